Background: an optimization exercise with open tools, aiming at small area and a short achievable clock period. Do not read the settings as production practice.
In this exercise RTL edits were held to simulation tests only and were not proved equivalent to the original.
Order is by start time. A run may have started before the one above it ended, and the first run may already hold edits.
Not every run is shown, and edits may drop behaviour that the tests do not exercise.
In runs 2 to 5 the design's own scripts or RTL, not TritonCTS, make the clock network.
The flow treats the clock pin as an ideal source. Dropping or thinning the clock tree relies on that and would not hold on a real chip.
Power figures rest on the tool's default switching activity, not on a simulated workload.

**design/flow/design.v**
```verilog
package mcdf_core_pkg;
    localparam int unsigned ADDR_WIDTH     = 8;
    localparam int unsigned CMD_DATA_WIDTH = 32;
    localparam int unsigned CH_DATA_WIDTH  = 32;
    localparam int unsigned FIFO_DEPTH     = 32;
    localparam int unsigned NUM_CH         = 3;
    localparam int unsigned CNT_WIDTH      = $clog2(FIFO_DEPTH) + 1;
    localparam int unsigned LEN_WIDTH      = 6;
    localparam int unsigned CHID_WIDTH     = 2;
    localparam int unsigned CTRL_WIDTH     = 6;
    typedef enum logic [1:0] {
        CMD_IDLE  = 2'b00,
        CMD_READ  = 2'b01,
        CMD_WRITE = 2'b10
    } cmd_e;
    localparam logic [ADDR_WIDTH-1:0] ADDR_CTRL_BASE   = 8'h00;
    localparam logic [ADDR_WIDTH-1:0] ADDR_MARGIN_BASE = 8'h10;
    localparam logic [ADDR_WIDTH-1:0] ADDR_STRIDE      = 8'h04;
    localparam logic [CMD_DATA_WIDTH-1:0] CTRL_RST_VAL = 32'h0000_0007;
    typedef struct packed {
        logic [2:0] len_code;
        logic [1:0] prio;
        logic       en;
    } ctrl_reg_t;
    typedef enum logic [1:0] {
        FMT_IDLE,
        FMT_REQ,
        FMT_SEND,
        FMT_GAP
    } fmt_state_e;
    function automatic logic [LEN_WIDTH-1:0] pkt_len(input logic [2:0] code);
        case (code)
            3'd0:    pkt_len = 6'd4;
            3'd1:    pkt_len = 6'd8;
            3'd2:    pkt_len = 6'd16;
            default: pkt_len = 6'd32;
        endcase
    endfunction
    function automatic logic [ADDR_WIDTH-1:0] reg_addr(input logic [ADDR_WIDTH-1:0] base,
                                                       input int unsigned idx);
        reg_addr = base + ADDR_WIDTH'(idx) * ADDR_STRIDE;
    endfunction
endpackage
import mcdf_core_pkg::*;
module chnl_fifo
#(
    parameter int unsigned DEPTH = FIFO_DEPTH,
    parameter int unsigned WIDTH = CH_DATA_WIDTH
) (
    input  logic                     clk_i,
    input  logic                     rstn_i,
    input  logic                     push,
    input  logic                     pop,
    input  logic [WIDTH-1:0]         wdata,
    output logic [WIDTH-1:0]         rdata,
    output logic [$clog2(DEPTH):0]   count,
    output logic                     full,
    output logic                     empty
);
    localparam int unsigned AW = $clog2(DEPTH);
    localparam int unsigned CW = AW + 1;
    logic [WIDTH-1:0] mem [DEPTH];
    logic [AW-1:0]    wr_ptr_q, rd_ptr_q;
    logic [CW-1:0]    count_q;
    logic             do_push_c, do_pop_c;
    assign full      = (count_q == CW'(DEPTH));
    assign empty     = (count_q == '0);
    assign count     = count_q;
    assign rdata     = mem[rd_ptr_q];
    assign do_push_c = push && !full;
    assign do_pop_c  = pop && !empty;
    always_ff @(posedge clk_i) begin
        if (do_push_c) mem[wr_ptr_q] <= wdata;
    end
    always_ff @(posedge clk_i or negedge rstn_i) begin
        if (!rstn_i) begin
            wr_ptr_q <= '0;
            rd_ptr_q <= '0;
            count_q  <= '0;
        end else begin
            if (do_push_c) wr_ptr_q <= wr_ptr_q + AW'(1);
            if (do_pop_c)  rd_ptr_q <= rd_ptr_q + AW'(1);
            case ({do_push_c, do_pop_c})
                2'b10:   count_q <= count_q + CW'(1);
                2'b01:   count_q <= count_q - CW'(1);
                default: count_q <= count_q;
            endcase
        end
    end
endmodule
import mcdf_core_pkg::*;
module multi_chnl_data_fmt
(
    input  logic                      clk_i,
    input  logic                      rstn_i,
    input  logic [1:0]                cmd_i,
    input  logic [ADDR_WIDTH-1:0]     cmd_addr_i,
    input  logic [CMD_DATA_WIDTH-1:0] cmd_data_i,
    output logic [CMD_DATA_WIDTH-1:0] cmd_data_o,
    input  logic [CH_DATA_WIDTH-1:0]  ch0_data_i,
    input  logic [CH_DATA_WIDTH-1:0]  ch1_data_i,
    input  logic [CH_DATA_WIDTH-1:0]  ch2_data_i,
    input  logic                      ch0_vld_i,
    input  logic                      ch1_vld_i,
    input  logic                      ch2_vld_i,
    output logic                      ch0_ready_o,
    output logic                      ch1_ready_o,
    output logic                      ch2_ready_o,
    input  logic                      fmt_grant_i,
    output logic [CHID_WIDTH-1:0]     fmt_chid_o,
    output logic                      fmt_req_o,
    output logic [LEN_WIDTH-1:0]      fmt_length_o,
    output logic [CH_DATA_WIDTH-1:0]  fmt_data_o,
    output logic                      fmt_start_o,
    output logic                      fmt_end_o
);
    logic [CH_DATA_WIDTH-1:0]  ch_data   [NUM_CH];
    logic [CH_DATA_WIDTH-1:0]  fifo_head [NUM_CH];
    logic [CNT_WIDTH-1:0]      fifo_count[NUM_CH];
    logic [NUM_CH-1:0]         ch_vld, ch_ready, ch_req;
    logic [NUM_CH-1:0]         fifo_push, fifo_pop, fifo_full, fifo_empty;
    logic [CTRL_WIDTH-1:0]     ctrl_q    [NUM_CH];   
    logic [CMD_DATA_WIDTH-1:0] rd_data_c, cmd_data_q;
    mcdf_core_pkg::fmt_state_e state_q;
    logic [CHID_WIDTH-1:0]     chid_q, win_chid_c;
    logic [LEN_WIDTH-1:0]      len_q, win_len_c, word_cnt_q;
    logic [1:0]                best_prio_c;
    logic                      win_vld_c, pop_c;
    logic                      fmt_req_q, fmt_start_q, fmt_end_q;
    logic [CH_DATA_WIDTH-1:0]  fmt_data_q, head_c;
    logic                      unused_cmd_bits;
    function automatic logic [LEN_WIDTH-1:0] len_of_code(input logic [2:0] code);
        case (code)
            3'd0:    len_of_code = 6'd4;
            3'd1:    len_of_code = 6'd8;
            3'd2:    len_of_code = 6'd16;
            default: len_of_code = 6'd32;
        endcase
    endfunction
    assign ch_data[0] = ch0_data_i;
    assign ch_data[1] = ch1_data_i;
    assign ch_data[2] = ch2_data_i;
    assign ch_vld  = {ch2_vld_i, ch1_vld_i, ch0_vld_i};
    assign unused_cmd_bits = ^cmd_data_i[CMD_DATA_WIDTH-1:CTRL_WIDTH];
    assign ch0_ready_o  = ch_ready[0];
    assign ch1_ready_o  = ch_ready[1];
    assign ch2_ready_o  = ch_ready[2];
    assign cmd_data_o   = cmd_data_q;
    assign fmt_req_o    = fmt_req_q;
    assign fmt_chid_o   = chid_q;
    assign fmt_length_o = len_q;
    assign fmt_data_o   = fmt_data_q;
    assign fmt_start_o  = fmt_start_q;
    assign fmt_end_o    = fmt_end_q;
    for (genvar i = 0; i < NUM_CH; i++) begin : g_ch
        assign ch_ready[i]  = ctrl_q[i][0] && !fifo_full[i];
        assign fifo_push[i] = ch_vld[i] && ch_ready[i];
        assign fifo_pop[i]  = pop_c && (chid_q == CHID_WIDTH'(i)) && !fifo_empty[i];
        assign ch_req[i]    = ctrl_q[i][0] &&
                              (fifo_count[i] >= CNT_WIDTH'(len_of_code(ctrl_q[i][5:3])));
        chnl_fifo #(.DEPTH(FIFO_DEPTH), .WIDTH(CH_DATA_WIDTH)) u_fifo (
            .clk_i (clk_i),
            .rstn_i(rstn_i),
            .push  (fifo_push[i]),
            .pop   (fifo_pop[i]),
            .wdata (ch_data[i]),
            .rdata (fifo_head[i]),
            .count (fifo_count[i]),
            .full  (fifo_full[i]),
            .empty (fifo_empty[i])
        );
    end
    always_comb begin
        rd_data_c = '0;
        for (int unsigned i = 0; i < NUM_CH; i++) begin
            if (cmd_addr_i == (ADDR_CTRL_BASE + ADDR_WIDTH'(i) * ADDR_STRIDE))
                rd_data_c = CMD_DATA_WIDTH'(ctrl_q[i]);
            if (cmd_addr_i == (ADDR_MARGIN_BASE + ADDR_WIDTH'(i) * ADDR_STRIDE))
                rd_data_c = CMD_DATA_WIDTH'(8'(FIFO_DEPTH - 32'(fifo_count[i])));
        end
    end
    always_ff @(posedge clk_i or negedge rstn_i) begin
        if (!rstn_i) begin
            for (int unsigned i = 0; i < NUM_CH; i++)
                ctrl_q[i] <= CTRL_RST_VAL[CTRL_WIDTH-1:0];
            cmd_data_q <= '0;
        end else begin
            if (cmd_i == CMD_WRITE) begin
                for (int unsigned i = 0; i < NUM_CH; i++)
                    if (cmd_addr_i == (ADDR_CTRL_BASE + ADDR_WIDTH'(i) * ADDR_STRIDE))
                        ctrl_q[i] <= cmd_data_i[CTRL_WIDTH-1:0];
            end
            if (cmd_i == CMD_READ) cmd_data_q <= rd_data_c;
        end
    end
    always_comb begin
        win_vld_c   = 1'b0;
        win_chid_c  = '0;
        win_len_c   = '0;
        best_prio_c = '1;
        for (int unsigned i = 0; i < NUM_CH; i++) begin
            if (ch_req[i] && (!win_vld_c || ctrl_q[i][2:1] < best_prio_c)) begin
                win_vld_c   = 1'b1;
                win_chid_c  = CHID_WIDTH'(i);
                best_prio_c = ctrl_q[i][2:1];
                win_len_c   = len_of_code(ctrl_q[i][5:3]);
            end
        end
    end
    always_comb begin
        head_c = '0;
        for (int unsigned i = 0; i < NUM_CH; i++)
            if (chid_q == CHID_WIDTH'(i)) head_c = fifo_head[i];
    end
    assign pop_c = ((state_q == FMT_REQ) && fmt_grant_i) ||
                   ((state_q == FMT_SEND) && (word_cnt_q < len_q));
    always_ff @(posedge clk_i or negedge rstn_i) begin
        if (!rstn_i) begin
            state_q     <= FMT_IDLE;
            chid_q      <= '0;
            len_q       <= '0;
            word_cnt_q  <= '0;
            fmt_req_q   <= 1'b0;
            fmt_start_q <= 1'b0;
            fmt_end_q   <= 1'b0;
            fmt_data_q  <= '0;
        end else begin
            case (state_q)
                FMT_IDLE: begin
                    if (win_vld_c) begin
                        chid_q    <= win_chid_c;
                        len_q     <= win_len_c;
                        fmt_req_q <= 1'b1;
                        state_q   <= FMT_REQ;
                    end
                end
                FMT_REQ: begin
                    if (fmt_grant_i) begin
                        fmt_req_q   <= 1'b0;
                        fmt_start_q <= 1'b1;
                        fmt_end_q   <= (len_q == LEN_WIDTH'(1));
                        fmt_data_q  <= head_c;
                        word_cnt_q  <= LEN_WIDTH'(1);
                        state_q     <= FMT_SEND;
                    end
                end
                FMT_SEND: begin
                    fmt_start_q <= 1'b0;
                    if (word_cnt_q < len_q) begin
                        fmt_end_q  <= (word_cnt_q == len_q - LEN_WIDTH'(1));
                        fmt_data_q <= head_c;
                        word_cnt_q <= word_cnt_q + LEN_WIDTH'(1);
                    end else begin
                        fmt_end_q  <= 1'b0;
                        fmt_data_q <= '0;
                        state_q    <= FMT_GAP;
                    end
                end
                FMT_GAP:  state_q <= FMT_IDLE;
                default:  state_q <= FMT_IDLE;
            endcase
        end
    end
endmodule
```
**design/flow/run.sh**
```bash
#!/bin/bash
# synth_recipe.tcl (not shown) runs the flow's synth.tcl, then flattens the netlist and writes it again
# the make line also repeats each setting of config.mk as NAME=value (left out here)
make -C /OpenROAD-flow-scripts/flow DESIGN_CONFIG=/design/flow/config.mk WORK_HOME=/design/flow/orfs CLKGATE_MAP_FILE= SYNTH_SCRIPT=/design/flow/synth_recipe.tcl finish
```
**design/flow/config.mk**
```make
export PLATFORM = sky130hd
export DESIGN_NAME = multi_chnl_data_fmt
export DESIGN_NICKNAME = multi_chnl_data_fmt
export VERILOG_FILES = /design/flow/design.v
export SDC_FILE = /design/flow/constraint.sdc
export NUM_CORES = 4
export LEC_CHECK = 0
export CAP_MARGIN = 20
export CORE_MARGIN = 2
export CORE_UTILIZATION = 40
export SLEW_MARGIN = 20
```
**design/flow/constraint.sdc**
```tcl
create_clock -name core_clock -period 4.0 [get_ports {clk_i}]
set_input_delay 0.8000 -clock core_clock [delete_from_list [all_inputs] [get_ports {clk_i}]]
set_output_delay 0.8000 -clock core_clock [all_outputs]
set_load 0.01 [all_outputs]
```
==> results of run 1 <==
==> state kept, by name, indices dropped and copies added, names as in the netlist <==
| name | cells |
|---|---|
| g_ch.u_fifo.mem | 3072 |
| fmt_data_q | 32 |
| ctrl_q | 18 |
| g_ch.u_fifo.count_q | 18 |
| g_ch.u_fifo.rd_ptr_q | 15 |
| g_ch.u_fifo.wr_ptr_q | 15 |
| cmd_data_q | 7 |
| word_cnt_q | 6 |
| len_q | 4 |
| chid_q | 2 |
| state_q | 2 |
| fmt_end_q | 1 |
| fmt_req_q | 1 |
| fmt_start_q | 1 |
==> kinds of logic (layout without fill, tap and decap cells) <==
| kind of cell | Yosys count | after routing | share of synthesized area |
|---|---|---|---|
| buf+inv | 392 | 1146 | 0.0153 |
| flops | 3194 | 3194 | 0.770 |
| compound gates | 568 | 568 | 0.0329 |
| other cells | 1 | 36 | 0.0000303 |
| mux | 1014 | 1014 | 0.156 |
| fa+ha+maj | 59 | 59 | 0.00614 |
| simple gates | 417 | 417 | 0.0157 |
| xor+xnor | 58 | 58 | 0.00410 |
==> cell type report <==
type                            instances  area (sq um)
Sequential cell                      3194         95300
Fill cell                           25400        165000
Clock inverter                        169          1450
Inverter                               58           218
Timing Repair Buffer                  529          5360
Multi-Input combinational cell       2142         27600
Antenna cell                           10          25.0
Tap cell                             4120          5150
Clock buffer                          390          8480
==> cells in the mapped netlist (26+ instances only) <==
library cell     n  share of area
edfxtp_1      3072           0.74
buf_4           69         0.0042
nor3_1          26         0.0011
nand2_1        114         0.0035
a221oi_1        78         0.0055
clkbuf_1       152         0.0046
inv_1           58         0.0018
mux4_2         731           0.13
dfrtp_1        113          0.023
a21oi_1         91         0.0037
o21ai_0         90         0.0036
xnor2_1         34         0.0024
ha_1            56         0.0057
o221ai_1        76         0.0054
a22oi_1         50         0.0030
mux2i_1        235          0.019
buf_2           82         0.0033
mux2_2          48         0.0044
a22o_1          54         0.0038
nor2_1         152         0.0046
==> through the flow <==
stage	worst slack, ns	cells	area (sq um)	TNS, ns	hold WS [ns]
after global placement	-0.00861	10000	134000	-0.00861	0.471
after detailed placement	0.110	10000	134000	0	0.473
after global routing	0.00683	10600	144000	0	0.415
after floorplan	0.314	5728	124000	0	0.478
final	0.232	10600	144000	0	0.421
after CTS	0.0780	10600	144000	0	0.415
==> how the worst min path moves through the flow <==
| stage | startpoint | slack, ns | endpoint |
|---|---|---|---|
| finish | ch1_data_i[21] | 0.42 | g_ch[1].u_fifo.mem[10][21]$_DFFE_PP_ |
| global route | ch1_data_i[21] | 0.41 | g_ch[1].u_fifo.mem[14][21]$_DFFE_PP_ |
| CTS | ch1_data_i[4] | 0.41 | g_ch[1].u_fifo.mem[8][4]$_DFFE_PP_ |
| detailed placement | cmd_data_q[3]$_DFFE_PN0N_ | 0.47 | cmd_data_q[3]$_DFFE_PN0N_ |
| global placement | fmt_data_q[28]$_DFFE_PN0P_ | 0.47 | fmt_data_q[28]$_DFFE_PN0P_ |
| floorplan | g_ch[2].u_fifo.count_q[1]$_DFFE_PN0P_ | 0.48 | g_ch[2].u_fifo.count_q[1]$_DFFE_PN0P_ |
==> what timing repair did <==
item | CTS | global route
resized for setup | 0 | 3
hold buffers | 1 | 0
endpoints found under the setup margin | 0 | 4
endpoints found under the hold margin | 61 | 0
==> report_power, final <==
part,switching [uW],total [uW],internal (uW)
sequential,529,37500,36900
clock,12400,28800,16400
combinational,6170,10600,4400
total,19100,76900,57700
==> per-layer routing <==
layer / vias to the layer above / GRT usage / routed length (um)
li1: 25100 / - / -
met1: 33000 / 0.277 / 131000
met2: 2310 / 0.335 / 158000
met3: 503 / 0.0292 / 21500
met4: 16 / 0.0489 / 7650
met5: - / 0 / 105
==> results.py, run 1 <==
metrics = {
    "placement": {
        "portBuffers": 169,
        "dp_hpwl_mm": 190,
        "place_congestion": 0.796,
    },
    "pwr": {
        "total_power_uw": 76900,
        "leakage_uw": 0.0445,
        "p_per_area_nw_per_um2": 535,
        "vdd_drop_max_mv": 0.405,
    },
    "critical_path": {
        "worst-path-stages": 17,
        "crit_start": "ctrl_q[0][5]$_DFFE_PN0P_",
        "endpoint": "len_q[5]$_DFFE_PN0P_",
        "reg2regPathDepth": 17,
        "cp.buffers_inverters": 0,
        "crit_arrival_ns": 4.56,
        "r2r_slack_ns": 0.23,
        "path_class": "reg2reg",
        "rr_startpoint": "ctrl_q[0][5]$_DFFE_PN0P_",
        "cp.required_ns": 4.79,
        "cp-start-kind": "flop",
        "r2r-end": "len_q[5]$_DFFE_PN0P_",
        "endpoint_kind": "flop",
        "crit_chain": "or3b_2 > ha_1 > o21ai_0 > a31o_2 > a21o_1 > nor2_1 > ha_1 > a21oi_1 > o21ai_1 > nand2_1 > o21ai_1 > ha_1 > nor2_1 > nand2_1 > o32ai_4 > nor3_1 > o31ai_1",
        "cpLargestDelayFamily": "compound AO/OA/AOI/OAI gates",
        "crit_path_max_incr_delay_ns": 0.50,
        "crit_top_cell": "ha_1",
        "worstPathMaxFanout": 10,
        "slowest_stage": "or3b_2",
    },
    "status": {
        "status": "finished clean",
    },
    "global_routing": {
        "grt_overflow": 0,
        "antenna_found_initial": 43,
        "grt_max_degree": 72,
        "grt_pass1_wl_mm": 454,
        "grt_use_total": 0.200,
        "grt_pass1_vias": 61900,
    },
    "clocking": {
        "clockBufferDepth": 4,
        "cts_tree": "built",
        "htreeDepth": 5,
        "post-cts-setup-buffers": 0,
        "clock_sinks": 3194,
        "numCtsBuffers": 324,
        "clk_latency_ns": 0.89,
        "cts-root-buf": "clkbuf_16",
        "clk_pin_slew_ns": 0.06,
    },
    "finish": {
        "final_util": 0.465,
        "synthToLayoutAreaGrowth_pct": 15.9,
        "mostFrequentLayoutCell": "edfxtp_1",
        "drive_gt1_frac": 0.273,
        "final_cell_mix": "3072 x edfxtp_1, 731 x mux4_2, 329 x clkbuf_16",
        "final_nets": 6452,
    },
    "detailed_routing": {
        "via_per_inst": 5.74,
        "drc_errors": 0,
        "drt_first_pass_iters": 9,
        "drtIter0Drc": 6623,
        "wl_per_cell_um": 30.0,
        "antenna_left": 0,
        "vias": 60900,
        "wl_mm": 318,
    },
    "logic_synthesis": {
        "yosys_warnings": 8,
        "synth_area_sq_um": 124000,
        "synth-edff-count": 3072,
        "ys_ff_latch": 3194,
        "syn-mean-instance-area_sq_um": 21.7,
        "synthCells": 5703,
        "yosysSeqAreaShare": 0.770,
        "synthArstFlopShare": 0.0382,
        "ys_types": 63,
        "synth_ff_type": "edfxtp_1",
    },
    "hold_path": {
        "hp-class": "in2reg",
        "worstHoldPathCells": 1,
    },
    "floorplan": {
        "design.core.area_sq_um": 309000,
        "io_pins": 222,
        "start_util": 0.401,
        "die_y_um": 560,
        "rows": 204,
        "die-area_sq_um": 314000,
        "fp.dieW_um": 560,
    },
    "timing": {
        "slew_violations": 0,
        "finClkSkew_ns": 0.0793,
        "period_needed_ns": 3.77,
        "slew_headroom": 0.226,
        "fin_crit_sh": 0.942,
        "fmax_mhz": 265,
        "worst_pin_slew_ns": 1.16,
        "setup_violations": 0,
        "hold_viol": 0,
        "rsz0062_at_grt": "no",
    },
    "job": {
        "cap_violations": 0,
    },
}
==> inputs of run 2 (changes only) <==
==> design/flow/design.v (replaced) <==
package mcdf_core_pkg;
    localparam int unsigned ADDR_WIDTH     = 8;
    localparam int unsigned CMD_DATA_WIDTH = 32;
    localparam int unsigned CH_DATA_WIDTH  = 32;
    localparam int unsigned FIFO_DEPTH     = 32;
    localparam int unsigned NUM_CH         = 3;
    localparam int unsigned CNT_WIDTH      = $clog2(FIFO_DEPTH) + 1;
    localparam int unsigned LEN_WIDTH      = 6;
    localparam int unsigned CHID_WIDTH     = 2;
    localparam int unsigned CTRL_WIDTH     = 6;
    typedef enum logic [1:0] {
        CMD_IDLE  = 2'b00,
        CMD_READ  = 2'b01,
        CMD_WRITE = 2'b10
    } cmd_e;
    localparam logic [ADDR_WIDTH-1:0] ADDR_CTRL_BASE   = 8'h00;
    localparam logic [ADDR_WIDTH-1:0] ADDR_MARGIN_BASE = 8'h10;
    localparam logic [ADDR_WIDTH-1:0] ADDR_STRIDE      = 8'h04;
    localparam logic [CMD_DATA_WIDTH-1:0] CTRL_RST_VAL = 32'h0000_0007;
    typedef struct packed {
        logic [2:0] len_code;
        logic [1:0] prio;
        logic       en;
    } ctrl_reg_t;
    typedef enum logic [1:0] {
        FMT_IDLE,
        FMT_REQ,
        FMT_SEND,
        FMT_GAP
    } fmt_state_e;
    function automatic logic [LEN_WIDTH-1:0] pkt_len(input logic [2:0] code);
        case (code)
            3'd0:    pkt_len = 6'd4;
            3'd1:    pkt_len = 6'd8;
            3'd2:    pkt_len = 6'd16;
            default: pkt_len = 6'd32;
        endcase
    endfunction
    function automatic logic [ADDR_WIDTH-1:0] reg_addr(input logic [ADDR_WIDTH-1:0] base,
                                                       input int unsigned idx);
        reg_addr = base + ADDR_WIDTH'(idx) * ADDR_STRIDE;
    endfunction
endpackage
import mcdf_core_pkg::*;
module chnl_fifo
#(
    parameter int unsigned DEPTH = FIFO_DEPTH,
    parameter int unsigned WIDTH = CH_DATA_WIDTH
) (
    input  logic                          clk_i,
    input  logic                          rstn_i,
    input  logic                          push,        
    input  logic                          pop,         
    input  logic [DEPTH-1:0]              rd_oh,       
    input  logic [WIDTH-1:0]              wdata,
    output logic [DEPTH/8-1:0][WIDTH-1:0] rdata_part,  
    output logic [$clog2(DEPTH)-1:0]      rd_ptr,      
    output logic [$clog2(DEPTH):0]        free,        
    output logic                          free_is0,    
    output logic                          free_is1
);
    localparam int unsigned AW = $clog2(DEPTH);
    localparam int unsigned CW = AW + 1;
    localparam int unsigned HW = DEPTH / 4;
    logic [DEPTH-1:0][WIDTH-1:0] mem_q;
    logic [AW-1:0]    rd_ptr_q;
    logic [3:0]       wr_lo_q;               
    logic [HW-1:0]    wr_hi_q;               
    logic             full_q;                
    logic [CW-1:0]    free_q, free_inc, free_dec;
    logic [DEPTH-1:0] we;
    assign free   = free_q;
    assign rd_ptr = rd_ptr_q;
    mcdf_cnt_flags #(.CW(CW)) u_flags (.cnt(free_q), .is0(), .is1(free_is1));
    assign free_is0 = full_q;
    mcdf_incdec #(.W(CW)) u_free (.x(free_q), .inc(free_inc), .dec(free_dec));
    for (genvar k = 0; k < DEPTH; k++) begin : g_word
        assign we[k] = !full_q && wr_hi_q[k/4] && wr_lo_q[k%4];
        always_ff @(posedge clk_i) begin
            if (we[k]) mem_q[k] <= wdata;
        end
    end
    logic [DEPTH/2-1:0][WIDTH-1:0] pair_n;
    for (genvar k = 0; k < DEPTH / 2; k++) begin : g_pair
        for (genvar b = 0; b < WIDTH; b++) begin : g_bit
            mcdf_aoi22 u_aoi (.a(rd_oh[2*k]), .b(mem_q[2*k][b]), .c(rd_oh[2*k+1]),
                              .d(mem_q[2*k+1][b]), .y(pair_n[k][b]));
        end
    end
    for (genvar g = 0; g < DEPTH / 8; g++) begin : g_grp
        for (genvar b = 0; b < WIDTH; b++) begin : g_bit
            mcdf_nand4 u_nand (.a(pair_n[4*g][b]), .b(pair_n[4*g+1][b]), .c(pair_n[4*g+2][b]),
                               .d(pair_n[4*g+3][b]), .y(rdata_part[g][b]));
        end
    end
    always_ff @(posedge clk_i or negedge rstn_i) begin
        if (!rstn_i) begin
            wr_lo_q  <= 4'b0001;
            wr_hi_q  <= HW'(1);
            rd_ptr_q <= '0;
            free_q   <= CW'(DEPTH);
            full_q   <= 1'b0;
        end else begin
            if (push) begin
                wr_lo_q <= {wr_lo_q[2:0], wr_lo_q[3]};
                if (wr_lo_q[3]) wr_hi_q <= {wr_hi_q[HW-2:0], wr_hi_q[HW-1]};
            end
            full_q <= !pop && (full_q || (free_is1 && push));
            if (pop)  rd_ptr_q <= rd_ptr_q + AW'(1);
            if (push && !pop) free_q <= free_dec;
            if (pop && !push) free_q <= free_inc;
        end
    end
endmodule
module mcdf_cnt_flags #(parameter int unsigned CW = 6) (
    input  logic [CW-1:0] cnt,
    output logic          is0,
    output logic          is1
);
    assign is0 = (cnt == '0);
    assign is1 = (cnt == CW'(1));
endmodule
module mcdf_incdec #(parameter int unsigned W = 6) (
    input  logic [W-1:0] x,
    output logic [W-1:0] inc,
    output logic [W-1:0] dec
);
    assign inc = x + W'(1);
    assign dec = x - W'(1);
endmodule
module mcdf_aoi22 (
    input  logic a, b, c, d,
    output logic y
);
    assign y = !((a && b) || (c && d));
endmodule
module mcdf_nand4 (
    input  logic a, b, c, d,
    output logic y
);
    assign y = !(a && b && c && d);
endmodule
module mcdf_nor3 (
    input  logic a, b, c,
    output logic y
);
    assign y = !(a || b || c);
endmodule
module mcdf_aoi41 (
    input  logic a, b, c, d, e_n,
    output logic y
);
    assign y = !(e_n || (a && b && c && d));
endmodule
import mcdf_core_pkg::*;
module multi_chnl_data_fmt
(
    input  logic                      clk_i,
    input  logic                      rstn_i,
    input  logic [1:0]                cmd_i,
    input  logic [ADDR_WIDTH-1:0]     cmd_addr_i,
    input  logic [CMD_DATA_WIDTH-1:0] cmd_data_i,
    output logic [CMD_DATA_WIDTH-1:0] cmd_data_o,
    input  logic [CH_DATA_WIDTH-1:0]  ch0_data_i,
    input  logic [CH_DATA_WIDTH-1:0]  ch1_data_i,
    input  logic [CH_DATA_WIDTH-1:0]  ch2_data_i,
    input  logic                      ch0_vld_i,
    input  logic                      ch1_vld_i,
    input  logic                      ch2_vld_i,
    output logic                      ch0_ready_o,
    output logic                      ch1_ready_o,
    output logic                      ch2_ready_o,
    input  logic                      fmt_grant_i,
    output logic [CHID_WIDTH-1:0]     fmt_chid_o,
    output logic                      fmt_req_o,
    output logic [LEN_WIDTH-1:0]      fmt_length_o,
    output logic [CH_DATA_WIDTH-1:0]  fmt_data_o,
    output logic                      fmt_start_o,
    output logic                      fmt_end_o
);
    localparam int unsigned AW = $clog2(FIFO_DEPTH);
    localparam int unsigned NG = FIFO_DEPTH / 8;
    logic [CH_DATA_WIDTH-1:0]  ch_data   [NUM_CH];
    logic [NG-1:0][CH_DATA_WIDTH-1:0] fifo_rd [NUM_CH];
    logic [NG-1:0][CH_DATA_WIDTH-1:0] grp_n;
    logic [CNT_WIDTH-1:0]      fifo_free [NUM_CH];
    logic [AW-1:0]             fifo_rptr [NUM_CH];
    logic [FIFO_DEPTH-1:0]     sel_q     [NUM_CH];   
    logic [NUM_CH-1:0]         ch_vld, free_is0, free_is1;
    logic [NUM_CH-1:0]         fifo_push, fifo_pop, ctrl_hit;
    logic [NUM_CH-1:0]         ready_q, chid_oh_q, req_q, win_c;
    logic [CTRL_WIDTH-1:0]     ctrl_q    [NUM_CH];   
    logic [CTRL_WIDTH-1:0]     ctrl_d    [NUM_CH];
    logic                      gt01_q, gt02_q, gt12_q;   
    logic [5:0]                rd_data_c, cmd_data_q;
    logic                      st_idle_q, st_req_q, st_send_q, st_gap_q;
    logic [CHID_WIDTH-1:0]     chid_q;
    logic [LEN_WIDTH-1:0]      len_q, win_len_c;
    logic [4:0]                left_q;      
    logic                      more_q;      
    logic                      win_vld_c, pop_c, pop_n_c, load_c;
    logic                      fmt_req_q, fmt_start_q, fmt_end_q;
    logic [CH_DATA_WIDTH-1:0]  fmt_data_q, fmt_data_d;
    function automatic logic [LEN_WIDTH-1:0] len_of_code(input logic [2:0] code);
        case (code)
            3'd0:    len_of_code = 6'd4;
            3'd1:    len_of_code = 6'd8;
            3'd2:    len_of_code = 6'd16;
            default: len_of_code = 6'd32;
        endcase
    endfunction
    function automatic logic le_k(input logic [CNT_WIDTH-1:0] f, input int k);
        logic r;
        r = 1'b1;
        for (int b = 0; b < CNT_WIDTH; b++)
            r = k[b] ? (!f[b] || r) : (!f[b] && r);
        le_k = (k < 0) ? 1'b0 : r;
    endfunction
    function automatic logic has_len_d(input logic [2:0] code, input logic [CNT_WIDTH-1:0] f,
                                       input logic dec, input logic inc);
        logic [3:0] l_dec, l_inc, l_same, l;
        l_dec  = {le_k(f, 1), le_k(f, 17), le_k(f, 25), le_k(f, 29)};
        l_inc  = {1'b0,       le_k(f, 15), le_k(f, 23), le_k(f, 27)};
        l_same = {le_k(f, 0), le_k(f, 16), le_k(f, 24), le_k(f, 28)};
        l = dec ? l_dec : (inc ? l_inc : l_same);
        case (code)
            3'd0:    has_len_d = l[0];
            3'd1:    has_len_d = l[1];
            3'd2:    has_len_d = l[2];
            default: has_len_d = l[3];
        endcase
    endfunction
    function automatic logic prio_gt(input logic [1:0] a, input logic [1:0] b);
        prio_gt = (a[1] && !b[1]) || ((a[1] == b[1]) && a[0] && !b[0]);
    endfunction
    assign ch_data[0] = ch0_data_i;
    assign ch_data[1] = ch1_data_i;
    assign ch_data[2] = ch2_data_i;
    assign ch_vld  = {ch2_vld_i, ch1_vld_i, ch0_vld_i};
    assign ch0_ready_o  = ready_q[0];
    assign ch1_ready_o  = ready_q[1];
    assign ch2_ready_o  = ready_q[2];
    assign cmd_data_o   = {26'b0, cmd_data_q};
    assign fmt_req_o    = fmt_req_q;
    assign fmt_chid_o   = chid_q;
    assign fmt_length_o = len_q;
    assign fmt_data_o   = fmt_data_q;
    assign fmt_start_o  = fmt_start_q;
    assign fmt_end_o    = fmt_end_q;
    assign pop_c   = (st_req_q && fmt_grant_i) || (st_send_q && more_q);
    assign pop_n_c = !pop_c;
    assign load_c  = st_idle_q && win_vld_c;
    for (genvar i = 0; i < NUM_CH; i++) begin : g_ch
        assign fifo_push[i] = ch_vld[i] && ready_q[i];
        assign fifo_pop[i]  = pop_c && chid_oh_q[i];
        assign ctrl_hit[i]  = (cmd_i == CMD_WRITE) &&
                              (cmd_addr_i == (ADDR_CTRL_BASE + ADDR_WIDTH'(i) * ADDR_STRIDE));
        assign ctrl_d[i]    = ctrl_hit[i] ? cmd_data_i[CTRL_WIDTH-1:0] : ctrl_q[i];
        always_ff @(posedge clk_i or negedge rstn_i) begin
            if (!rstn_i) begin
                ready_q[i] <= 1'b1;
                req_q[i]   <= 1'b0;
            end else begin
                ready_q[i] <= ctrl_d[i][0] && !fifo_pop[i]
                              ? !(free_is0[i] || (free_is1[i] && fifo_push[i])) : ctrl_d[i][0];
                req_q[i]   <= ctrl_d[i][0] &&
                              has_len_d(ctrl_d[i][5:3], fifo_free[i],
                                        fifo_push[i] && !fifo_pop[i], fifo_pop[i] && !fifo_push[i]);
            end
        end
        always_ff @(posedge clk_i) begin
            if (load_c)     sel_q[i] <= win_c[i] ? (FIFO_DEPTH'(1) << fifo_rptr[i]) : '0;
            else if (pop_c) sel_q[i] <= {sel_q[i][FIFO_DEPTH-2:0], sel_q[i][FIFO_DEPTH-1]};
        end
        chnl_fifo #(.DEPTH(FIFO_DEPTH), .WIDTH(CH_DATA_WIDTH)) u_fifo (
            .clk_i     (clk_i),
            .rstn_i    (rstn_i),
            .push      (fifo_push[i]),
            .pop       (fifo_pop[i]),
            .rd_oh     (sel_q[i]),
            .wdata     (ch_data[i]),
            .rdata_part(fifo_rd[i]),
            .rd_ptr    (fifo_rptr[i]),
            .free      (fifo_free[i]),
            .free_is0  (free_is0[i]),
            .free_is1  (free_is1[i])
        );
    end
    for (genvar g = 0; g < NG; g++) begin : g_hgrp
        for (genvar b = 0; b < CH_DATA_WIDTH; b++) begin : g_bit
            mcdf_nor3 u_nor (.a(fifo_rd[0][g][b]), .b(fifo_rd[1][g][b]), .c(fifo_rd[2][g][b]),
                             .y(grp_n[g][b]));
        end
    end
    for (genvar b = 0; b < CH_DATA_WIDTH; b++) begin : g_head
        mcdf_aoi41 u_head (.a(grp_n[0][b]), .b(grp_n[1][b]), .c(grp_n[2][b]), .d(grp_n[3][b]),
                           .e_n(pop_n_c), .y(fmt_data_d[b]));
    end
    always_comb begin
        rd_data_c = '0;
        for (int unsigned i = 0; i < NUM_CH; i++) begin
            if (cmd_addr_i == (ADDR_CTRL_BASE + ADDR_WIDTH'(i) * ADDR_STRIDE))
                rd_data_c = ctrl_q[i];
            if (cmd_addr_i == (ADDR_MARGIN_BASE + ADDR_WIDTH'(i) * ADDR_STRIDE))
                rd_data_c = fifo_free[i];
        end
    end
    always_ff @(posedge clk_i or negedge rstn_i) begin
        if (!rstn_i) begin
            for (int unsigned i = 0; i < NUM_CH; i++)
                ctrl_q[i] <= CTRL_RST_VAL[CTRL_WIDTH-1:0];
            gt01_q     <= 1'b0;
            gt02_q     <= 1'b0;
            gt12_q     <= 1'b0;
            cmd_data_q <= '0;
        end else begin
            for (int unsigned i = 0; i < NUM_CH; i++)
                ctrl_q[i] <= ctrl_d[i];
            gt01_q <= prio_gt(ctrl_d[0][2:1], ctrl_d[1][2:1]);
            gt02_q <= prio_gt(ctrl_d[0][2:1], ctrl_d[2][2:1]);
            gt12_q <= prio_gt(ctrl_d[1][2:1], ctrl_d[2][2:1]);
            if (cmd_i == CMD_READ) cmd_data_q <= rd_data_c;
        end
    end
    assign win_c[0]  = req_q[0] && (!req_q[1] || !gt01_q) && (!req_q[2] || !gt02_q);
    assign win_c[1]  = req_q[1] && (!req_q[0] ||  gt01_q) && (!req_q[2] || !gt12_q);
    assign win_c[2]  = req_q[2] && (!req_q[0] ||  gt02_q) && (!req_q[1] ||  gt12_q);
    assign win_vld_c = |req_q;
    always_comb begin
        win_len_c = '0;
        for (int unsigned i = 0; i < NUM_CH; i++)
            if (win_c[i]) win_len_c = win_len_c | len_of_code(ctrl_q[i][5:3]);
    end
    always_ff @(posedge clk_i or negedge rstn_i) begin
        if (!rstn_i) begin
            st_idle_q   <= 1'b1;
            st_req_q    <= 1'b0;
            st_send_q   <= 1'b0;
            st_gap_q    <= 1'b0;
            chid_q      <= '0;
            chid_oh_q   <= 3'b001;
            len_q       <= '0;
            left_q      <= '0;
            more_q      <= 1'b0;
            fmt_req_q   <= 1'b0;
            fmt_start_q <= 1'b0;
            fmt_end_q   <= 1'b0;
            fmt_data_q  <= '0;
        end else begin
            fmt_data_q <= fmt_data_d;    
            if (load_c) begin
                chid_q    <= {win_c[2], win_c[1]};
                chid_oh_q <= win_c;
                len_q     <= win_len_c;
                fmt_req_q <= 1'b1;
                st_idle_q <= 1'b0;
                st_req_q  <= 1'b1;
            end
            if (st_req_q && fmt_grant_i) begin
                fmt_req_q   <= 1'b0;
                fmt_start_q <= 1'b1;
                fmt_end_q   <= 1'b0;
                left_q      <= 5'(len_q - LEN_WIDTH'(1));
                more_q      <= 1'b1;
                st_req_q    <= 1'b0;
                st_send_q   <= 1'b1;
            end
            if (st_send_q) begin
                fmt_start_q <= 1'b0;
                if (more_q) begin
                    fmt_end_q  <= (left_q == 5'd1);
                    left_q     <= left_q - 5'd1;
                    more_q     <= (left_q != 5'd1);
                end else begin
                    fmt_end_q  <= 1'b0;
                    st_send_q  <= 1'b0;
                    st_gap_q   <= 1'b1;
                end
            end
            if (st_gap_q) begin
                st_gap_q  <= 1'b0;
                st_idle_q <= 1'b1;
            end
        end
    end
endmodule
==> design/flow/flow/run.sh (new file) <==
#!/bin/bash
# The standard layout (standard.sh: ORFS synthesis to finish) with these changes:
#  - the port buffers are built from buf_4 instead of the default buffer (every input and
#    output port still gets its own buffer);
#  - ABC maps the logic for a 1 fF load per output instead of 5, so the read tree's small
#    AND-OR gates come out at drive strength 1; timing repair upsizes what needs it;
#  - after clock_tree_synthesis, flow/post_cts.tcl replaces its three-level clock tree with a
#    balanced two-level one (clk_i -> 4 root clkbuf_16 -> ~25-flop leaf clkbuf_16 clusters),
#    upsizes the read tree's long-wire NAND4s, then repairs setup and hold as ORFS's CTS step
#    would (that step's own repair is skipped).
# Registers and their names are untouched. The make output goes to flow_make.log; ORFS's own
# logs (including the CTS step's, with post_cts.tcl's output) stay under orfs/logs.
set -euo pipefail
bash standard.sh 'BUFFER_PORTS_ARGS=-buffer_cell sky130_fd_sc_hd__buf_4' ABC_LOAD_IN_FF=1 \
    SKIP_CTS_REPAIR_TIMING=1 "POST_CTS_TCL=$PWD/flow/post_cts.tcl" finish > flow_make.log 2>&1
==> design/flow/flow/mktree.tcl (new file) <==
# Build a two-level clock tree: clk_i -> NROOT root clkbuf_16 -> leaf clkbuf_16 -> flops.
proc centroid {its} {
  set sx 0; set sy 0; set n 0
  foreach it $its {
    set b [[$it getInst] getBBox]
    set sx [expr {$sx + ([$b xMin]+[$b xMax])/2}]
    set sy [expr {$sy + ([$b yMin]+[$b yMax])/2}]
    incr n
  }
  return [list [expr {$sx/$n}] [expr {$sy/$n}]]
}
proc split_sorted {lst key parts} {
  # sort by key (0=x,1=y), split into 'parts' near-equal chunks
  set s [lsort -integer -index $key $lst]
  set n [llength $s]; set out {}
  for {set i 0} {$i < $parts} {incr i} {
    set a [expr {($i*$n)/$parts}]; set b [expr {(($i+1)*$n)/$parts - 1}]
    lappend out [lrange $s $a $b]
  }
  return $out
}
proc build_clock_tree {leaf_size ncols nroot_x nroot_y} {
  set block [ord::get_db_block]
  set db [ord::get_db]
  set bufm [$db findMaster sky130_fd_sc_hd__clkbuf_16]
  set clk [$block findNet clk_i]
  set sinks {}
  foreach it [$clk getITerms] {
    set b [[$it getInst] getBBox]
    lappend sinks [list [expr {([$b xMin]+[$b xMax])/2}] [expr {([$b yMin]+[$b yMax])/2}] $it]
  }
  set nsink [llength $sinks]
  set nleaf [expr {($nsink + $leaf_size - 1) / $leaf_size}]
  set per_col [expr {($nleaf + $ncols - 1) / $ncols}]
  # leaves: columns by x, then chunks by y
  set leaves {}
  set li 0
  foreach col [split_sorted $sinks 0 $ncols] {
    set nl [expr {max(1, round(double([llength $col]) / $leaf_size))}]
    foreach grp [split_sorted $col 1 $nl] {
      set its {}; foreach e $grp { lappend its [lindex $e 2] }
      set c [centroid $its]
      set inst [odb::dbInst_create $block $bufm "clktree_leaf_$li"]
      $inst setLocation [lindex $c 0] [lindex $c 1]
      $inst setPlacementStatus PLACED
      set net [odb::dbNet_create $block "clktree_leaf_net_$li"]
      $net setSigType CLOCK
      [$inst findITerm X] connect $net
      foreach it $its { $it disconnect; $it connect $net }
      lappend leaves [list [lindex $c 0] [lindex $c 1] [$inst findITerm A]]
      incr li
    }
  }
  # roots: split leaves into nroot_x columns and nroot_y rows
  set ri 0
  foreach col [split_sorted $leaves 0 $nroot_x] {
    foreach grp [split_sorted $col 1 $nroot_y] {
      set its {}; foreach e $grp { lappend its [lindex $e 2] }
      set c [centroid $its]
      set inst [odb::dbInst_create $block $bufm "clktree_root_$ri"]
      $inst setLocation [lindex $c 0] [lindex $c 1]
      $inst setPlacementStatus PLACED
      set net [odb::dbNet_create $block "clktree_root_net_$ri"]
      $net setSigType CLOCK
      [$inst findITerm X] connect $net
      foreach it $its { $it connect $net }
      [$inst findITerm A] connect $clk
      incr ri
    }
  }
  puts "clock tree: $nsink sinks, $li leaves, $ri roots"
}
==> design/flow/flow/post_cts.tcl (new file) <==
# Replace the clock tree that clock_tree_synthesis built with a two-level one:
# clk_i -> 4 root clkbuf_16 -> leaf clkbuf_16 (about 30 flip-flops each) -> flip-flops.
source [file dirname [info script]]/mktree.tcl
set block [ord::get_db_block]
set clk [$block findNet clk_i]
# collect the tree's buffers and its sinks
set bufs {}
set sinks {}
set todo [list $clk]
while {[llength $todo]} {
  set net [lindex $todo 0]; set todo [lrange $todo 1 end]
  foreach it [$net getITerms] {
    if {[$it isOutputSignal]} { continue }
    set inst [$it getInst]
    set m [[$inst getMaster] getName]
    if {[string match "*df*" $m]} {
      lappend sinks $it
    } else {
      # clock buffers and clock_tree_synthesis's dummy loads
      lappend bufs $inst
      foreach oit [$inst getITerms] {
        if {[$oit isOutputSignal] && [$oit getNet] ne "NULL"} { lappend todo [$oit getNet] }
      }
    }
  }
}
puts "removing [llength $bufs] clock buffers, [llength $sinks] sinks"
foreach inst $bufs {
  foreach it [$inst getITerms] {
    set net [$it getNet]
    if {$net eq "NULL"} { continue }
    $it disconnect
    if {[$it isOutputSignal]} {
      foreach it2 [$net getITerms] { $it2 disconnect }
      odb::dbNet_destroy $net
    }
  }
  odb::dbInst_destroy $inst
}
foreach it $sinks { $it connect $clk }
set kinds {}
foreach it $sinks { lappend kinds [[[$it getInst] getMaster] getName] }
foreach k [lsort -unique $kinds] { puts "sink kind $k [llength [lsearch -all $kinds $k]]" }
build_clock_tree 25 11 2 2
# The read tree's group NAND4s drive the long wires to the cross-channel NOR3s: one size up.
set n 0
foreach inst [$block getInsts] {
  if {[[$inst getMaster] getName] ne "sky130_fd_sc_hd__nand4_1"} { continue }
  set onet [[$inst findITerm Y] getNet]
  if {$onet eq "NULL"} { continue }
  foreach it [$onet getITerms] {
    if {[string match "sky130_fd_sc_hd__nor3_*" [[[$it getInst] getMaster] getName]]} {
      replace_cell [$inst getName] sky130_fd_sc_hd__nand4_2
      incr n
      break
    }
  }
}
puts "upsized $n read-tree nand4"
detailed_placement
estimate_parasitics -placement
repair_timing -setup -setup_margin $::env(SETUP_SLACK_MARGIN) -repair_tns $::env(TNS_END_PERCENT) -match_cell_footprint -verbose
repair_timing -hold -hold_margin 0 -match_cell_footprint -verbose
detailed_placement
check_placement -verbose
report_clock_skew
==> design/flow/standard.sh (new file) <==
#!/bin/bash
# synth_recipe.tcl (not shown) runs the flow's synth.tcl, then flattens the netlist and writes it again
# the make line also repeats each setting of config.mk as NAME=value (left out here)
make -C /OpenROAD-flow-scripts/flow DESIGN_CONFIG=/design/flow/config.mk WORK_HOME=/design/flow/orfs CLKGATE_MAP_FILE= SYNTH_SCRIPT=/design/flow/synth_recipe.tcl "${@:-finish}"
--- a/design/flow/config.mk
+++ b/design/flow/config.mk
@@ -7,5 +7,11 @@
 export LEC_CHECK = 0
 export CAP_MARGIN = 20
 export CORE_MARGIN = 2
-export CORE_UTILIZATION = 40
-export SLEW_MARGIN = 20
+export CORE_UTILIZATION = 55
+export CTS_CLUSTER_DIAMETER = 80
+export CTS_CLUSTER_SIZE = 30
+export SETUP_SLACK_MARGIN = 2.0
+export SLEW_MARGIN = 60
+export SYNTH_HIERARCHICAL = 1
+export SYNTH_MINIMUM_KEEP_SIZE = 0
+export TNS_END_PERCENT = 20
removed: design/flow/run.sh
==> run 2 against run 1 <==
Die area is 30% lower. First-iteration DRC count rose by 52%. Worst setup slack improved by 1.5 ns. Sequential share of layout area grew 4.1 points. Maximum frequency is 69% higher. Sequential cell count is 130 higher. Clock skew down 0.038 ns. Hold slack lost 0.14 ns. Clock power shrank 45%. Design area fell by 2.1%. Final cell count is 6.2% lower. Highest routed layer unchanged.
==> results.py, run 2 <==
metrics = {
    "status": {
        "status": "finished clean",
    },
    "timing": {
        "worst_pin_slew_ns": 0.666,
        "slew_violations": 0,
        "period_needed_ns": 2.23,
        "slew_headroom": 0.556,
        "fmax_mhz": 448,
        "fin_crit_sh": 0.558,
        "setup_violations": 0,
        "rsz0062_at_grt": "yes",
        "hold_viol": 0,
        "worst_slack_ns": 1.77,
        "finClkSkew_ns": 0.0412,
        "setup_tns_ns": 0,
    },
    "detailed_routing": {
        "drc_errors": 0,
        "vias": 68200,
        "drt_first_pass_iters": 8,
        "wl_per_cell_um": 37.7,
        "antenna_left": 0,
        "drtIter0Drc": 10100,
        "via_per_inst": 6.85,
        "wl_mm": 375,
    },
    "critical_path": {
        "crit_arrival_ns": 1.43,
        "path_class": "reg2out",
        "cpLargestDelayFamily": "flip-flops",
        "slowest_stage": "dfstp_2",
        "endpoint_kind": "output pin",
        "cp-start-kind": "flop",
        "cp.required_ns": 3.20,
        "crit_path_max_incr_delay_ns": 0.59,
        "r2r_slack_ns": 1.86,
        "worstPathMaxFanout": 2,
        "crit_chain": "buf_6",
        "cp.buffers_inverters": 1,
    },
    "floorplan": {
        "rows": 171,
        "start_util": 0.552,
        "io_pins": 222,
        "die_y_um": 470,
        "fp.dieW_um": 470,
        "die-area_sq_um": 221000,
        "design.core.area_sq_um": 217000,
    },
    "finish": {
        "largest_reg_flops": 3072,
        "mostFrequentLayoutCell": "edfxtp_1",
        "final_util": 0.649,
        "drive_gt1_frac": 0.259,
        "top_regs": "g_ch.u_fifo.mem_q x3072, sel_q x96, fmt_data_q x32",
        "final_cell_mix": "3168 x edfxtp_1, 1305 x a22oi_1, 426 x buf_4",
        "top_register": "g_ch.u_fifo.mem_q",
        "fillCellCount": 14600,
        "multiInputGateArea_sq_um": 25900,
        "fin_area_sq_um": 141000,
        "seq_area_sq_um": 99100,
        "synthToLayoutAreaGrowth_pct": 17.5,
        "final_nets": 7254,
    },
    "global_routing": {
        "antenna_found_initial": 18,
        "grt_pass1_vias": 64500,
        "grt_overflow": 0,
        "grt_use_total": 0.333,
        "grt_pass1_wl_mm": 513,
        "grt_max_degree": 57,
    },
    "placement": {
        "place_ws_ns": 1.11,
        "placed_cell_area_sq_um": 128000,
        "place_congestion": 0.883,
        "portBuffers": 167,
        "dp_hpwl_mm": 235,
    },
    "logic_synthesis": {
        "syn-mean-instance-area_sq_um": 19.1,
        "yosys_warnings": 19,
        "synthCells": 6252,
        "synth_area_sq_um": 120000,
    },
    "clocking": {
        "clk_latency_ns": 0.76,
        "clk_pin_slew_ns": 0.11,
        "clock_sinks": 3324,
    },
    "pwr": {
        "total_power_uw": 68900,
        "vdd_drop_max_mv": 0.736,
        "leakage_uw": 0.0455,
        "p_per_area_nw_per_um2": 490,
    },
    "job": {
        "cap_violations": 0,
    },
    "hold_path": {
        "hp-class": "in2reg",
    },
}
[run 2: layout make-up]
| class | instances | share of cell area |
|---|---|---|
| diodes | 10 | 0.000178 |
| plain buffers | 136 | 0.0242 |
| inverters | 45 | 0.00125 |
| multi-input cells | 2838 | 0.184 |
| flip-flops and latches | 3324 | 0.705 |
| well taps | 2854 | 0.0254 |
| repair buffers | 747 | 0.0596 |
[run 2: per-stage QoR]
stage,std cells,hold slack [ns]
final,9954,0.278
after global placement,9412,0.469
after floorplan,6279,0.409
after detailed placement,9591,0.467
after global routing,9946,0.263
[run 2: path summary, 6_finish.rpt]
path	cells after the start	start	to
max	1	ready_q[1]$_DFF_PN1_	ch1_ready_o
min reg2reg	1	st_gap_q$_DFF_PN0_	st_gap_q$_DFF_PN0_
max reg2reg	6	sel_q[2][16]$_DFFE_PP_	fmt_data_q[28]$_DFF_PN0_
min in group asynchronous	2	rstn_i	g_ch[0].u_fifo.wr_hi_q[3]$_DFFE_PN0P_
max in group asynchronous	3	rstn_i	g_ch[2].u_fifo.free_q[5]$_DFFE_PN1P_
min	2	fmt_grant_i	fmt_req_q$_DFFE_PN0P_
[run 2: routing by layer]
metal  wire [um]  vias up  GRT usage  share of wire
li1            -    28300          -              -
met1      142000    35700      0.469           0.38
met2      176000     3617      0.522           0.47
met3       37000      523     0.0562          0.099
met4       20100       10      0.137          0.053
met5          73        -          0        0.00019
[run 2: where the power goes]
group | internal, uW | switching [uW] | leakage [uW]
logic | 4660 | 8840 | 0.0133
registers | 38800 | 824 | 0.0305
clock network | 5960 | 9770 | 0.00168
total | 49400 | 19400 | 0.0455
==> inputs of run 3 (changes only) <==
--- a/design/flow/design.v
+++ b/design/flow/design.v
@@ -188,7 +188,7 @@
     logic [FIFO_DEPTH-1:0]     sel_q     [NUM_CH];   
     logic [NUM_CH-1:0]         ch_vld, free_is0, free_is1;
     logic [NUM_CH-1:0]         fifo_push, fifo_pop, ctrl_hit;
-    logic [NUM_CH-1:0]         ready_q, chid_oh_q, req_q, win_c;
+    logic [NUM_CH-1:0]         ready_n_q, ready_c, chid_oh_q, req_q, win_c;
     logic [CTRL_WIDTH-1:0]     ctrl_q    [NUM_CH];   
     logic [CTRL_WIDTH-1:0]     ctrl_d    [NUM_CH];
     logic                      gt01_q, gt02_q, gt12_q;   
@@ -237,9 +237,10 @@
     assign ch_data[1] = ch1_data_i;
     assign ch_data[2] = ch2_data_i;
     assign ch_vld  = {ch2_vld_i, ch1_vld_i, ch0_vld_i};
-    assign ch0_ready_o  = ready_q[0];
-    assign ch1_ready_o  = ready_q[1];
-    assign ch2_ready_o  = ready_q[2];
+    assign ready_c      = ~ready_n_q;
+    assign ch0_ready_o  = ready_c[0];
+    assign ch1_ready_o  = ready_c[1];
+    assign ch2_ready_o  = ready_c[2];
     assign cmd_data_o   = {26'b0, cmd_data_q};
     assign fmt_req_o    = fmt_req_q;
     assign fmt_chid_o   = chid_q;
@@ -251,18 +252,18 @@
     assign pop_n_c = !pop_c;
     assign load_c  = st_idle_q && win_vld_c;
     for (genvar i = 0; i < NUM_CH; i++) begin : g_ch
-        assign fifo_push[i] = ch_vld[i] && ready_q[i];
+        assign fifo_push[i] = ch_vld[i] && ready_c[i];
         assign fifo_pop[i]  = pop_c && chid_oh_q[i];
         assign ctrl_hit[i]  = (cmd_i == CMD_WRITE) &&
                               (cmd_addr_i == (ADDR_CTRL_BASE + ADDR_WIDTH'(i) * ADDR_STRIDE));
         assign ctrl_d[i]    = ctrl_hit[i] ? cmd_data_i[CTRL_WIDTH-1:0] : ctrl_q[i];
         always_ff @(posedge clk_i or negedge rstn_i) begin
             if (!rstn_i) begin
-                ready_q[i] <= 1'b1;
-                req_q[i]   <= 1'b0;
+                ready_n_q[i] <= 1'b0;
+                req_q[i]     <= 1'b0;
             end else begin
-                ready_q[i] <= ctrl_d[i][0] && !fifo_pop[i]
-                              ? !(free_is0[i] || (free_is1[i] && fifo_push[i])) : ctrl_d[i][0];
+                ready_n_q[i] <= !(ctrl_d[i][0] && !fifo_pop[i]
+                                  ? !(free_is0[i] || (free_is1[i] && fifo_push[i])) : ctrl_d[i][0]);
                 req_q[i]   <= ctrl_d[i][0] &&
                               has_len_d(ctrl_d[i][5:3], fifo_free[i],
                                         fifo_push[i] && !fifo_pop[i], fifo_pop[i] && !fifo_push[i]);
--- a/design/flow/flow/post_cts.tcl
+++ b/design/flow/flow/post_cts.tcl
@@ -1,5 +1,5 @@
 # Replace the clock tree that clock_tree_synthesis built with a two-level one:
-# clk_i -> 4 root clkbuf_16 -> leaf clkbuf_16 (about 30 flip-flops each) -> flip-flops.
+# clk_i -> 4 root clkbuf_16 -> leaf clkbuf_16 (about 25 flip-flops each) -> flip-flops.
 source [file dirname [info script]]/mktree.tcl
 set block [ord::get_db_block]
 set clk [$block findNet clk_i]
==> run 3 against run 2 <==
Register-to-register slack worse by 0.09 ns. Power is 1.5% higher. Critical path depth is 5 higher. Combinational power is 8% higher. Critical path type is now reg2reg. Still clean on timing, DRC and antenna.
==> results.py, run 3 <==
metrics = {
    "placement": {
        "dp_hpwl_mm": 243,
        "place_ws_ns": 0.929,
        "placed_cell_area_sq_um": 129000,
        "place_congestion": 0.876,
        "dp.cells": 9638,
        "portBuffers": 167,
    },
    "finish": {
        "final_cell_mix": "3168 x edfxtp_1, 1207 x a22oi_1, 518 x buf_4",
        "synthToLayoutAreaGrowth_pct": 19.2,
        "top_regs": "g_ch.u_fifo.mem_q x3072, sel_q x96, fmt_data_q x32",
        "final_nets": 7380,
        "multiInputGateArea_sq_um": 26400,
        "fin_area_sq_um": 142000,
        "seq_area_sq_um": 99100,
        "mostFrequentLayoutCell": "edfxtp_1",
        "top_register": "g_ch.u_fifo.mem_q",
        "fillCellCount": 14500,
        "fin_cells": 10100,
        "largest_reg_flops": 3072,
        "drive_gt1_frac": 0.288,
    },
    "critical_path": {
        "cp-start-kind": "flop",
        "crit_path_max_incr_delay_ns": 0.52,
        "slowest_stage": "edfxtp_1",
        "cp.required_ns": 4.57,
        "path_class": "reg2reg",
        "cpLargestDelayFamily": "simple AND/OR/NAND/NOR gates",
        "cp.buffers_inverters": 2,
        "worstPathMaxFanout": 9,
        "endpoint_kind": "flop",
        "crit_chain": "buf_12 > buf_6 > a22oi_1 > nand4_4 > nor3_4 > a41oi_4",
        "crit_arrival_ns": 2.80,
    },
    "global_routing": {
        "grt_use_total": 0.340,
        "grt_overflow": 0,
        "grt_pass1_vias": 65100,
        "grt_max_degree": 65,
        "antenna_found_initial": 16,
        "grt_pass1_wl_mm": 522,
    },
    "detailed_routing": {
        "via_per_inst": 6.90,
        "drtIter0Drc": 10300,
        "drc_errors": 0,
        "antenna_left": 0,
        "wl_per_cell_um": 38.1,
        "vias": 69600,
        "wl_mm": 383,
        "drt_first_pass_iters": 6,
    },
    "floorplan": {
        "design.core.area_sq_um": 217000,
        "die_y_um": 470,
        "die-area_sq_um": 221000,
        "io_pins": 222,
        "start_util": 0.552,
        "rows": 171,
        "fp.dieW_um": 470,
    },
    "timing": {
        "worst_pin_slew_ns": 0.603,
        "slew_headroom": 0.598,
        "finClkSkew_ns": 0.0352,
        "worst_slack_ns": 1.77,
        "period_needed_ns": 2.23,
        "setup_tns_ns": 0,
        "fmax_mhz": 449,
        "fin_crit_sh": 0.556,
        "slew_violations": 0,
        "setup_violations": 0,
        "hold_viol": 0,
        "rsz0062_at_grt": "yes",
    },
    "clocking": {
        "clk_pin_slew_ns": 0.12,
        "clock_sinks": 3324,
        "clk_latency_ns": 0.75,
    },
    "pwr": {
        "leakage_uw": 0.0463,
        "vdd_drop_max_mv": 0.652,
        "total_power_uw": 69900,
        "p_per_area_nw_per_um2": 491,
    },
    "job": {
        "cap_violations": 0,
    },
    "logic_synthesis": {
        "syn-mean-instance-area_sq_um": 19.2,
        "yosys_warnings": 19,
        "synth_area_sq_um": 119000,
        "synthCells": 6230,
    },
    "status": {
        "status": "finished clean",
    },
    "hold_path": {
        "hp-class": "in2reg",
    },
}
run 3: area by class of cell:
class / count / area share
multi-input combinational: 2822 / 0.185
timing repair buffer: 889 / 0.0689
sequential: 3324 / 0.696
inverter: 45 / 0.00125
buffer: 136 / 0.0239
antenna: 6 / 0.000105
tap: 2854 / 0.0251
run 3: worst reg2reg max path: cells and delay by family, from the launching register on:
kind / cells / cell delay [ns]
and+or+nand+nor: 2 / 0.63
AOI/OAI and AO/OA: 2 / 0.56
DFF: 1 / 0.52
buffers and inverters: 2 / 0.36
run 3: metrics by stage:
step | hold slack, ns | util
after floorplan | 0.409 | -
after global placement | 0.466 | 0.581
after detailed placement | 0.475 | 0.594
after global routing | 0.237 | 0.658
final | 0.247 | 0.658
run 3: final timing paths:
path                            cells past startpoint  slack [ns]                  start                  endpoint
max in group asynchronous                           3        2.55                 rstn_i  fmt_data_q[27]$_DFF_PN0_
worst max-delay path                                6        1.77  sel_q[0][6]$_DFFE_PP_  fmt_data_q[18]$_DFF_PN0_
min in group asynchronous                           2        0.52                 rstn_i          gt01_q$_DFF_PN0_
worst max register to register                      6        1.77  sel_q[0][6]$_DFFE_PP_  fmt_data_q[18]$_DFF_PN0_
worst min register to register                      1        0.50       more_q$_DFF_PN0_        st_gap_q$_DFF_PN0_
worst min-delay path                                2        0.25            fmt_grant_i     fmt_req_q$_DFFE_PN0P_
run 3: metal layers:
layer,vias to the layer above,global-route usage,share of wire
met5,-,0,0.000094
met4,6,0.129,0.045
met3,463,0.0645,0.11
met2,3948,0.516,0.46
met1,36700,0.495,0.38
li1,28500,-,-
run 3: report_power, final:
group / switching, uW / leakage (uW) / internal, uW / total (uW)
logic: 9240 / 0.0142 / 5320 / 14600
registers: 839 / 0.0305 / 38800 / 39600
clock network: 9750 / 0.00168 / 5960 / 15700
total: 19800 / 0.0463 / 50100 / 69900
==> inputs of run 4 (changes only) <==
--- a/design/flow/config.mk
+++ b/design/flow/config.mk
@@ -10,7 +10,7 @@
 export CORE_UTILIZATION = 55
 export CTS_CLUSTER_DIAMETER = 80
 export CTS_CLUSTER_SIZE = 30
-export SETUP_SLACK_MARGIN = 2.0
+export SETUP_SLACK_MARGIN = 1.9
 export SLEW_MARGIN = 60
 export SYNTH_HIERARCHICAL = 1
 export SYNTH_MINIMUM_KEEP_SIZE = 0
==> run 4 against run 3 <==
Hold slack better by 0.021 ns. Clock skew about the same. Synthesized cell count unchanged. Sequential cell count unchanged. Via count down 0.64%. Power down 1.6%. Maximum frequency down 0.21%. Clock power about the same. First-iteration DRC count down 4.0%. Die area unchanged. Critical path depth up 3. Sequential power about the same. Highest routed layer unchanged.
==> results.py, run 4 <==
metrics = {
    "critical_path": {
        "reg2regPathDepth": 9,
        "endpoint_kind": "flop",
        "r2r_slack_ns": 1.77,
        "crit_arrival_ns": 2.87,
        "cp.required_ns": 4.64,
        "path_class": "reg2reg",
        "cp-start-kind": "flop",
        "rr_startpoint": "sel_q[0][6]$_DFFE_PP_",
        "worstPathMaxFanout": 13,
        "r2r-end": "fmt_data_q[21]$_DFF_PN0_",
    },
    "detailed_routing": {
        "drt_first_pass_iters": 8,
        "antenna_left": 0,
        "wl_mm": 378,
        "via_per_inst": 6.90,
        "vias": 69100,
        "drtIter0Drc": 9921,
        "drc_errors": 0,
        "wl_per_cell_um": 37.8,
    },
    "finish": {
        "final_cell_mix": "3168 x edfxtp_1, 1402 x a22oi_1, 557 x buf_4",
        "drive_gt1_frac": 0.250,
        "largest_reg_flops": 3072,
        "mostFrequentLayoutCell": "edfxtp_1",
        "fin_area_sq_um": 140000,
        "top_regs": "g_ch.u_fifo.mem_q x3072, sel_q x96, fmt_data_q x32",
        "final_nets": 7312,
        "synthToLayoutAreaGrowth_pct": 17.0,
        "top_register": "g_ch.u_fifo.mem_q",
        "final_util": 0.645,
        "fillCellCount": 14700,
    },
    "timing": {
        "fmax_mhz": 448,
        "setup_violations": 0,
        "slew_violations": 0,
        "slew_headroom": 0.536,
        "hold_viol": 0,
        "period_needed_ns": 2.23,
        "worst_pin_slew_ns": 0.696,
        "rsz0062_at_grt": "yes",
        "fin_crit_sh": 0.558,
        "setup_tns_ns": 0,
        "finClkSkew_ns": 0.0354,
    },
    "floorplan": {
        "die-area_sq_um": 221000,
        "rows": 171,
        "io_pins": 222,
        "fp.dieW_um": 470,
        "die_y_um": 470,
        "design.core.area_sq_um": 217000,
        "start_util": 0.552,
    },
    "clocking": {
        "clk_latency_ns": 0.75,
        "clk_pin_slew_ns": 0.11,
        "clock_sinks": 3324,
    },
    "hold_path": {
        "min_to": "fmt_req_q$_DFFE_PN0P_",
        "hp-class": "in2reg",
        "hold_start": "fmt_grant_i",
        "worstHoldPathCells": 2,
    },
    "logic_synthesis": {
        "synthCells": 6230,
        "synth_area_sq_um": 119000,
        "yosys_warnings": 19,
        "syn-mean-instance-area_sq_um": 19.2,
    },
    "placement": {
        "placed_cell_area_sq_um": 129000,
        "portBuffers": 167,
        "dp_hpwl_mm": 243,
        "place_congestion": 0.876,
    },
    "global_routing": {
        "antenna_found_initial": 19,
        "grt_overflow": 0,
        "grt_pass1_vias": 64500,
        "grt_use_total": 0.336,
        "grt_pass1_wl_mm": 517,
        "grt_max_degree": 65,
    },
    "job": {
        "cap_violations": 0,
    },
    "pwr": {
        "leakage_uw": 0.0455,
        "p_per_area_nw_per_um2": 492,
        "vdd_drop_max_mv": 0.650,
    },
    "status": {
        "status": "finished clean",
    },
}
==> run 4: metal layers <==
metal,track usage,part of all wire,vias to the layer above
li1,-,-,28300
met1,0.496,0.39,36500
met2,0.505,0.46,3834
met3,0.0565,0.11,484
met4,0.134,0.045,16
met5,0,0.00032,-
==> run 4: worst max-delay path, stage by stage (launching register included) <==
cell	delay [ns]
edfxtp_1	0.49
buf_12	0.20
buf_4	0.19
a22oi_1	0.19
nand4_1	0.13
buf_4	0.20
nor3_1	0.20
buf_4	0.18
a41oi_1	0.12
buf_4	0.20
==> run 4: power breakdown <==
part / switching, uW / internal, uW / leakage, uW / total, uW
Combinational: 8770 / 4690 / 0.0133 / 13500
Clock: 9750 / 5960 / 0.00168 / 15700
Sequential: 829 / 38800 / 0.0305 / 39600
==> run 4: final cells by class <==
class,instances,area (sq um),share of cell area
multi-input combinational,2817,24800,0.177
inverter,45,175,0.00125
timing repair buffer,826,8700,0.0622
buffer,136,3400,0.0244
antenna,12,30.0,0.000215
sequential,3324,99100,0.709
tap,2854,3570,0.0256
==> run 4: how the worst max path moves through the flow <==
stage / from / to / slack (ns) / cells after the start
2_1_floorplan: cmd_addr_i[1] / req_q[2]$_DFF_PN0_ / 1.67 / 6
3_3_place_gp: cmd_addr_i[6] / gt02_q$_DFF_PN0_ / 0.97 / 6
3_5_place_dp: cmd_addr_i[6] / gt02_q$_DFF_PN0_ / 0.93 / 6
5_1_grt: sel_q[0][6]$_DFFE_PP_ / fmt_data_q[21]$_DFF_PN0_ / 1.69 / 9
6_report: sel_q[0][6]$_DFFE_PP_ / fmt_data_q[21]$_DFF_PN0_ / 1.77 / 9
==> run 4: metrics by stage <==
step	total power (uW)	hold WS, ns	instances	worst slack (ns)
finish	68800	0.268	10000	1.77
floorplan	44800	0.409	6257	1.67
detailed placement	51100	0.475	9638	0.929
global route	70400	0.259	10000	1.69
global placement	50500	0.466	9428	0.970
==> inputs of run 5 (changes only) <==
--- a/design/flow/config.mk
+++ b/design/flow/config.mk
@@ -14,4 +14,4 @@
 export SLEW_MARGIN = 60
 export SYNTH_HIERARCHICAL = 1
 export SYNTH_MINIMUM_KEEP_SIZE = 0
-export TNS_END_PERCENT = 20
+export TNS_END_PERCENT = 5
==> run 5 against run 4 <==
Sequential share of layout area grew 1.1 points. Highest routed layer unchanged. Die area unchanged. Via count is 2.2% lower. Critical endpoint is now fmt_data_q[15]$_DFF_PN0_. Critical path type unchanged.
==> results.py, run 5 <==
metrics = {
    "status": {
        "status": "finished clean",
    },
    "critical_path": {
        "path_class": "reg2reg",
        "cpLargestDelayFamily": "simple AND/OR/NAND/NOR gates",
        "crit_chain": "buf_4 > buf_4 > a22oi_1 > nand4_2 > nor3_2 > a41oi_1",
        "worst-path-stages": 6,
        "cp-start-kind": "flop",
        "crit_top_cell": "buf_4",
        "worstPathMaxFanout": 9,
        "cp.required_ns": 4.56,
        "cp.buffers_inverters": 2,
        "endpoint_kind": "flop",
        "crit_path_max_incr_delay_ns": 0.52,
        "rr_startpoint": "sel_q[2][11]$_DFFE_PP_",
        "slowest_stage": "nor3_2",
        "reg2regPathDepth": 6,
        "crit_arrival_ns": 2.89,
        "crit_start": "sel_q[2][11]$_DFFE_PP_",
    },
    "detailed_routing": {
        "wl_per_cell_um": 37.5,
        "vias": 67600,
        "via_per_inst": 6.82,
        "drt_first_pass_iters": 6,
        "wl_mm": 372,
        "drc_errors": 0,
        "antenna_left": 0,
        "drtIter0Drc": 10100,
    },
    "global_routing": {
        "antenna_found_initial": 23,
        "grt_max_degree": 60,
        "grt_overflow": 0,
        "grt_pass1_wl_mm": 510,
        "grt_pass1_vias": 64200,
        "grt_use_total": 0.332,
    },
    "timing": {
        "worst_slack_ns": 1.67,
        "setup_violations": 0,
        "fmax_mhz": 430,
        "setup_tns_ns": 0,
        "fin_crit_sh": 0.582,
        "rsz0062_at_grt": "yes",
        "slew_headroom": 0.599,
        "finClkSkew_ns": 0.0397,
        "period_needed_ns": 2.33,
        "slew_violations": 0,
        "worst_pin_slew_ns": 0.601,
        "hold_viol": 0,
    },
    "floorplan": {
        "design.core.area_sq_um": 217000,
        "die_y_um": 470,
        "die-area_sq_um": 221000,
        "rows": 171,
        "fp.dieW_um": 470,
        "io_pins": 222,
        "start_util": 0.552,
    },
    "pwr": {
        "p_per_area_nw_per_um2": 493,
        "leakage_uw": 0.0448,
        "vdd_drop_max_mv": 0.733,
    },
    "finish": {
        "final_cell_mix": "3168 x edfxtp_1, 1457 x a22oi_1, 546 x buf_4",
        "drive_gt1_frac": 0.223,
        "top_register": "g_ch.u_fifo.mem_q",
        "final_nets": 7214,
        "mostFrequentLayoutCell": "edfxtp_1",
        "synthToLayoutAreaGrowth_pct": 15.1,
        "largest_reg_flops": 3072,
        "top_regs": "g_ch.u_fifo.mem_q x3072, sel_q x96, fmt_data_q x32",
    },
    "hold_path": {
        "hold_start": "fmt_grant_i",
        "hp-class": "in2reg",
        "worstHoldPathCells": 2,
    },
    "logic_synthesis": {
        "yosys_warnings": 19,
        "syn-mean-instance-area_sq_um": 19.2,
        "synthCells": 6230,
        "synth_area_sq_um": 119000,
    },
    "job": {
        "cap_violations": 0,
    },
    "placement": {
        "place_ws_ns": 1.06,
        "portBuffers": 167,
        "place_congestion": 0.875,
        "dp_hpwl_mm": 239,
    },
    "clocking": {
        "clk_pin_slew_ns": 0.10,
        "clk_latency_ns": 0.74,
        "clock_sinks": 3324,
    },
}
## run 5: stage by stage
step | hold slack, ns | power, uW | util | area [sq um] | cells
after detailed placement | 0.427 | 51000 | 0.592 | 128000 | 9598
final | 0.293 | 67700 | 0.635 | 138000 | 9906
after floorplan | 0.409 | 44800 | - | 120000 | 6257
after global routing | 0.270 | 69500 | 0.635 | 138000 | 9905
after global placement | 0.432 | 50300 | 0.580 | 126000 | 9403
## run 5: per-layer routing
metal	routed length [um]	global-route usage	up-vias
met4	15800	0.116	16
met5	103	0	-
met1	140000	0.463	35400
met3	41000	0.0724	439
met2	175000	0.522	3653
li1	-	-	28100
## run 5: worst paths after layout
kind	end	slack [ns]
worst max register to register	fmt_data_q[15]$_DFF_PN0_	1.67
min in group asynchronous	cmd_data_q[4]$_DFFE_PN0N_	0.55
max in group asynchronous	g_ch[0].u_fifo.wr_lo_q[0]$_DFFE_PN1P_	2.53
worst min-delay path	fmt_req_q$_DFFE_PN0P_	0.29
worst min register to register	st_gap_q$_DFF_PN0_	0.45
worst max-delay path	fmt_data_q[15]$_DFF_PN0_	1.67
## run 5: worst register-to-register path: cells and delay by family (launching register included)
| kind | cells | cell delay (ns) |
|---|---|---|
| simple gates | 2 | 0.89 |
| compound gates | 2 | 0.41 |
| buf+inv | 2 | 0.37 |
| flops | 1 | 0.51 |
## run 5: area by class of cell
cell class | instances | area [sq um]
inverter | 45 | 175
fill | 15000 | 79000
tap | 2854 | 3570
antenna | 2 | 5.00
timing repair buffer | 729 | 7410
sequential | 3324 | 99100
buffer | 136 | 3400
multi-input combinational | 2816 | 23900
## run 5: where the power goes
part	switching (uW)	internal [uW]	leakage [uW]
clock	9720	5970	0.00168
combinational	8320	4150	0.0126
sequential	834	38800	0.0305

## separate check: timing with driven ports
In the flow no input, the clock included, has a driving cell. The finished layouts below were timed again as built, in two steps. Step 1 (the two cells are an assumption about what drives the block):
set clk [get_ports {clk_i}]
set_driving_cell -lib_cell sky130_fd_sc_hd__clkbuf_16 $clk
set_driving_cell -lib_cell sky130_fd_sc_hd__buf_2 [delete_from_list [all_inputs] $clk]
Step 2 moves the port delays by t, midway between the first and last clock arrival at a register: inputs arrive t later, outputs are due t later. That takes back most of the time a late clock gives input paths. a / b / c = no drivers / after step 1 / after step 2; a / b = the first two.
| run | t (ns) | setup slack, ns | worst data-port slew with drivers (ns) |
|---|---|---|---|
| run 1 | 0.949 | 0.232 / 0.232 / 0.232 | 0.19 |
| run 2 | 0.943 | 1.769 / 1.561 / 1.190 | 0.11 |
| run 3 | 0.934 | 1.774 / 1.595 / 1.307 | 0.08 |
| run 4 | 0.940 | 1.769 / 1.581 / 1.265 | 0.08 |
| run 5 | 0.925 | 1.674 / 1.594 / 1.111 | 0.11 |
After both steps setup and hold are still met in every run listed. The setup slack of run 2, which loses most, moves by -0.208 ns with the drivers and by -0.579 ns with both steps.
